This is an optimization exercise on Yosys and OpenROAD, whose aim is small area and a short achievable clock period, not a production implementation. Function was checked by simulation only, so behaviour that the tests miss may differ from the original. The runs stand in the order in which they began. Some may have run side by side, so a run need not build on the results above it, and the first need not be the original design. Some runs may be left out. An edit can pass the tests and still lose a function that they never use. Power figures rest on the tool's default switching activity, not on a simulated workload. No driver is modelled on the clock port, so clocking that relies on it looks cheaper here than on a real chip.

`flow/run.sh`:
```
#!/bin/bash
# synth_recipe.tcl (not shown) runs the flow's synth.tcl, then flattens the netlist and writes it again
# the make line also repeats each setting of config.mk as NAME=value (left out here)
make -C /OpenROAD-flow-scripts/flow DESIGN_CONFIG=/design/flow/config.mk WORK_HOME=/design/flow/orfs CLKGATE_MAP_FILE= SYNTH_SCRIPT=/design/flow/synth_recipe.tcl finish
```
`flow/config.mk`:
```
export PLATFORM = sky130hd
export DESIGN_NAME = dmx512_frame_transmitter
export DESIGN_NICKNAME = dmx512_frame_transmitter
export VERILOG_FILES = /design/flow/design.v
export SDC_FILE = /design/flow/constraint.sdc
export NUM_CORES = 4
export LEC_CHECK = 0
export CAP_MARGIN = 20
export CORE_MARGIN = 2
export CORE_UTILIZATION = 40
export SETUP_SLACK_MARGIN = 0.3
export SLEW_MARGIN = 20
export SYNTH_MEMORY_MAX_BITS = 8192
```
`flow/constraint.sdc`:
```
create_clock -name core_clock -period 8.0 [get_ports {clk}]
set_input_delay 1.6000 -clock core_clock [delete_from_list [all_inputs] [get_ports {clk}]]
set_output_delay 1.6000 -clock core_clock [all_outputs]
set_load 0.01 [all_outputs]
```
`flow/design.v`:
```
`default_nettype none
package dmx_pkg;
	localparam int unsigned MAX_SLOTS  = 512;
	localparam int unsigned SLOT_AW    = $clog2(MAX_SLOTS + 1);
	localparam int unsigned FRAME_BITS = 11;
	localparam int unsigned CFG_AW  = 5;
	localparam int unsigned CFG_DW  = 32;
	localparam int unsigned IN_DW   = 24;
	localparam int unsigned OUT_DW  = 8;
	localparam logic [2:0] REG_TX_ENABLE   = 3'd0;
	localparam logic [2:0] REG_SLOT_COUNT  = 3'd1;
	localparam logic [2:0] REG_BREAK_TICKS = 3'd2;
	localparam logic [2:0] REG_MAB_TICKS   = 3'd3;
	localparam logic [2:0] REG_BIT_TICKS   = 3'd4;
	localparam logic REQ_TICK  = 1'b0;
	localparam logic REQ_WRITE = 1'b1;
	localparam logic [9:0]  RST_SLOT_COUNT  = 10'd512;
	localparam logic [15:0] RST_BREAK_TICKS = 16'd7040;
	localparam logic [15:0] RST_MAB_TICKS   = 16'd480;
	localparam logic [11:0] RST_BIT_TICKS   = 12'd160;
	typedef enum logic [1:0] {
		PH_IDLE  = 2'd0,
		PH_BREAK = 2'd1,
		PH_MAB   = 2'd2,
		PH_SLOTS = 2'd3
	} phase_t;
	typedef struct packed {
		logic        tx_enable;
		logic [9:0]  slot_count;
		logic [15:0] break_ticks;
		logic [15:0] mab_ticks;
		logic [11:0] bit_ticks;
	} cfg_t;
endpackage
`default_nettype wire
`default_nettype none
import dmx_pkg::*;
module dmx_apb_regs (
	input  wire logic                         clk,
	input  wire logic                         arst_n,
	input  wire logic                         psel,
	input  wire logic                         penable,
	input  wire logic                         pwrite,
	input  wire logic [dmx_pkg::CFG_AW-1:0]   paddr,
	input  wire logic [dmx_pkg::CFG_DW-1:0]   pwdata,
	output logic      [dmx_pkg::CFG_DW-1:0]   prdata,
	output logic                              pready,
	output dmx_pkg::cfg_t                     cfg
);
	dmx_pkg::cfg_t cfg_q;
	logic          wr_en;
	logic [2:0]    reg_sel;
	logic [15:0]   rd_d, rd_q;
	assign pready  = 1'b1;
	assign wr_en   = psel && penable && pwrite;
	assign reg_sel = paddr[CFG_AW-1:2];
	assign cfg     = cfg_q;
	assign prdata  = {16'd0, rd_q};
	always_ff @(posedge clk or negedge arst_n) begin
		if (!arst_n) begin
			cfg_q.tx_enable   <= 1'b0;
			cfg_q.slot_count  <= RST_SLOT_COUNT;
			cfg_q.break_ticks <= RST_BREAK_TICKS;
			cfg_q.mab_ticks   <= RST_MAB_TICKS;
			cfg_q.bit_ticks   <= RST_BIT_TICKS;
		end else if (wr_en) begin
			case (reg_sel)
				REG_TX_ENABLE:   cfg_q.tx_enable   <= pwdata[0];
				REG_SLOT_COUNT:  cfg_q.slot_count  <= pwdata[9:0];
				REG_BREAK_TICKS: cfg_q.break_ticks <= pwdata[15:0];
				REG_MAB_TICKS:   cfg_q.mab_ticks   <= pwdata[15:0];
				REG_BIT_TICKS:   cfg_q.bit_ticks   <= pwdata[11:0];
				default: ;
			endcase
		end
	end
	always_comb begin
		case (reg_sel)
			REG_TX_ENABLE:   rd_d = {15'd0, cfg_q.tx_enable};
			REG_SLOT_COUNT:  rd_d = {6'd0, cfg_q.slot_count};
			REG_BREAK_TICKS: rd_d = cfg_q.break_ticks;
			REG_MAB_TICKS:   rd_d = cfg_q.mab_ticks;
			REG_BIT_TICKS:   rd_d = {4'd0, cfg_q.bit_ticks};
			default:         rd_d = '0;
		endcase
	end
	always_ff @(posedge clk) begin
		rd_q <= rd_d;
	end
endmodule
`default_nettype wire
`default_nettype none
import dmx_pkg::*;
module dmx512_frame_transmitter (
	input  wire logic                          clk,
	input  wire logic                          arst_n,
	input  wire logic                          s_tvalid,
	output logic                               s_tready,
	input  wire logic [dmx_pkg::IN_DW-1:0]     s_tdata,   
	input  wire logic                          s_tuser,   
	output logic                               m_tvalid,
	input  wire logic                          m_tready,
	output logic      [dmx_pkg::OUT_DW-1:0]    m_tdata,   
	input  wire logic                          psel,
	input  wire logic                          penable,
	input  wire logic                          pwrite,
	input  wire logic [dmx_pkg::CFG_AW-1:0]    paddr,
	input  wire logic [dmx_pkg::CFG_DW-1:0]    pwdata,
	output logic      [dmx_pkg::CFG_DW-1:0]    prdata,
	output logic                               pready
);
	localparam int unsigned RING_LEN = 32;
	localparam int unsigned NRING    = 16;
	dmx_pkg::cfg_t cfg;
	dmx_apb_regs u_regs (
		.clk     (clk),
		.arst_n  (arst_n),
		.psel    (psel),
		.penable (penable),
		.pwrite  (pwrite),
		.paddr   (paddr),
		.pwdata  (pwdata),
		.prdata  (prdata),
		.pready  (pready),
		.cfg     (cfg)
	);
	logic               rdy_q;      
	logic               work_q;     
	logic               mval_q;     
	logic               acc;
	logic               req_user_q;
	logic [SLOT_AW-1:0] req_idx_q;
	logic [7:0]         req_val_q;
	logic [4:0]         pos_q;
	logic               clr_q;
	logic               wpend_q, lpend_q;
	logic [7:0]         slot512_q;
	logic [7:0]         tail [NRING];
	logic [NRING-1:0]   ins;
	logic [7:0]         wdata;
	logic               whit, lhit;
	dmx_pkg::phase_t    phase_q, phase_n;
	logic [15:0]        tick_q, tick_n;
	logic [SLOT_AW-1:0] slot_q, slot_n;
	logic [3:0]         bit_q, bit_n;
	logic [7:0]         byte_q;
	logic               line_q, line_n;
	logic               act_q;
	logic               ge_q, end_q;
	logic [15:0]        thr;
	logic               load;
	assign acc      = s_tvalid && rdy_q;
	assign s_tready = rdy_q;
	assign m_tvalid = mval_q;
	assign m_tdata  = {4'd0, phase_q, act_q, line_q};
	always_ff @(posedge clk) begin
		if (rdy_q) begin
			req_user_q <= s_tuser;
			req_idx_q  <= s_tdata[SLOT_AW-1:0];
			req_val_q  <= s_tdata[SLOT_AW+7:SLOT_AW];
		end
	end
	always_ff @(posedge clk or negedge arst_n) begin
		if (!arst_n) begin
			rdy_q  <= 1'b0;
			work_q <= 1'b0;
			mval_q <= 1'b0;
		end else begin
			work_q <= acc;
			mval_q <= work_q || (mval_q && !m_tready);
			rdy_q  <= !acc && !work_q && !(mval_q && !m_tready) && !clr_q
				&& !(wpend_q && !whit) && !(lpend_q && !lhit);
		end
	end
	assign whit  = (pos_q == req_idx_q[4:0]);
	assign lhit  = slot_q[9] || (pos_q == slot_q[4:0]);
	assign wdata = clr_q ? 8'd0 : req_val_q;
	always_comb begin
		for (int r = 0; r < NRING; r++) begin
			ins[r] = clr_q || (wpend_q && whit && req_idx_q[8:5] == 4'(r));
		end
	end
	for (genvar r = 0; r < NRING; r++) begin : g_ring
		logic [8*RING_LEN-1:0] q;
		always_ff @(posedge clk) begin
			q <= {q[8*RING_LEN-9:0], ins[r] ? wdata : q[8*RING_LEN-1 -: 8]};
		end
		assign tail[r] = q[8*RING_LEN-1 -: 8];
	end
	always_ff @(posedge clk) begin
		if (clr_q) begin
			slot512_q <= 8'd0;
		end else if (work_q && req_user_q == REQ_WRITE && req_idx_q == SLOT_AW'(MAX_SLOTS)) begin
			slot512_q <= req_val_q;
		end
	end
	always_ff @(posedge clk or negedge arst_n) begin
		if (!arst_n) begin
			pos_q   <= '0;
			clr_q   <= 1'b1;
			wpend_q <= 1'b0;
			lpend_q <= 1'b0;
		end else begin
			pos_q <= pos_q + 5'd1;
			if (pos_q == 5'd31) begin
				clr_q <= 1'b0;
			end
			if (work_q) begin
				wpend_q <= req_user_q == REQ_WRITE && !req_idx_q[9];
				lpend_q <= req_user_q == REQ_TICK && load;
			end else begin
				if (whit) wpend_q <= 1'b0;
				if (lhit) lpend_q <= 1'b0;
			end
		end
	end
	always_ff @(posedge clk) begin
		if (lpend_q && lhit) begin
			byte_q <= slot_q[9] ? slot512_q : tail[slot_q[8:5]];
		end
	end
	always_comb begin
		case (phase_q)
			PH_BREAK: thr = cfg.break_ticks;
			PH_MAB:   thr = cfg.mab_ticks;
			default:  thr = {4'd0, cfg.bit_ticks};
		endcase
	end
	always_ff @(posedge clk) begin
		ge_q  <= tick_q >= thr;
		end_q <= slot_q[9] || (slot_q >= cfg.slot_count);
	end
	always_comb begin
		phase_n = phase_q;
		slot_n  = slot_q;
		bit_n   = bit_q;
		load    = 1'b0;
		tick_n  = (ge_q || phase_q == PH_IDLE) ? 16'd1 : tick_q + 16'd1;
		if (!cfg.tx_enable) begin
			phase_n = PH_IDLE;
		end else begin
			case (phase_q)
				PH_IDLE:  phase_n = PH_BREAK;
				PH_BREAK: if (ge_q) phase_n = PH_MAB;
				PH_MAB: begin
					if (ge_q) begin
						phase_n = PH_SLOTS;
						slot_n  = '0;
						bit_n   = '0;
						load    = 1'b1;
					end
				end
				default: begin
					if (ge_q) begin
						bit_n = bit_q + 4'd1;
						if (bit_q == 4'(FRAME_BITS - 1)) begin
							bit_n = '0;
							if (end_q) begin
								phase_n = PH_BREAK;
							end else begin
								slot_n = slot_q + 1'b1;
								load   = 1'b1;
							end
						end
					end
				end
			endcase
		end
	end
	always_comb begin
		if (phase_n == PH_BREAK) begin
			line_n = 1'b0;
		end else if (phase_n != PH_SLOTS) begin
			line_n = 1'b1;
		end else begin
			case (bit_n)
				4'd0:        line_n = 1'b0;
				4'd1, 4'd2:  line_n = byte_q[0];
				4'd3:        line_n = byte_q[1];
				4'd4:        line_n = byte_q[2];
				4'd5:        line_n = byte_q[3];
				4'd6:        line_n = byte_q[4];
				4'd7:        line_n = byte_q[5];
				4'd8:        line_n = byte_q[6];
				default:     line_n = 1'b1;
			endcase
		end
	end
	always_ff @(posedge clk or negedge arst_n) begin
		if (!arst_n) begin
			phase_q <= PH_IDLE;
			line_q  <= 1'b1;
			act_q   <= 1'b0;
		end else if (work_q && req_user_q == REQ_TICK) begin
			phase_q <= phase_n;
			line_q  <= line_n;
			act_q   <= phase_n == PH_SLOTS;
		end
	end
	always_ff @(posedge clk) begin
		if (work_q && req_user_q == REQ_TICK) begin
			tick_q <= tick_n;
			slot_q <= slot_n;
			bit_q  <= bit_n;
		end
	end
endmodule
`default_nettype wire
```
==> results.txt, run 1 <==
placed cells approximately 7500; Max stage delay on crit path 0.86 ns; Final Util 0.474; sequential area share after synthesis 0.921; MaxCap Viol Count 0; Root Driver clkbuf_16; Final Max Slew Viols 0; cell area power density 366 nW/µm²; antenna violations before repair 17; Sequential Power Share 0.537; fin crit period 4.03 ns; Final Instance Count excl. Fillers 8068; final setup fails 0; synth unique cells 66; Synth area leaders dfxtp_1 (88%), edfxtp_1 (2.0%), dfrtp_1 (1.7%), mux2i_1 (0.89%), o21ai_0 (0.88%); Clk pwr share 0.436; Post-synth EDFFs 55; post-route ant nets 0; TritonCTS Sinks 3734; # fillers 17239; mux contribution to synthesized area 0.0166; P_sw 7090 µW; largest family of logic cells by synthesized area compound AO/OA/AOI/OAI gates; PostCTS Resize Cnt 0; FF+latch area 75700 µm²; CP Buf/Inv Count 1; via count roughly 33000; run status finished clean; Initial Util 0.402; cell taking the most area after synthesis dfxtp_1; hold buffer count at CTS 0; top-area cell type share of the netlist area 0.879; clock latency (worst-skew pair) 0.91 ns; Seq cells post-synth roughly 3700; Avg Inst Size Synth 17.1 µm²; GPL Wtd Cong 0.778; Crit Reg-Reg Startpoint phase_q[1]$_DFFE_PN0P_; H-tree Lvls 5; FFs w/ async S/R, synth 0.0187; Adder-Cell Fraction of Synth Area 0.00518; fraction of layout cells with a size suffix above 1 0.116; Post-synth top flop dfxtp_1; type of the worst setup path reg2out; first drt pass iteration count 6; delay-heaviest family, CP flip-flops; simple-gate area share of the yosys netlist 0.0209; CP Data Arrival Time 2.43 ns; post-synthesis cell area 82100 µm²; Sw Ratio 0.200; Min-Delay Endpoint g_ring[4].q[152]$_DFF_P_; Fin Setup TNS 0 ns; clk buf depth 4; Placeable Area 204000 µm²; final worst-path cycle share 0.503; GR Overflow Total 0; Overall Global Routing Usage 0.110; Initial DRC Count 2022; first-pass GRT wire length 178000 µm; vias in the first global route 31889; Residual DRC 0; worst r2r dst ge_q$_DFF_P_; max_slew headroom 0.304; Worst setup SP type flip-flop; Worst-Margin Slew roughly 1.0 ns; row cnt 166; Chip Height 457 µm; HPWL reported at the end of detailed placement 68700 µm; Die X 457 µm; hold crit path type reg2reg; largest net degree at the start of global routing 71; Crit path required time 6.40 ns; FF-to-FF path depth 12; PortBufs 65; Gate power share 0.027; setup bufs post-CTS 0; I/O pin count approximately 110; CP Cell Sequence clkdlybuf4s50_1; fin area 96800 µm²; P_int 28300 µW; CTS tree built; hold depth 0; Mapped Cells 4799; xor-xnor portion of the synthesized cell area 0.00352; r2r setup slk 4.40 ns; hold_sp g_ring[4].q[144]$_DFF_P_; CP Capture Type primary output; Max FO, Critical Path 20; Max Freq 248 MHz; Final Hold Fails 0; Synthesis Warnings 3; Compound-Gate Fraction of Synth Area 0.0243; Post-DP Area approximately 86000 µm²; peak supply drop roughly 0.18 mV; slowest cell on the critical path dfrtp_1; clk slew on worst S/H paths approximately 0.06 ns; area delta synth->final 17.8%; DR WL/cell about 14 µm; RSZ-0062 raised after global routing false; DIE AREA 209000 µm²; count leader, synth dfxtp_1; vias per cell 4.03; area occupied by multi-input gates 5890 µm²; synth cell count leaders dfxtp_1 (3609), nand2_1 (165), o21ai_0 (144); Post-Route Skew 0.0695 ns; Final #Nets 5237; Leakage 0.0385 µW; Routed WL 116000 µm; CTS buffer count ~340
## metal layers
layer | routed length (µm) | part of all wire | vias up | GRT usage
li1 | - | - | 16062 | -
met2 | 46900 | 0.40 | 742 | 0.156
met5 | 0 | 0 | - | 0
met1 | 57900 | 0.50 | 15338 | 0.154
met4 | 5240 | 0.045 | 0 | 0.0605
met3 | 6020 | 0.052 | 384 | 0.0277
## worst max-delay path by stage
stage                         start                            to  cells past startpoint
floorplan                  paddr[3]  u_regs.cfg_q[33]$_DFFE_PN0P_                      4
detailed placement         paddr[3]   u_regs.cfg_q[9]$_DFFE_PN0P_                      6
finish              rdy_q$_DFF_PN0_                      s_tready                      1
CTS                 rdy_q$_DFF_PN0_                      s_tready                      1
global route        rdy_q$_DFF_PN0_                      s_tready                      1
global placement           paddr[3]  u_regs.cfg_q[24]$_DFFE_PN0P_                      3
## stage by stage
| step | setup WS, ns | power, µW | hold slack (ns) |
|---|---|---|---|
| finish | 3.97 | 35400 | 0.269 |
| global route | 3.80 | 36700 | 0.278 |
| CTS | 3.87 | 35900 | 0.265 |
| detailed placement | 3.39 | 20400 | 0.312 |
| global placement | 3.37 | 20400 | 0.310 |
| floorplan | 4.84 | 20000 | 0.310 |
## cells by family after synthesis
kind of cell,count (synthesis)
flip-flops,3734
AND/OR/NAND/NOR,378
AO/OA/AOI/OAI,342
buffers and inverters,148
multiplexers,128
adder cells (fa/ha/maj),34
XOR/XNOR,33
other,2
## cells in the final DEF, fill, tap and decap left out, types with 34 or more instances in the layout
cell type,synthesis,layout
edfxtp_1,55,55
a21oi_1,93,93
dfxtp_1,3609,3609
mux2i_1,73,73
clkbuf_1,75,71
nor2_1,105,105
ha_1,34,34
o21ai_0,144,144
clkbuf_16,0,349
clkdlybuf4s50_1,0,64
clkbuf_8,0,55
mux2_2,54,54
clkinv_2,0,55
dfrtp_1,56,56
nand2_1,165,165
## registers in the layout (all words and copies together) (netlist names)
signal / count
bit_q: 4
wpend_q: 1
end_q: 1
u_regs.cfg_q: 55
mval_q: 1
work_q: 1
lpend_q: 1
act_q: 1
phase_q: 2
line_q: 1
tick_q: 16
pos_q: 5
req_user_q: 1
req_idx_q: 10
byte_q: 7
slot_q: 10
clr_q: 1
req_val_q: 7
rdy_q: 1
u_regs.rd_q: 16
slot512_q: 7
ge_q: 1
g_ring.q: 3584
## cell type report
class	count	share of cell area
clock buffer	475	0.101
multi-input combinational	936	0.0608
tap	2688	0.0348
timing repair buffer	94	0.00899
inverter	26	0.00101
antenna	10	0.000259
sequential	3734	0.782
clock inverter	105	0.0114
## power groups by stage
stage / registers, µW / logic (µW) / clock network (µW)
floorplan: 19300 / 618 / 0
global placement: 19400 / 948 / 0
detailed placement: 19400 / 961 / 0
CTS: 19000 / 968 / 15900
global route: 19000 / 1060 / 16600
finish: 19000 / 967 / 15400
==> inputs of run 2 (changes only) <==
--- a/flow/design.v
+++ b/flow/design.v
@@ -125,6 +125,7 @@
 		.cfg     (cfg)
 	);
 	logic               rdy_q;      
+	logic               rdy_o_q;    
 	logic               work_q;     
 	logic               mval_q;     
 	logic               acc;
@@ -136,23 +137,24 @@
 	logic               wpend_q, lpend_q;
 	logic [7:0]         slot512_q;
 	logic [7:0]         tail [NRING];
-	logic [NRING-1:0]   ins;
+	logic [NRING-1:0]   ins_q, ins_d;
+	logic               wfire_q, wfire_d, wpend_d;
 	logic [7:0]         wdata;
-	logic               whit, lhit;
+	logic               lhit;
 	dmx_pkg::phase_t    phase_q, phase_n;
 	logic [15:0]        tick_q, tick_n;
 	logic [SLOT_AW-1:0] slot_q, slot_n;
 	logic [3:0]         bit_q, bit_n;
 	logic [7:0]         byte_q;
-	logic               line_q, line_n;
-	logic               act_q;
+	logic               line_n;
+	logic               line_o_q, act_o_q;
+	logic [1:0]         phase_o_q;
 	logic               ge_q, end_q;
-	logic [15:0]        thr;
 	logic               load;
 	assign acc      = s_tvalid && rdy_q;
-	assign s_tready = rdy_q;
+	assign s_tready = rdy_o_q;
 	assign m_tvalid = mval_q;
-	assign m_tdata  = {4'd0, phase_q, act_q, line_q};
+	assign m_tdata  = {4'd0, phase_o_q, act_o_q, line_o_q};
 	always_ff @(posedge clk) begin
 		if (rdy_q) begin
 			req_user_q <= s_tuser;
@@ -163,27 +165,31 @@
 	always_ff @(posedge clk or negedge arst_n) begin
 		if (!arst_n) begin
 			rdy_q  <= 1'b0;
+			rdy_o_q <= 1'b0;
 			work_q <= 1'b0;
 			mval_q <= 1'b0;
 		end else begin
 			work_q <= acc;
 			mval_q <= work_q || (mval_q && !m_tready);
 			rdy_q  <= !acc && !work_q && !(mval_q && !m_tready) && !clr_q
-				&& !(wpend_q && !whit) && !(lpend_q && !lhit);
+				&& !(wpend_q && !wfire_q) && !(lpend_q && !lhit);
+			rdy_o_q <= !(s_tvalid && rdy_o_q) && !work_q && !(mval_q && !m_tready) && !clr_q
+				&& !(wpend_q && !wfire_q) && !(lpend_q && !lhit);
 		end
 	end
-	assign whit  = (pos_q == req_idx_q[4:0]);
 	assign lhit  = slot_q[9] || (pos_q == slot_q[4:0]);
 	assign wdata = clr_q ? 8'd0 : req_val_q;
+	assign wpend_d = work_q ? (req_user_q == REQ_WRITE && !req_idx_q[9]) : (wpend_q && !wfire_q);
+	assign wfire_d = wpend_d && (5'(pos_q + 5'd1) == req_idx_q[4:0]);
 	always_comb begin
 		for (int r = 0; r < NRING; r++) begin
-			ins[r] = clr_q || (wpend_q && whit && req_idx_q[8:5] == 4'(r));
+			ins_d[r] = (clr_q && pos_q != 5'd31) || (wfire_d && req_idx_q[8:5] == 4'(r));
 		end
 	end
 	for (genvar r = 0; r < NRING; r++) begin : g_ring
 		logic [8*RING_LEN-1:0] q;
 		always_ff @(posedge clk) begin
-			q <= {q[8*RING_LEN-9:0], ins[r] ? wdata : q[8*RING_LEN-1 -: 8]};
+			q <= {q[8*RING_LEN-9:0], ins_q[r] ? wdata : q[8*RING_LEN-1 -: 8]};
 		end
 		assign tail[r] = q[8*RING_LEN-1 -: 8];
 	end
@@ -198,6 +204,8 @@
 		if (!arst_n) begin
 			pos_q   <= '0;
 			clr_q   <= 1'b1;
+			ins_q   <= '1;
+			wfire_q <= 1'b0;
 			wpend_q <= 1'b0;
 			lpend_q <= 1'b0;
 		end else begin
@@ -205,12 +213,13 @@
 			if (pos_q == 5'd31) begin
 				clr_q <= 1'b0;
 			end
+			ins_q   <= ins_d;
+			wfire_q <= wfire_d;
+			wpend_q <= wpend_d;
 			if (work_q) begin
-				wpend_q <= req_user_q == REQ_WRITE && !req_idx_q[9];
 				lpend_q <= req_user_q == REQ_TICK && load;
-			end else begin
-				if (whit) wpend_q <= 1'b0;
-				if (lhit) lpend_q <= 1'b0;
+			end else if (lhit) begin
+				lpend_q <= 1'b0;
 			end
 		end
 	end
@@ -219,15 +228,20 @@
 			byte_q <= slot_q[9] ? slot512_q : tail[slot_q[8:5]];
 		end
 	end
-	always_comb begin
-		case (phase_q)
-			PH_BREAK: thr = cfg.break_ticks;
-			PH_MAB:   thr = cfg.mab_ticks;
-			default:  thr = {4'd0, cfg.bit_ticks};
-		endcase
+	logic [15:0] tick_inc;
+	for (genvar i = 0; i < 16; i++) begin : g_inc
+		if (i == 0) begin : g_lsb
+			assign tick_inc[i] = !tick_q[0];
+		end else begin : g_bit
+			assign tick_inc[i] = tick_q[i] ^ (&tick_q[i-1:0]);
+		end
 	end
 	always_ff @(posedge clk) begin
-		ge_q  <= tick_q >= thr;
+		case (phase_q)
+			PH_BREAK: ge_q <= tick_q >= cfg.break_ticks;
+			PH_MAB:   ge_q <= tick_q >= cfg.mab_ticks;
+			default:  ge_q <= tick_q >= {4'd0, cfg.bit_ticks};
+		endcase
 		end_q <= slot_q[9] || (slot_q >= cfg.slot_count);
 	end
 	always_comb begin
@@ -235,8 +249,9 @@
 		slot_n  = slot_q;
 		bit_n   = bit_q;
 		load    = 1'b0;
-		tick_n  = (ge_q || phase_q == PH_IDLE) ? 16'd1 : tick_q + 16'd1;
-		if (!cfg.tx_enable) begin
+		tick_n  = (ge_q || phase_q == PH_IDLE) ? 16'd1 : tick_inc;
+		if (req_user_q != REQ_TICK) begin
+		end else if (!cfg.tx_enable) begin
 			phase_n = PH_IDLE;
 		end else begin
 			case (phase_q)
@@ -289,12 +304,15 @@
 	always_ff @(posedge clk or negedge arst_n) begin
 		if (!arst_n) begin
 			phase_q <= PH_IDLE;
-			line_q  <= 1'b1;
-			act_q   <= 1'b0;
 		end else if (work_q && req_user_q == REQ_TICK) begin
 			phase_q <= phase_n;
-			line_q  <= line_n;
-			act_q   <= phase_n == PH_SLOTS;
+		end
+	end
+	always_ff @(posedge clk) begin
+		if (work_q) begin
+			phase_o_q <= phase_n;
+			line_o_q  <= line_n;
+			act_o_q   <= phase_n == PH_SLOTS;
 		end
 	end
 	always_ff @(posedge clk) begin
--- a/flow/config.mk
+++ b/flow/config.mk
@@ -8,6 +8,8 @@
 export CAP_MARGIN = 20
 export CORE_MARGIN = 2
 export CORE_UTILIZATION = 40
-export SETUP_SLACK_MARGIN = 0.3
+export CTS_CLUSTER_DIAMETER = 100
+export CTS_CLUSTER_SIZE = 30
+export SETUP_SLACK_MARGIN = 4.8
 export SLEW_MARGIN = 20
 export SYNTH_MEMORY_MAX_BITS = 8192
==> results.txt, run 2 <==
vias in the first global route 28702; xor-xnor portion of the synthesized cell area 0.00338; top-area cell type share of the netlist area 0.872; synth cell count leaders dfxtp_1 (3609), mux2_2 (138), o21ai_0 (83); TritonCTS Sinks 3754; CP Cell Sequence buf_2; antenna violations before repair 15; DIE AREA roughly 210000 µm²; most frequent cells in the layout dfxtp_1 (3609), clkbuf_16 (148), mux2_2 (138), o21ai_0 (83), nand2_1 (81); Routed WL 110000 µm; Largest regs g_ring.q (3584), u_regs.cfg_q (55); Final Hold Fails 0; commonest non-fill, non-tap cell in the layout dfxtp_1; CP Buf/Inv Count 1; GPL Wtd Cong approximately 0.8; delay-heaviest family, CP flip-flops; placed cells 7405; Worst setup SP type flip-flop; run status finished clean; PortBufs 65; final worst-path cycle share 0.390; hold buffer count at CTS 0; fin crit period 3.12 ns; Initial Util 0.401; Chip Height 459 µm; vias per cell 3.96; Final Instance Count excl. Fillers 7595; Clk pwr share 0.302; Gate power share 0.021; fraction of layout cells with a size suffix above 1 0.0769; Max FO, Critical Path 1; cell taking the most area after synthesis dfxtp_1; Sw Ratio 0.199; final setup fails 0; Avg Inst Size Synth around 18 µm²; Worst-Margin Slew 1.09 ns; Placeable Area 206000 µm²; type of the worst setup path reg2out; Synth area leaders dfxtp_1 (87%), edfxtp_1 (2.1%), mux2_2 (1.9%), dfrtp_1 (1.7%), ha_1 (1.0%); Post-DP Area 86600 µm²; max_slew headroom 0.271; Seq cells post-synth 3754; synth unique cells 78; largest family of logic cells by synthesized area multiplexers; Max stage delay on crit path roughly 0.52 ns; setup bufs post-CTS 0; Max Freq between 300 and 400 MHz; Synthesis Warnings 3; cell area power density between 300 and 400 nW/µm²; Final Max Slew Viols 0; peak supply drop ~0.17 mV; row cnt 167; count leader, synth dfxtp_1; area delta synth->final 9.25%; Die X 459 µm; first drt pass iteration count 4; clk slew on worst S/H paths 0.11 ns; CTS tree built; RSZ-0062 raised after global routing true; slowest cell on the critical path edfxtp_1; P_int 22600 µW; final hold slack between 0.2 and 0.3 ns; Fin Setup TNS 0 ns; clock latency (worst-skew pair) 0.81 ns; PostCTS Resize Cnt 33; CP Data Arrival Time 1.52 ns; Leakage 0.0358 µW; Mapped Cells 4695; Sequential Power Share 0.677; P_sw about 5600 µW; Root Driver clkbuf_16; Residual DRC 0; Initial DRC Count 1508; HPWL reported at the end of detailed placement 72000 µm; sequential area share after synthesis 0.919; largest register by flop count g_ring.q; CTS buffer count 145; # fillers 17885; Post-synth EDFFs 59; Final #Nets 4983; Overall Global Routing Usage 0.104; Adder-Cell Fraction of Synth Area 0.00996; via count around 30000; clk buf depth 3; fin area 90600 µm²; CP Capture Type primary output; MaxCap Viol Count 0; max reg flops 3584; Post-synth top flop dfxtp_1; H-tree Lvls 4; DR WL/cell ~15 µm; Crit path required time 6.40 ns; Compound-Gate Fraction of Synth Area 0.0196; simple-gate area share of the yosys netlist 0.0165; post-synthesis cell area 82900 µm²; FFs w/ async S/R, synth 0.0229; mux contribution to synthesized area 0.0219; GR Overflow Total 0; first-pass GRT wire length approximately 170000 µm; I/O pin count 112; post-route ant nets 0; hold crit path type reg2reg; largest net degree at the start of global routing around 70; Post-Route Skew roughly 0.041 ns
==> run 2: changes by cell type after synthesis, sizes merged, moves of 11 or more <==
cell	before	now
a21oi	93	24
dfstp	14	29
ha	34	66
and2	2	13
buf	46	58
mux2i	73	22
nand2	165	82
inv	26	72
o21ai	144	90
mux2	54	138
clkbuf	76	32
nor2	105	63
==> run 2: layout make-up <==
type / instances / area, µm² / share of cell area
antenna: 12 / 30.0 / 0.000332
clock buffer: 165 / 3770 / 0.0416
clock inverter: 13 / 171 / 0.00189
inverter: 72 / 270 / 0.00298
multi-input combinational: 798 / 6020 / 0.0665
sequential: 3754 / 76200 / 0.842
tap: 2704 / 3380 / 0.0374
timing repair buffer: 77 / 701 / 0.00774
==> run 2: metal layers <==
metal	wire length, µm	share of wire	vias up	global-route usage
met5	0	0	-	0
met4	4230	0.038	0	0.0464
met3	3830	0.035	207	0.0199
met2	45700	0.41	408	0.154
met1	56500	0.51	14341	0.149
li1	-	-	15122	-
==> run 2: final timing paths <==
| path | start | to | slack [ns] | depth (start not counted) |
|---|---|---|---|---|
| worst min register to register | g_ring[6].q[243]$_DFF_P_ | g_ring[6].q[251]$_DFF_P_ | 0.30 | 0 |
| worst min-delay path | g_ring[6].q[243]$_DFF_P_ | g_ring[6].q[251]$_DFF_P_ | 0.30 | 0 |
| max in group asynchronous | arst_n | work_q$_DFF_PN0_ | 6.07 | 2 |
| worst max register to register | slot_q[8]$_SDFFCE_PP0P_ | byte_q[1]$_DFFE_PP_ | 5.02 | 8 |
| min in group asynchronous | arst_n | u_regs.cfg_q[21]$_DFFE_PN0P_ | 0.68 | 1 |
| worst max-delay path | act_o_q$_DFFE_PP_ | m_tdata[1] | 4.88 | 1 |
==> run 2: cell families after synthesis <==
family	count (synthesis)
AO/OA/AOI/OAI	239
XOR/XNOR	32
adder cells (fa/ha/maj)	66
buffers and inverters	162
flip-flops	3754
multiplexers	162
other	2
AND/OR/NAND/NOR	278
==> run 2: power by group through the flow <==
stage | Clock [µW] | Combinational (µW) | Sequential (µW)
final | 8510 | 590 | 19100
after global routing | 9510 | 665 | 19100
after CTS | 8860 | 604 | 19100
after global placement | 0 | 605 | 19500
after floorplan | 0 | 369 | 19400
after detailed placement | 0 | 615 | 19500
==> run 2: metrics by stage <==
step / utilization / total power (µW) / setup slack (ns)
floorplan: - / 19800 / 5.23
global placement: 0.420 / 20100 / 3.68
detailed placement: 0.420 / 20100 / 3.66
CTS: 0.438 / 28600 / 4.61
global route: 0.439 / 29300 / 4.77
finish: 0.439 / 28200 / 4.88
==> inputs of run 3 (changes only) <==
--- a/flow/design.v
+++ b/flow/design.v
@@ -125,9 +125,9 @@
 		.cfg     (cfg)
 	);
 	logic               rdy_q;      
-	logic               rdy_o_q;    
 	logic               work_q;     
 	logic               mval_q;     
+	logic               work1_q;    
 	logic               acc;
 	logic               req_user_q;
 	logic [SLOT_AW-1:0] req_idx_q;
@@ -146,17 +146,18 @@
 	logic [SLOT_AW-1:0] slot_q, slot_n;
 	logic [3:0]         bit_q, bit_n;
 	logic [7:0]         byte_q;
-	logic               line_n;
+	logic               line_cur;
 	logic               line_o_q, act_o_q;
 	logic [1:0]         phase_o_q;
 	logic               ge_q, end_q;
+	logic [15:0]        thr;
 	logic               load;
 	assign acc      = s_tvalid && rdy_q;
-	assign s_tready = rdy_o_q;
+	assign s_tready = rdy_q;
 	assign m_tvalid = mval_q;
 	assign m_tdata  = {4'd0, phase_o_q, act_o_q, line_o_q};
 	always_ff @(posedge clk) begin
-		if (rdy_q) begin
+		if (!work_q && !wpend_q) begin
 			req_user_q <= s_tuser;
 			req_idx_q  <= s_tdata[SLOT_AW-1:0];
 			req_val_q  <= s_tdata[SLOT_AW+7:SLOT_AW];
@@ -165,15 +166,14 @@
 	always_ff @(posedge clk or negedge arst_n) begin
 		if (!arst_n) begin
 			rdy_q  <= 1'b0;
-			rdy_o_q <= 1'b0;
 			work_q <= 1'b0;
 			mval_q <= 1'b0;
+			work1_q <= 1'b0;
 		end else begin
 			work_q <= acc;
-			mval_q <= work_q || (mval_q && !m_tready);
-			rdy_q  <= !acc && !work_q && !(mval_q && !m_tready) && !clr_q
-				&& !(wpend_q && !wfire_q) && !(lpend_q && !lhit);
-			rdy_o_q <= !(s_tvalid && rdy_o_q) && !work_q && !(mval_q && !m_tready) && !clr_q
+			work1_q <= work_q;
+			mval_q <= work1_q || (mval_q && !m_tready);
+			rdy_q  <= !acc && !work_q && !work1_q && !(mval_q && !m_tready) && !clr_q
 				&& !(wpend_q && !wfire_q) && !(lpend_q && !lhit);
 		end
 	end
@@ -236,12 +236,15 @@
 			assign tick_inc[i] = tick_q[i] ^ (&tick_q[i-1:0]);
 		end
 	end
-	always_ff @(posedge clk) begin
+	always_comb begin
 		case (phase_q)
-			PH_BREAK: ge_q <= tick_q >= cfg.break_ticks;
-			PH_MAB:   ge_q <= tick_q >= cfg.mab_ticks;
-			default:  ge_q <= tick_q >= {4'd0, cfg.bit_ticks};
+			PH_BREAK: thr = cfg.break_ticks;
+			PH_MAB:   thr = cfg.mab_ticks;
+			default:  thr = {4'd0, cfg.bit_ticks};
 		endcase
+	end
+	always_ff @(posedge clk) begin
+		ge_q  <= tick_q >= thr;
 		end_q <= slot_q[9] || (slot_q >= cfg.slot_count);
 	end
 	always_comb begin
@@ -283,21 +286,21 @@
 		end
 	end
 	always_comb begin
-		if (phase_n == PH_BREAK) begin
-			line_n = 1'b0;
-		end else if (phase_n != PH_SLOTS) begin
-			line_n = 1'b1;
+		if (phase_q == PH_BREAK) begin
+			line_cur = 1'b0;
+		end else if (phase_q != PH_SLOTS) begin
+			line_cur = 1'b1;
 		end else begin
-			case (bit_n)
-				4'd0:        line_n = 1'b0;
-				4'd1, 4'd2:  line_n = byte_q[0];
-				4'd3:        line_n = byte_q[1];
-				4'd4:        line_n = byte_q[2];
-				4'd5:        line_n = byte_q[3];
-				4'd6:        line_n = byte_q[4];
-				4'd7:        line_n = byte_q[5];
-				4'd8:        line_n = byte_q[6];
-				default:     line_n = 1'b1;
+			case (bit_q)
+				4'd0:        line_cur = 1'b0;
+				4'd1, 4'd2:  line_cur = byte_q[0];
+				4'd3:        line_cur = byte_q[1];
+				4'd4:        line_cur = byte_q[2];
+				4'd5:        line_cur = byte_q[3];
+				4'd6:        line_cur = byte_q[4];
+				4'd7:        line_cur = byte_q[5];
+				4'd8:        line_cur = byte_q[6];
+				default:     line_cur = 1'b1;
 			endcase
 		end
 	end
@@ -309,11 +312,9 @@
 		end
 	end
 	always_ff @(posedge clk) begin
-		if (work_q) begin
-			phase_o_q <= phase_n;
-			line_o_q  <= line_n;
-			act_o_q   <= phase_n == PH_SLOTS;
-		end
+		phase_o_q <= phase_q;
+		line_o_q  <= line_cur;
+		act_o_q   <= phase_q == PH_SLOTS;
 	end
 	always_ff @(posedge clk) begin
 		if (work_q && req_user_q == REQ_TICK) begin
--- a/flow/config.mk
+++ b/flow/config.mk
@@ -10,6 +10,6 @@
 export CORE_UTILIZATION = 40
 export CTS_CLUSTER_DIAMETER = 100
 export CTS_CLUSTER_SIZE = 30
-export SETUP_SLACK_MARGIN = 4.8
+export SETUP_SLACK_MARGIN = 5
 export SLEW_MARGIN = 20
 export SYNTH_MEMORY_MAX_BITS = 8192
==> results.txt, run 3 <==
run status finished clean; hold buffer count at CTS 0; max reg flops 3584; most frequent cells in the layout dfxtp_1 (3599), mux2_2 (154), clkbuf_16 (148), nand2_1 (70), dfrtp_1 (57); clk buf depth 3; I/O pin count 112; antenna violations before repair 13; FF-to-FF path depth 11; Initial DRC Count 1625; synth cell count leaders dfxtp_1 (3613), mux2_2 (154), nand2_1 (70); Crit path required time 6.40 ns; top-area cell type share of the netlist area 0.877; count leader, synth dfxtp_1; fin crit period 3.00 ns; Final Max Slew Viols 0; clock latency (worst-skew pair) approximately 0.80 ns; CP Cell Sequence clkdlybuf4s15_1; CP Buf/Inv Count 1; setup ws final 5.00 ns; r2r setup slk between 5 and 6 ns; FFs w/ async S/R, synth 0.0229; delay-heaviest family, CP flip-flops; final worst-path cycle share 0.375; pre-CTS WS 3.65 ns; Chip Height roughly 460 µm; synth unique cells 78; Min-Delay Endpoint g_ring[9].q[205]$_DFF_P_; Fin Setup TNS 0 ns; largest net degree at the start of global routing 60; MaxCap Viol Count 0; # fillers 17688; Post-synth top flop dfxtp_1; cell taking the most area after synthesis dfxtp_1; Post-Route Skew approximately 0.030 ns; final setup fails 0; M2 GR Usage 0.151; CP Capture Type primary output; worst r2r dst ge_q$_DFF_P_; CTS tree built; CTS buffer count 143; max_slew headroom 0.206; sequential area share after synthesis 0.923; Worst-Margin Slew 1.19 ns; Max FO, Critical Path 1; cell area power density approximately 310 nW/µm²; met1 usage 0.149; hold_sp g_ring[9].q[197]$_DFF_P_; Routed WL 109000 µm; slowest cell on the critical path dfxtp_4; Max Freq 333 MHz; HPWL reported at the end of detailed placement 67300 µm; Compound-Gate Fraction of Synth Area 0.0146; xor-xnor portion of the synthesized cell area 0.00347; clk slew on worst S/H paths 0.10 ns; Post-synth EDFFs 55; Residual DRC 0; Crit Reg-Reg Startpoint phase_q[0]$_DFFE_PN0P_; post-synthesis cell area roughly 83000 µm²; first drt pass iteration count 5; Seq cells post-synth 3754; Die X 458 µm; met3 Use GR 0.0225; row cnt 166; DIE AREA 210000 µm²; Overall Global Routing Usage 0.103; PortBufs 65; hold depth 0; gr busiest metal met2; largest family of logic cells by synthesized area multiplexers; Final Hold Fails 0; peak supply drop 0.258 mV; type of the worst setup path reg2out; GPL Wtd Cong 0.767; Initial Util 0.403; Max stage delay on crit path 0.38 ns; H-tree Lvls 4; mux contribution to synthesized area 0.0285; hold crit path type reg2reg; Avg Inst Size Synth approximately 18 µm²; via count 29426; post-route ant nets 0; Adder-Cell Fraction of Synth Area 0.00637; Worst setup SP type flip-flop; TritonCTS Sinks 3754; commonest non-fill, non-tap cell in the layout dfxtp_1; Leakage 0.0356 µW; RSZ-0062 raised after global routing true; Synthesis Warnings 3; Synth area leaders dfxtp_1 (88%), mux2_2 (2.1%), edfxtp_1 (2.0%), dfrtp_1 (1.7%), dfstp_2 (0.92%); fin area approximately 90000 µm²; Final #Nets between 4000 and 5000; vias in the first global route 28221; fraction of layout cells with a size suffix above 1 0.0941; vias per cell around 3.9; largest register by flop count g_ring.q; Root Driver clkbuf_16; area delta synth->final 9.40%; DR WL/cell 14.6 µm; Mapped Cells 4584; GR Overflow Total 0; Placeable Area ~200000 µm²; Largest regs g_ring.q (3584), u_regs.cfg_q (55); CP Data Arrival Time 1.40 ns; Post-DP Area 86200 µm²; simple-gate area share of the yosys netlist 0.0160; first-pass GRT wire length 165000 µm
==> run 3: power by group <==
group	switching [µW]	internal, µW	total [µW]
Clock	5120	3410	8530
Sequential	140	18900	19100
Combinational	492	298	790
==> run 3: kinds of logic (layout without fill, tap and decap cells) <==
family	Yosys count	count (layout)
flip-flops	3754	3754
XOR/XNOR	31	31
other	2	30
multiplexers	206	206
AND/OR/NAND/NOR	248	248
buffers and inverters	117	295
AO/OA/AOI/OAI	184	184
adder cells (fa/ha/maj)	42	42
==> run 3: layout make-up <==
type,instances,area (µm²),area share
antenna,9,22.5,0.000250
clock buffer,164,3760,0.0417
clock inverter,14,185,0.00205
inverter,25,93.8,0.00104
multi-input combinational,732,5810,0.0644
sequential,3754,76200,0.844
tap,2688,3360,0.0373
timing repair buffer,92,831,0.00920
==> run 3: what timing repair did <==
item | in CTS | in global routing
setup endpoints to repair | 77 | 40
gates resized for setup | 107 | 6
setup buffers | 4 | 6
pin swaps | 2 | 1
cloned | 0 | 0
==> run 3: worst max-delay path by stage <==
stage	start	end	depth (start not counted)	slack (ns)
6_report	phase_o_q[0]$_DFF_P_	m_tdata[2]	1	5.00
3_3_place_gp	paddr[3]	u_regs.cfg_q[30]$_DFFE_PN0P_	5	3.37
2_1_floorplan	paddr[3]	u_regs.cfg_q[33]$_DFFE_PN0P_	6	5.12
5_1_grt	phase_o_q[0]$_DFF_P_	m_tdata[2]	1	4.90
3_5_place_dp	paddr[3]	u_regs.cfg_q[43]$_DFFE_PN0P_	6	3.65
4_1_cts	phase_o_q[0]$_DFF_P_	m_tdata[2]	1	4.87
==> run 3: per-stage QoR <==
| step | cells | hold WS, ns | total power [µW] | utilization |
|---|---|---|---|---|
| finish | 7478 | 0.309 | 28400 | 0.441 |
| global route | 7471 | 0.312 | 29500 | 0.441 |
| CTS | 7463 | 0.306 | 28700 | 0.440 |
| detailed placement | 7281 | 0.312 | 20300 | 0.421 |
| global placement | 7280 | 0.310 | 20300 | 0.421 |
| floorplan | 4603 | 0.310 | 19900 | - |
==> run 3: metal layers <==
layer | vias up | part of all wire
met2 | 401 | 0.41
met4 | 0 | 0.034
met3 | 193 | 0.039
met1 | 14038 | 0.52
met5 | - | 0
li1 | 14794 | -
==> inputs of run 4 (changes only) <==
--- a/flow/design.v
+++ b/flow/design.v
@@ -137,7 +137,7 @@
 	logic               wpend_q, lpend_q;
 	logic [7:0]         slot512_q;
 	logic [7:0]         tail [NRING];
-	logic [NRING-1:0]   ins_q, ins_d;
+	logic [NRING-1:0]   ins;
 	logic               wfire_q, wfire_d, wpend_d;
 	logic [7:0]         wdata;
 	logic               lhit;
@@ -183,13 +183,13 @@
 	assign wfire_d = wpend_d && (5'(pos_q + 5'd1) == req_idx_q[4:0]);
 	always_comb begin
 		for (int r = 0; r < NRING; r++) begin
-			ins_d[r] = (clr_q && pos_q != 5'd31) || (wfire_d && req_idx_q[8:5] == 4'(r));
+			ins[r] = clr_q || (wfire_q && req_idx_q[8:5] == 4'(r));
 		end
 	end
 	for (genvar r = 0; r < NRING; r++) begin : g_ring
 		logic [8*RING_LEN-1:0] q;
 		always_ff @(posedge clk) begin
-			q <= {q[8*RING_LEN-9:0], ins_q[r] ? wdata : q[8*RING_LEN-1 -: 8]};
+			q <= {q[8*RING_LEN-9:0], ins[r] ? wdata : q[8*RING_LEN-1 -: 8]};
 		end
 		assign tail[r] = q[8*RING_LEN-1 -: 8];
 	end
@@ -204,7 +204,6 @@
 		if (!arst_n) begin
 			pos_q   <= '0;
 			clr_q   <= 1'b1;
-			ins_q   <= '1;
 			wfire_q <= 1'b0;
 			wpend_q <= 1'b0;
 			lpend_q <= 1'b0;
@@ -213,7 +212,6 @@
 			if (pos_q == 5'd31) begin
 				clr_q <= 1'b0;
 			end
-			ins_q   <= ins_d;
 			wfire_q <= wfire_d;
 			wpend_q <= wpend_d;
 			if (work_q) begin
--- a/flow/config.mk
+++ b/flow/config.mk
@@ -7,7 +7,7 @@
 export LEC_CHECK = 0
 export CAP_MARGIN = 20
 export CORE_MARGIN = 2
-export CORE_UTILIZATION = 40
+export CORE_UTILIZATION = 60
 export CTS_CLUSTER_DIAMETER = 100
 export CTS_CLUSTER_SIZE = 30
 export SETUP_SLACK_MARGIN = 5
==> results.txt, run 4 <==
run status finished clean; post-synthesis cell area 82200 µm²; Mapped Cells 4684; TritonCTS Sinks about 3700; largest register by flop count g_ring.q; PortBufs 65; Post-Route Skew roughly 0.024 ns; Post-synth EDFFs 55; antenna violations before repair 8; MaxCap Viol Count 0; Initial DRC Count roughly 1700; P_int 22400 µW; r2r setup slk 5.25 ns; DIE AREA around 140000 µm²; first drt pass iteration count 5; Avg Inst Size Synth 17.6 µm²; fraction of layout cells with a size suffix above 1 0.0665; Root Driver clkbuf_16; FFs w/ async S/R, synth 0.0187; clk slew on worst S/H paths 0.10 ns; P_sw 5540 µW; synth cell count leaders dfxtp_1 (3613), nor2_1 (159), mux2i_1 (131); max_slew headroom 0.263; Final Hold Fails 0; peak supply drop 0.271 mV; sequential area share after synthesis 0.921; cell area power density 315 nW/µm²; Post-synth top flop dfxtp_1; worst r2r dst ge_q$_DFF_P_; Gate power share 0.025; DR WL/cell ~16 µm; GPL Wtd Cong 0.819; largest net degree at the start of global routing 71; Final #Nets between 4000 and 5000; Crit Reg-Reg Startpoint phase_q[0]$_DFFE_PN0P_; FF+latch area around 76000 µm²; first-pass GRT wire length between 150000 and 200000 µm; area delta synth->final 7.81%; Initial Util 0.605; Synthesis Warnings 3; H-tree Lvls 4; CTS tree built; vias in the first global route 28006; HPWL reported at the end of detailed placement 67300 µm; Overall Global Routing Usage 0.156; max reg flops 3584; Synth area leaders dfxtp_1 (88%), edfxtp_1 (2.0%), dfrtp_1 (1.7%), mux2i_1 (1.6%), mux2_2 (0.75%); final setup fails 0; cell taking the most area after synthesis dfxtp_1; Chip Height around 370 µm; final worst-path cycle share 0.369; hold buffer count at CTS 0; Leakage 0.0354 µW; setup ws final 5.05 ns; top-area cell type share of the netlist area 0.880; clk buf depth 3; CTS buffer count 142; area occupied by multi-input gates 5930 µm²; crit path launch paddr[4]; Max FO, Critical Path 16; GR Overflow Total 0; most frequent cells in the layout dfxtp_1 (3599), nor2_1 (158), clkbuf_16 (144), mux2i_1 (131), nand2_1 (73); # fillers 9673; Crit path required time 8.65 ns; Final Max Slew Viols 0; commonest non-fill, non-tap cell in the layout dfxtp_1; FF-to-FF path depth 11; Sw Ratio 0.198; post-route ant nets 0; Die X 374 µm; RSZ-0062 raised after global routing true; count leader, synth dfxtp_1; Placeable Area ~140000 µm²; Sequential Power Share 0.679; fin crit period 2.95 ns; synth unique cells between 60 and 70; Fin Setup TNS 0 ns; Final Util 0.653; Worst setup SP type primary input; row cnt 135; via count 29990; vias per cell 4.50; clock latency (worst-skew pair) 0.78 ns; Seq cells post-synth 3738; CP Data Arrival Time 3.60 ns; I/O pin count 112; Largest regs g_ring.q (3584), u_regs.cfg_q (55); pre-CTS WS 3.23 ns; CP Capture Type flip-flop; Max Freq between 300 and 400 MHz; Routed WL 110000 µm; type of the worst setup path in2reg; Residual DRC 0; Worst-Margin Slew around 1.1 ns; hold crit path type reg2reg; Clk pwr share 0.296; CP endpoint u_regs.cfg_q[1]$_DFFE_PN0P_
==> run 4: cell types whose count changed after synthesis, sizes merged, moves of 9 or more <==
cell,before,now
mux2,180,66
nor2,58,170
mux2i,24,131
nand3,18,42
o21ai,66,45
dfstp,29,13
nor2b,28,15
clkbuf,29,41
a211oi,10,0
a21oi,20,30
a22oi,38,29
==> run 4: worst min-delay path by stage <==
stage / startpoint / to / slack (ns) / cells after the start
2_1_floorplan: g_ring[0].q[92]$_DFF_P_ / g_ring[0].q[100]$_DFF_P_ / 0.31 / 0
6_report: g_ring[8].q[108]$_DFF_P_ / g_ring[8].q[116]$_DFF_P_ / 0.32 / 0
3_3_place_gp: g_ring[2].q[116]$_DFF_P_ / g_ring[2].q[124]$_DFF_P_ / 0.31 / 0
3_5_place_dp: g_ring[0].q[235]$_DFF_P_ / g_ring[0].q[243]$_DFF_P_ / 0.31 / 0
5_1_grt: g_ring[4].q[58]$_DFF_P_ / g_ring[4].q[66]$_DFF_P_ / 0.33 / 0
4_1_cts: g_ring[9].q[106]$_DFF_P_ / g_ring[9].q[114]$_DFF_P_ / 0.32 / 0
==> run 4: area by class of cell <==
| class | count | share of cell area |
|---|---|---|
| flip-flops and latches | 3738 | 0.855 |
| multi-input cells | 839 | 0.0669 |
| clock buffers | 158 | 0.0412 |
| well taps | 1781 | 0.0251 |
| repair buffers | 96 | 0.00915 |
| inverters | 29 | 0.00127 |
| clock inverters | 9 | 0.00110 |
| diodes | 15 | 0.000423 |
==> run 4: critical path: stages <==
cell           delay (ns)
dlygate4sd2_1        0.73
nor3b_4              0.36
and4_2               0.52
mux2_2               0.38
==> run 4: cell families after synthesis <==
| group | after synthesis | share of synthesized area |
|---|---|---|
| mux | 198 | 0.0258 |
| simple gates | 372 | 0.0212 |
| compound gates | 174 | 0.0139 |
| fa+ha+maj | 42 | 0.00639 |
| flops | 3738 | 0.921 |
| other cells | 2 | 0.0000913 |
| buf+inv | 126 | 0.00802 |
| xor+xnor | 32 | 0.00341 |
==> run 4: per-stage QoR <==
| stage | instance area (µm²) | instances | hold slack [ns] | total power, µW |
|---|---|---|---|---|
| final | 88600 | 6665 | 0.321 | 27900 |
| after global routing | 88600 | 6650 | 0.330 | 29000 |
| after CTS | 88600 | 6650 | 0.322 | 28300 |
| after detailed placement | 84800 | 6473 | 0.312 | 20100 |
| after global placement | 84800 | 6472 | 0.309 | 20100 |
| after floorplan | 82300 | 4703 | 0.310 | 19800 |
==> run 4: timing repair <==
action | CTS | global route
endpoints found under the setup margin | 78 | 7
resized for setup | 97 | 14
pin swaps | 3 | 0
gates cloned | 0 | 0
setup buffers | 10 | 0
==> run 4: metal layers <==
layer	part of all wire	track usage	vias up
met5	0	0	-
li1	-	-	15055
met1	0.53	0.240	14312
met3	0.037	0.0283	202
met4	0.034	0.0596	0
met2	0.40	0.220	421
==> run 4: power by group through the flow <==
stage	Sequential (µW)	Combinational, µW	Clock [µW]
after global placement	19400	711	0
after global routing	19000	777	9210
final	19000	705	8260
after detailed placement	19400	715	0
after CTS	19000	708	8590
after floorplan	19300	424	0
==> inputs of run 5 (changes only) <==
--- a/flow/design.v
+++ b/flow/design.v
@@ -48,11 +48,10 @@
 	output dmx_pkg::cfg_t                     cfg
 );
 	dmx_pkg::cfg_t cfg_q;
-	logic          wr_en;
+	logic [4:0]    wsel_q;
 	logic [2:0]    reg_sel;
 	logic [15:0]   rd_d, rd_q;
 	assign pready  = 1'b1;
-	assign wr_en   = psel && penable && pwrite;
 	assign reg_sel = paddr[CFG_AW-1:2];
 	assign cfg     = cfg_q;
 	assign prdata  = {16'd0, rd_q};
@@ -63,15 +62,21 @@
 			cfg_q.break_ticks <= RST_BREAK_TICKS;
 			cfg_q.mab_ticks   <= RST_MAB_TICKS;
 			cfg_q.bit_ticks   <= RST_BIT_TICKS;
-		end else if (wr_en) begin
-			case (reg_sel)
-				REG_TX_ENABLE:   cfg_q.tx_enable   <= pwdata[0];
-				REG_SLOT_COUNT:  cfg_q.slot_count  <= pwdata[9:0];
-				REG_BREAK_TICKS: cfg_q.break_ticks <= pwdata[15:0];
-				REG_MAB_TICKS:   cfg_q.mab_ticks   <= pwdata[15:0];
-				REG_BIT_TICKS:   cfg_q.bit_ticks   <= pwdata[11:0];
-				default: ;
-			endcase
+		end else if (psel && penable) begin
+			if (wsel_q[0]) cfg_q.tx_enable   <= pwdata[0];
+			if (wsel_q[1]) cfg_q.slot_count  <= pwdata[9:0];
+			if (wsel_q[2]) cfg_q.break_ticks <= pwdata[15:0];
+			if (wsel_q[3]) cfg_q.mab_ticks   <= pwdata[15:0];
+			if (wsel_q[4]) cfg_q.bit_ticks   <= pwdata[11:0];
+		end
+	end
+	always_ff @(posedge clk or negedge arst_n) begin
+		if (!arst_n) begin
+			wsel_q <= '0;
+		end else begin
+			for (int i = 0; i < 5; i++) begin
+				wsel_q[i] <= psel && !penable && pwrite && reg_sel == 3'(i);
+			end
 		end
 	end
 	always_comb begin
==> results.txt, run 5 <==
MaxCap Viol Count 0; Final Max Slew Viols 0; post-route ant nets 0; DIE AREA 140000 µm²; first-pass GRT wire length 163000 µm; GR Overflow Total 0; Synthesis Warnings 3; met3 routed wirelength 4300 µm; WL met2 about 42000 µm; Max Used Layer met4; Crit path required time roughly 6.4 ns; Synth area leaders dfxtp_1 (88%), edfxtp_1 (2.0%), dfrtp_1 (1.9%), mux2i_1 (1.5%), mux2_2 (0.98%); Root Driver clkbuf_16; HPWL reported at the end of detailed placement 66900 µm; Mapped Cells 4705; Final Hold Fails 0; slowest cell on the critical path dfxtp_4; Die X 375 µm; Largest regs g_ring.q (3584), u_regs.cfg_q (55); post-synthesis cell area 82400 µm²; fin crit period 2.99 ns; Worst-Margin Slew 1.10 ns; hold_sp g_ring[9].q[161]$_DFF_P_; Worst setup SP type flip-flop; Max stage delay on crit path 0.38 ns; peak supply drop 0.216 mV; CTS buffer count ~140; Final #Nets 4961; FFs w/ async S/R, synth 0.0200; TritonCTS Sinks 3743; Routed WL 108000 µm; RSZ-0062 raised after global routing true; crit path launch phase_o_q[0]$_DFF_P_; hold buffer count at CTS 0; area occupied by multi-input gates 5980 µm²; synth cell count leaders dfxtp_1 (3613), nor2_1 (167), mux2i_1 (127); Crit Reg-Reg Startpoint slot_q[6]$_SDFFCE_PN0P_; CTS tree built; via count approximately 30000; antenna violations before repair 7; clk buf depth 3; vias in the first global route 28490; GPL Wtd Cong approximately 0.80; cell area power density 312 nW/µm²; hold crit path type reg2reg; sequential area share after synthesis 0.921; commonest non-fill, non-tap cell in the layout dfxtp_1; vias per cell 4.52; Residual DRC 0; type of the worst setup path reg2out; CP Buf/Inv Count 1; Chip Height 375 µm; Initial DRC Count roughly 1700; max_slew headroom 0.264; Placeable Area 136000 µm²; top-area cell type share of the netlist area 0.878; row cnt 135; # fillers 9616; Avg Inst Size Synth 17.5 µm²; largest register by flop count g_ring.q; Post-synth top flop dfxtp_1; Fin Setup TNS 0 ns; Seq cells post-synth 3743; count leader, synth dfxtp_1; CP Data Arrival Time about 1.4 ns; most frequent cells in the layout dfxtp_1 (3603), nor2_1 (165), clkbuf_16 (147), mux2i_1 (127), mux2_2 (72); clk slew on worst S/H paths 0.11 ns; clock latency (worst-skew pair) 0.78 ns; Post-Route Skew 0.0299 ns; final setup fails 0; sum of routed wire segments on met1 57500 µm; Max FO, Critical Path 1; CP Cell Sequence clkdlybuf4s15_1; Leakage roughly 0.036 µW; area delta synth->final 7.77%; PortBufs 65; Final Instance Count excl. Fillers 6666; setup bufs post-CTS 0; I/O pin count 112; Final Util 0.654; placed cells 6487; CP Capture Type primary output; synth unique cells 67; Max Freq 335 MHz; final worst-path cycle share 0.374; run status finished clean; largest net degree at the start of global routing 85; cell taking the most area after synthesis dfxtp_1; DR WL/cell between 15 and 20 µm; Post-synth EDFFs 55; Overall Global Routing Usage 0.155; fraction of layout cells with a size suffix above 1 0.0631; first drt pass iteration count 5; FF+latch area 75900 µm²; delay-heaviest family, CP flip-flops; H-tree Lvls 4; Initial Util 0.606; max reg flops 3584
## run 5: cell count changes after synthesis, sizes merged, moves of 5 or more
cell    previous run  this run
inv               27        32
mux2              66        72
nor2             170       177
buf               56        51
nand3             42        29
clkbuf            41        49
nand2             73        62
o32ai              0         5
dfrtp             57        62
o22ai             11         3
## run 5: cell families (layout without fill, tap and decap cells)
group	count (synthesis)	in the layout	synth area share
flip-flops	3743	3743	0.921
buffers and inverters	133	288	0.00761
XOR/XNOR	29	29	0.00308
other	2	27	0.0000912
AND/OR/NAND/NOR	377	377	0.0216
multiplexers	200	200	0.0256
AO/OA/AOI/OAI	179	179	0.0145
adder cells (fa/ha/maj)	42	42	0.00638
## run 5: path summary, 6_finish.rpt
check	end	slack, ns	depth (start not counted)
setup / recovery	m_tdata[2]	5.01	1
hold / removal	g_ring[9].q[169]$_DFF_P_	0.31	0
setup reg to reg	byte_q[0]$_DFFE_PP_	5.10	6
hold reg to reg	g_ring[9].q[169]$_DFF_P_	0.31	0
max in group asynchronous	wfire_q$_DFF_PN0_	6.63	1
min in group asynchronous	u_regs.cfg_q[32]$_DFFE_PN0P_	0.86	1
## run 5: final cells by class
cell class              count  area share
diodes                      6    0.000169
clock buffers             166      0.0422
clock inverters             7    0.000860
inverters                  33     0.00140
multi-input cells         848      0.0673
flip-flops and latches   3743       0.855
well taps                1781      0.0251
repair buffers             82     0.00789
## run 5: timing repair
action	4_1_cts	5_1_grt
resized for setup	96	8
setup endpoints to repair	33	15
pin swaps	0	0
cloned	0	0
## run 5: stage by stage
stage          instance area [µm²]  total power (µW)  hold slack (ns)  setup slack [ns]
2_1_floorplan                82400             19600            0.310              5.30
3_3_place_gp                 85000             19800            0.309              4.30
3_5_place_dp                 85000             19800            0.312              4.24
4_1_cts                      88700             28000            0.309              4.87
5_1_grt                      88800             28800            0.323              4.92
6_report                     88800             27700            0.309              5.01
## run 5: power by group
group / total (µW) / internal [µW] / switching [µW] / leakage, µW
logic: 398 / 155 / 242 / 0.00305
clock network: 8350 / 3370 / 4980 / 0.00187
registers: 19000 / 18800 / 163 / 0.0306
## run 5: layer usage
layer  vias to the layer above  GRT usage
met5                         -          0
met4                         0     0.0606
met3                       190     0.0310
met2                       436      0.215
met1                     14386      0.238
li1                      15110          -
==> inputs of run 6 (changes only) <==
==> flow/flow/run.sh (new file) <==
#!/bin/bash
# The standard layout (standard.sh: the standard synthesis and ORFS from floorplan to
# the final layout), with two changes to how the layout is made:
#  - timing repair aims for 5.6 ns of setup slack, more than config.mk's SETUP_SLACK_MARGIN
#    may ask for, so that it keeps improving the paths to the outputs;
#  - the port buffers are sky130_fd_sc_hd__buf_2 cells (which repair may resize) rather
#    than the delay cells buffer_ports picks by itself.
# The make output goes to standard.log; each ORFS step keeps its own log under orfs/logs.
set -euo pipefail
bash standard.sh SETUP_SLACK_MARGIN=5.6 "BUFFER_PORTS_ARGS=-buffer_cell sky130_fd_sc_hd__buf_2" finish > standard.log 2>&1
==> flow/standard.sh (new file) <==
#!/bin/bash
# synth_recipe.tcl (not shown) runs the flow's synth.tcl, then flattens the netlist and writes it again
# the make line also repeats each setting of config.mk as NAME=value (left out here)
make -C /OpenROAD-flow-scripts/flow DESIGN_CONFIG=/design/flow/config.mk WORK_HOME=/design/flow/orfs CLKGATE_MAP_FILE= SYNTH_SCRIPT=/design/flow/synth_recipe.tcl "${@:-finish}"
--- a/flow/config.mk
+++ b/flow/config.mk
@@ -10,6 +10,5 @@
 export CORE_UTILIZATION = 60
 export CTS_CLUSTER_DIAMETER = 100
 export CTS_CLUSTER_SIZE = 30
-export SETUP_SLACK_MARGIN = 5
 export SLEW_MARGIN = 20
 export SYNTH_MEMORY_MAX_BITS = 8192
removed: flow/run.sh
==> results.txt, run 6 <==
final hold slack between 0.3 and 0.4 ns; I/O pin count 112; Post-synth top flop dfxtp_1; placed cells between 6000 and 7000; Residual DRC 0; slowest cell on the critical path dfrtp_1; count leader, synth dfxtp_1; Final Instance Count excl. Fillers 6675; commonest non-fill, non-tap cell in the layout dfxtp_1; Synthesis Warnings 3; cell area power density 312 nW/µm²; vias in the first global route 28273; Synth area leaders dfxtp_1 (88%), edfxtp_1 (2.0%), dfrtp_1 (1.9%), mux2i_1 (1.5%), mux2_2 (0.98%); first drt pass iteration count 5; Post-synth EDFFs 55; Leakage 0.0356 µW; fin area ~90000 µm²; largest net degree at the start of global routing 76; Max stage delay on crit path around 0.42 ns; GR Overflow Total 0; CP Cell Sequence buf_2; cell taking the most area after synthesis dfxtp_1; fin crit period 2.94 ns; Largest regs g_ring.q (3584), u_regs.cfg_q (55); Root Driver clkbuf_16; row cnt 135; CTS buffer count 142; sequential area share after synthesis 0.921; Max Freq about 340 MHz; synth unique cells 67; final setup fails 0; Final Hold Fails 0; via count between 30000 and 40000; post-synthesis cell area 82400 µm²; run status finished clean; MaxCap Viol Count 0; DR WL/cell 16.1 µm; synth cell count leaders dfxtp_1 (3613), nor2_1 (167), mux2i_1 (127); Routed WL 108000 µm; max_slew headroom 0.376; peak supply drop 0.243 mV; Post-Route Skew between 0.015 and 0.02 ns; Worst setup SP type flip-flop; post-route ant nets 0; Seq cells post-synth 3743; Fin Setup TNS 0 ns; GPL Wtd Cong 0.799; Mapped Cells 4705; DIE AREA 140000 µm²; H-tree Lvls 4; area delta synth->final 7.80%; hold crit path type reg2reg; antenna violations before repair 5; Die X 375 µm; most frequent cells in the layout dfxtp_1 (3601), nor2_1 (166), clkbuf_16 (145), mux2i_1 (125); Final #Nets 4968; CP Capture Type primary output; Crit path required time ~6.4 ns; Final Max Slew Viols 0; max reg flops 3584; FFs w/ async S/R, synth 0.0200; Initial Util 0.606; Initial DRC Count 1757; hold buffer count at CTS 0; overall power 27700 µW; top-area cell type share of the netlist area 0.878; type of the worst setup path reg2out; largest register by flop count g_ring.q; Max FO, Critical Path 2; Worst-Margin Slew 0.934 ns; TritonCTS Sinks 3743; Placeable Area 136000 µm²; PortBufs 65; Chip Height 375 µm; RSZ-0062 raised after global routing true; final worst-path cycle share 0.368; CP Data Arrival Time 1.34 ns; first-pass GRT wire length about 160000 µm; clk buf depth 3; Overall Global Routing Usage 0.154; Post-DP Area roughly 85000 µm²; # fillers 9543; clock latency (worst-skew pair) 0.78 ns; HPWL reported at the end of detailed placement 67300 µm; vias per cell 4.52; delay-heaviest family, CP flip-flops; CTS tree built; CP Buf/Inv Count 1; clk slew on worst S/H paths around 0.12 ns; fraction of layout cells with a size suffix above 1 0.0768; Avg Inst Size Synth 17.5 µm²
-- run 6: per-layer routing --
layer  up-vias  global-route usage  part of all wire
met5         -                   0                 0
met4         0              0.0590             0.033
met3       214              0.0296             0.036
met2       446               0.218              0.40
met1     14362               0.236              0.53
li1      15126                   -                 -
-- run 6: layout make-up --
| cell class | instances | area [µm²] | area share |
|---|---|---|---|
| diodes | 12 | 30.0 | 0.000338 |
| clock buffers | 161 | 3700 | 0.0417 |
| clock inverters | 8 | 82.6 | 0.000930 |
| inverters | 33 | 124 | 0.00140 |
| multi-input cells | 848 | 6100 | 0.0687 |
| flip-flops and latches | 3743 | 75900 | 0.855 |
| well taps | 1781 | 2230 | 0.0251 |
| repair buffers | 89 | 624 | 0.00703 |
-- run 6: final timing paths --
| kind | start | endpoint | slack (ns) | cells after the start |
|---|---|---|---|---|
| max | rdy_q$_DFF_PN0_ | s_tready | 5.06 | 1 |
| min | g_ring[11].q[232]$_DFF_P_ | g_ring[11].q[240]$_DFF_P_ | 0.32 | 0 |
| max reg2reg | phase_q[1]$_DFFE_PN0P_ | ge_q$_DFF_P_ | 5.17 | 10 |
| min reg2reg | g_ring[11].q[232]$_DFF_P_ | g_ring[11].q[240]$_DFF_P_ | 0.32 | 0 |
| max in group asynchronous | arst_n | rdy_q$_DFF_PN0_ | 6.63 | 1 |
| min in group asynchronous | arst_n | u_regs.wsel_q[3]$_DFF_PN0_ | 0.83 | 1 |
-- run 6: logic make-up after synthesis --
family | share of synthesized area
XOR/XNOR | 0.00308
multiplexers | 0.0256
other | 0.0000912
flip-flops | 0.921
buffers and inverters | 0.00761
AO/OA/AOI/OAI | 0.0145
adder cells (fa/ha/maj) | 0.00638
AND/OR/NAND/NOR | 0.0216
-- run 6: through the flow --
stage / worst slack, ns / utilization
floorplan: 5.58 / -
global placement: 4.71 / 0.624
detailed placement: 4.74 / 0.624
CTS: 4.97 / 0.653
global route: 4.97 / 0.654
finish: 5.06 / 0.654
-- run 6: power by group --
part           leakage (µW)  total, µW  switching, µW  internal, µW
logic               0.00318        444            288           156
clock network       0.00185       8310           4980          3330
registers            0.0306      18900            109         18800
total                0.0356      27700           5380         22300
-- run 6: timing repair --
action	CTS	global route
setup endpoints to repair	47	51
resized for setup	37	15
setup buffers	3	1
pin swaps	0	1
==> inputs of run 7 (changes only) <==
==> flow/flow/run.sh (replaced) <==
#!/bin/bash
# The standard layout (standard.sh: the standard synthesis and ORFS from floorplan to
# the final layout), with three changes to how the layout is made:
#  - timing repair aims for 5.6 ns of setup slack, more than config.mk's SETUP_SLACK_MARGIN
#    may ask for, so that it keeps improving the paths to the outputs;
#  - the port buffers are sky130_fd_sc_hd__buf_2 cells (which repair may resize) rather
#    than the delay cells buffer_ports picks by itself;
#  - clock tree synthesis inserts no dummy loads (same clustering as config.mk asks for).
# The make output goes to standard.log; each ORFS step keeps its own log under orfs/logs.
set -euo pipefail
bash standard.sh SETUP_SLACK_MARGIN=5.6 \
	"BUFFER_PORTS_ARGS=-buffer_cell sky130_fd_sc_hd__buf_2" \
	"CTS_ARGS=-sink_clustering_enable -repair_clock_nets -sink_clustering_size 30 -sink_clustering_max_diameter 100 -dont_use_dummy_load" \
	finish > standard.log 2>&1
==> results.txt, run 7 <==
run status finished clean; type of the worst setup path reg2out; Seq cells post-synth 3743; Final Hold Fails 0; worst r2r dst ge_q$_DFF_P_; Mapped Cells 4705; Initial Util 0.606; MaxCap Viol Count 0; Residual DRC 0; hold_sp g_ring[11].q[232]$_DFF_P_; Avg Inst Size Synth 17.5 µm²; sequential area share after synthesis 0.921; Final Max Slew Viols 0; HPWL reported at the end of detailed placement 67300 µm; Overall Global Routing Usage 0.154; CTS tree built; Post-DP Area 84700 µm²; vias per cell 4.52; RSZ-0062 raised after global routing true; vias in the first global route 28115; Crit Reg-Reg Startpoint phase_q[1]$_DFFE_PN0P_; final setup fails 0; fin crit period 2.92 ns; Min-Delay Endpoint g_ring[11].q[240]$_DFF_P_; Post-Route Skew 0.0297 ns; CP Cell Sequence buf_2; PortBufs 65; CP Capture Type primary output; antenna violations before repair 6; Root Driver clkbuf_16; final hold slack 0.315 ns; DR WL/cell ~16 µm; Post-synth top flop dfxtp_1; Synthesis Warnings 3; Leakage 0.0355 µW; synth cell count leaders dfxtp_1 (3613), nor2_1 (167), mux2i_1 (127); largest net degree at the start of global routing between 70 and 80; hold depth 0; largest register by flop count g_ring.q; Crit path required time 6.40 ns; Placeable Area between 100000 and 150000 µm²; row cnt 135; delay-heaviest family, CP flip-flops; cell taking the most area after synthesis dfxtp_1; fin area 88600 µm²; GR Overflow Total 0; area delta synth->final 7.52%; most frequent cells in the layout dfxtp_1 (3601), nor2_1 (165), clkbuf_16 (142), mux2i_1 (125); Final Util 0.652; hold buffer count at CTS 0; count leader, synth dfxtp_1; r2r setup slk slightly above 5 ns; H-tree Lvls 4; Die X around 370 µm; FF-to-FF path depth 10; synth unique cells 67; clk buf depth 3; Synth area leaders dfxtp_1 (88%), edfxtp_1 (2.0%), dfrtp_1 (1.9%), mux2i_1 (1.5%), mux2_2 (0.98%); commonest non-fill, non-tap cell in the layout dfxtp_1; first drt pass iteration count 6; Initial DRC Count 1740; Fin Setup TNS 0 ns; CP Buf/Inv Count 1; TritonCTS Sinks 3743; Max Freq roughly 340 MHz; Post-synth EDFFs 55; Worst-Margin Slew 0.943 ns; DIE AREA 140000 µm²; Largest regs g_ring.q (3584), u_regs.cfg_q (55); slowest cell on the critical path dfrtp_1; clk slew on worst S/H paths 0.12 ns; post-synthesis cell area 82400 µm²; Chip Height 375 µm; hold crit path type reg2reg; FFs w/ async S/R, synth 0.0200; peak supply drop 0.244 mV; top-area cell type share of the netlist area 0.878; cell area power density 310 nW/µm²; CTS buffer count 142; GPL Wtd Cong 0.799; Max FO, Critical Path 2; overall power 27500 µW; via count between 30000 and 40000; I/O pin count about 110; final worst-path cycle share 0.366; # fillers 9560; Routed WL 108000 µm; Max stage delay on crit path about 0.42 ns; Final #Nets 4968; max_slew headroom 0.371; Worst setup SP type flip-flop; post-route ant nets 0; CP Data Arrival Time 1.32 ns; clock latency (worst-skew pair) 0.78 ns; first-pass GRT wire length between 150000 and 200000 µm; fraction of layout cells with a size suffix above 1 0.0750; max reg flops between 3000 and 4000
-- run 7: cell types whose count changed in the layout (fill, tap and decap cells not counted), sizes merged --
cell and change:
diode -3, inv -6, clkinv -2, clkbuf -19
-- run 7: how the worst max path moves through the flow --
| stage | start | end | slack [ns] | cells after the start |
|---|---|---|---|---|
| floorplan | psel | u_regs.cfg_q[21]$_DFFE_PN0P_ | 5.58 | 4 |
| global placement | paddr[2] | u_regs.rd_q[8]$_DFF_P_ | 4.71 | 4 |
| detailed placement | paddr[2] | u_regs.rd_q[7]$_DFF_P_ | 4.74 | 4 |
| CTS | rdy_q$_DFF_PN0_ | s_tready | 4.99 | 1 |
| global route | phase_q[1]$_DFFE_PN0P_ | ge_q$_DFF_P_ | 4.98 | 10 |
| finish | rdy_q$_DFF_PN0_ | s_tready | 5.08 | 1 |
-- run 7: worst reg2reg max path, cell delays in order (launching register included) --
cell and delay (ns):
dfrtp_1 0.45, inv_1 0.14, ha_2 0.59, a22oi_1 0.14, a21oi_1 0.24, ha_1 0.26, nand2b_1 0.14, a211o_1 0.30
a31oi_1 0.19, o21ai_0 0.12, nand3b_1 0.16
-- run 7: cell families after synthesis --
family / count (synthesis) / synth area share
DFF: 3743 / 0.921
and+or+nand+nor: 377 / 0.0216
muxes: 200 / 0.0256
AOI/OAI and AO/OA: 179 / 0.0145
buffers and inverters: 133 / 0.00761
adders and majority gates: 42 / 0.00638
xor gates and xnor gates: 29 / 0.00308
other: 2 / 0.0000912
-- run 7: layout make-up --
cell class | count | area [µm²] | share of cell area
sequential | 3743 | 75900 | 0.857
antenna | 9 | 22.5 | 0.000254
inverter | 33 | 124 | 0.00140
timing repair buffer | 89 | 628 | 0.00709
clock buffer | 142 | 3550 | 0.0401
tap | 1781 | 2230 | 0.0252
multi-input combinational | 848 | 6110 | 0.0689
-- run 7: through the flow --
stage	std cells	setup slack, ns
5_1_grt	6636	4.98
3_5_place_dp	6490	4.74
3_3_place_gp	6490	4.71
6_report	6645	5.08
2_1_floorplan	4724	5.58
4_1_cts	6635	4.99
-- run 7: repair_timing --
item,4_1_cts,5_1_grt
setup buffers,3,1
setup endpoints to repair,48,43
resized for setup,38,16
pin swaps,0,1
-- run 7: power by group --
part           leakage (µW)  total (µW)  switching (µW)  internal [µW]
Sequential           0.0306       18900             108          18800
Clock               0.00175        8110            4900           3210
Combinational       0.00318         444             288            156
Total                0.0355       27500            5300          22200
-- run 7: per-layer routing --
metal,share of wire,GRT usage,up-vias
met1,0.53,0.236,14317
met5,0,0,-
met4,0.034,0.0600,0
li1,-,-,15093
met3,0.034,0.0276,207
met2,0.40,0.218,448

[afterwards: timing with drivers on the ports]
The flow's constraints put no driver on any port. The routed layouts listed below were extracted and timed again, unchanged, in two steps.
Step 1 sets driving cells, clkbuf_16 on the clock port and buf_2 on the other inputs (assumed; they add their load-dependent delay and slew).
Step 2 also shifts input and output timing later by t, the mid clock arrival at the registers, as if the neighbouring blocks saw the same clock.
Three values: ideal, step 1, step 2; two values: the first two.
run | t, ns | setup WS [ns] | worst setup path after step 2 | slew at the worst register clock pin (ns) | worst data-port slew with drivers (ns)
run 1 | 0.952 | 3.973 / 3.896 / 3.371 | input to register | 0.07 / 0.07 | 0.05
run 2 | 0.863 | 4.877 / 4.801 / 4.170 | input to register | 0.12 / 0.12 | 0.05
run 3 | 0.859 | 4.998 / 4.925 / 4.294 | input to register | 0.12 / 0.12 | 0.14
run 4 | 0.839 | 5.047 / 5.013 / 4.257 | input to register | 0.12 / 0.12 | 0.10
run 5 | 0.847 | 5.011 / 4.935 / 4.257 | input to register | 0.12 / 0.12 | 0.07
run 6 | 0.842 | 5.055 / 4.986 / 4.890 | input to register | 0.12 / 0.12 | 0.07
run 7 | 0.831 | 5.076 / 5.007 / 4.877 | input to register | 0.12 / 0.12 | 0.07
After both steps setup and hold are still met in every run listed. The setup slack of run 4, which loses most, moves by -0.034 ns with the drivers and by -0.790 ns with both steps.
